Context: an optimization exercise on an open-source flow, tuned for a short achievable clock period and few clock cycles. The choices shown serve that exercise and are no tape-out recipe.
Only simulation tests tie the RTL to the original design; equivalence was not proved.
Runs are listed by start time; runs that overlapped did not see each other's results, and the first one shown may already differ from the original design.
Some runs may be left out. An edit can pass the tests and still lose a function that they never use.
No activity file was given, so power comes from the tool's default toggle rates.

==> flow/design.v <==
package rrts_pkg;
  localparam int ThreadsDef   = 16;
  localparam int CountBitsDef = 32;
  localparam int ReqW    = 3;
  localparam int TidW    = 4;
  localparam int StatusW = 3;
  localparam int OutCntW = 32;
  typedef logic [ReqW-1:0]    req_t;
  typedef logic [StatusW-1:0] status_t;
  typedef logic [1:0]         mode_t;
  localparam req_t REQ_TICK   = 3'd0;
  localparam req_t REQ_SPAWN  = 3'd1;
  localparam req_t REQ_TERM   = 3'd2;
  localparam req_t REQ_BLOCK  = 3'd3;
  localparam req_t REQ_RESUME = 3'd4;
  localparam req_t REQ_QUERY  = 3'd5;
  localparam status_t ST_OK      = 3'd0;
  localparam status_t ST_INVALID = 3'd1;
  localparam status_t ST_FULL    = 3'd2;
  localparam status_t ST_MAIN    = 3'd3;
  localparam status_t ST_HALT    = 3'd4;
  localparam mode_t MODE_RUN     = 2'd0;
  localparam mode_t MODE_BLOCKED = 2'd1;
  localparam mode_t MODE_READY   = 2'd2;
endpackage
module rrts_ram #(
  parameter int WIDTH = 8,
  parameter int DEPTH = 16
) (
  input  logic                     clk,
  input  logic                     we,
  input  logic [$clog2(DEPTH)-1:0] waddr,
  input  logic [WIDTH-1:0]         wdata,
  input  logic [$clog2(DEPTH)-1:0] raddr,
  output logic [WIDTH-1:0]         rdata
);
  logic [WIDTH-1:0] mem [DEPTH];
  always_ff @(posedge clk) begin
    if (we) begin
      mem[waddr] <= wdata;
    end
    rdata <= mem[raddr];
  end
endmodule
module rrts_alu #(
  parameter int THREADS    = 16,
  parameter int COUNT_BITS = 32
) (
  input  logic [COUNT_BITS-1:0]      cnt_in,
  output logic [COUNT_BITS-1:0]      cnt_bump,
  input  logic [$clog2(THREADS)-1:0] idx_a,
  input  logic [$clog2(THREADS):0]   idx_b,
  output logic [$clog2(THREADS)-1:0] idx_sum
);
  localparam int IdW  = $clog2(THREADS);
  localparam int SumW = IdW + 2;
  logic [SumW-1:0] raw_sum;
  logic [SumW-1:0] wrap_sum;
  assign cnt_bump = (cnt_in == '1) ? cnt_in : cnt_in + COUNT_BITS'(1);
  assign raw_sum  = SumW'(idx_a) + SumW'(idx_b);
  assign wrap_sum = (raw_sum >= SumW'(THREADS)) ? raw_sum - SumW'(THREADS) : raw_sum;
  assign idx_sum  = IdW'(wrap_sum);
endmodule
module round_robin_thread_scheduler_unit #(
  parameter int THREADS    = rrts_pkg::ThreadsDef,
  parameter int COUNT_BITS = rrts_pkg::CountBitsDef
) (
  input  logic                         clk,
  input  logic                         rst_n,
  input  logic                         in_valid,
  output logic                         in_stall,
  input  logic [rrts_pkg::ReqW-1:0]    in_req_type,
  input  logic [rrts_pkg::TidW-1:0]    in_thread_id,
  output logic                         out_valid,
  input  logic                         out_stall,
  output logic [rrts_pkg::StatusW-1:0] out_status,
  output logic [rrts_pkg::TidW-1:0]    out_new_id,
  output logic [rrts_pkg::TidW-1:0]    out_running_id,
  output logic [rrts_pkg::OutCntW-1:0] out_thread_quantums,
  output logic [rrts_pkg::OutCntW-1:0] out_total_quantums
);
  localparam int IdW   = $clog2(THREADS);
  localparam int FillW = IdW + 1;
  localparam int OutW  = rrts_pkg::OutCntW;
  localparam logic [3:0] S_IDLE    = 4'd0;
  localparam logic [3:0] S_DECODE  = 4'd1;
  localparam logic [3:0] S_TICK_WR = 4'd2;
  localparam logic [3:0] S_DISP_RD = 4'd3;
  localparam logic [3:0] S_DISP_WR = 4'd4;
  localparam logic [3:0] S_SCAN    = 4'd5;
  localparam logic [3:0] S_WALK_RD = 4'd6;
  localparam logic [3:0] S_WALK_WR = 4'd7;
  localparam logic [3:0] S_QUERY   = 4'd8;
  localparam logic [3:0] S_DONE    = 4'd9;
  function automatic logic [OutW-1:0] clip_out(input logic [COUNT_BITS-1:0] v);
    logic [COUNT_BITS-1:0] hi;
    hi = v >> OutW;
    if (hi != '0) clip_out = '1;
    else clip_out = OutW'(v);
  endfunction
  logic [3:0]                  state_r, state_nxt;
  rrts_pkg::req_t              req_r, req_nxt;
  logic [rrts_pkg::TidW-1:0]   tid_r, tid_nxt;
  logic [IdW-1:0]              head_r, head_nxt;
  logic [FillW-1:0]            fill_r, fill_nxt;
  logic [IdW-1:0]              cur_r, cur_nxt;
  logic [COUNT_BITS-1:0]       elapsed_r, elapsed_nxt;
  logic [THREADS-1:0]          slot_used_r, slot_used_nxt;
  logic [THREADS-1:0]          cnt_vld_r, cnt_vld_nxt;
  rrts_pkg::mode_t [THREADS-1:0] mode_r;
  rrts_pkg::mode_t [THREADS-1:0] mode_nxt;
  logic [FillW-1:0]            i_r, i_nxt;
  logic [FillW-1:0]            n_r, n_nxt;
  rrts_pkg::status_t           status_r, status_nxt;
  logic [IdW-1:0]              new_id_r, new_id_nxt;
  logic [OutW-1:0]             tq_r, tq_nxt;
  logic                        q_vld_r, q_one_r;
  logic                        out_valid_r, out_valid_nxt;
  rrts_pkg::status_t           out_status_r, out_status_nxt;
  logic [rrts_pkg::TidW-1:0]   out_new_id_r, out_new_id_nxt;
  logic [rrts_pkg::TidW-1:0]   out_running_r, out_running_nxt;
  logic [OutW-1:0]             out_tq_r, out_tq_nxt;
  logic [OutW-1:0]             out_total_r, out_total_nxt;
  logic [IdW-1:0]        t;
  logic                  tid_ok;
  logic [IdW-1:0]        k;
  logic                  f_we;
  logic [IdW-1:0]        f_waddr, f_raddr, f_wdata, f_rdata;
  logic                  q_we;
  logic [IdW-1:0]        q_raddr;
  logic [COUNT_BITS-1:0] q_rdata, qv;
  logic [COUNT_BITS-1:0] alu_cnt_in, cnt_bump;
  logic [IdW-1:0]        alu_idx_a, idx_sum;
  logic [FillW-1:0]      alu_idx_b;
  assign t       = IdW'(tid_r);
  assign tid_ok  = (int'(tid_r) < THREADS) && slot_used_r[t];
  assign k       = i_r[IdW-1:0];
  assign q_raddr = (req_r == rrts_pkg::REQ_QUERY) ? t : cur_r;
  assign qv      = q_vld_r ? q_rdata : (q_one_r ? COUNT_BITS'(1) : '0);
  assign f_waddr = idx_sum;
  assign alu_idx_a = head_r;
  rrts_ram #(.WIDTH(IdW), .DEPTH(THREADS)) u_queue_ram (
    .clk   (clk),
    .we    (f_we),
    .waddr (f_waddr),
    .wdata (f_wdata),
    .raddr (f_raddr),
    .rdata (f_rdata)
  );
  rrts_ram #(.WIDTH(COUNT_BITS), .DEPTH(THREADS)) u_quantum_ram (
    .clk   (clk),
    .we    (q_we),
    .waddr (cur_r),
    .wdata (cnt_bump),
    .raddr (q_raddr),
    .rdata (q_rdata)
  );
  rrts_alu #(.THREADS(THREADS), .COUNT_BITS(COUNT_BITS)) u_alu (
    .cnt_in   (alu_cnt_in),
    .cnt_bump (cnt_bump),
    .idx_a    (alu_idx_a),
    .idx_b    (alu_idx_b),
    .idx_sum  (idx_sum)
  );
  always_comb begin
    state_nxt     = state_r;
    req_nxt       = req_r;
    tid_nxt       = tid_r;
    head_nxt      = head_r;
    fill_nxt      = fill_r;
    cur_nxt       = cur_r;
    elapsed_nxt   = elapsed_r;
    slot_used_nxt = slot_used_r;
    cnt_vld_nxt   = cnt_vld_r;
    mode_nxt      = mode_r;
    i_nxt         = i_r;
    n_nxt         = n_r;
    status_nxt    = status_r;
    new_id_nxt    = new_id_r;
    tq_nxt        = tq_r;
    out_valid_nxt   = out_valid_r && out_stall;
    out_status_nxt  = out_status_r;
    out_new_id_nxt  = out_new_id_r;
    out_running_nxt = out_running_r;
    out_tq_nxt      = out_tq_r;
    out_total_nxt   = out_total_r;
    f_we       = 1'b0;
    f_wdata    = cur_r;
    f_raddr    = head_r;
    q_we       = 1'b0;
    alu_cnt_in = qv;
    alu_idx_b  = fill_r;
    case (state_r)
      S_IDLE: begin
        if (in_valid) begin
          req_nxt    = in_req_type;
          tid_nxt    = in_thread_id;
          status_nxt = rrts_pkg::ST_OK;
          new_id_nxt = '0;
          tq_nxt     = '0;
          state_nxt  = S_DECODE;
        end
      end
      S_DECODE: begin
        state_nxt = S_DONE;
        case (req_r)
          rrts_pkg::REQ_TICK: begin
            alu_cnt_in      = elapsed_r;
            elapsed_nxt     = cnt_bump;
            mode_nxt[cur_r] = rrts_pkg::MODE_READY;
            state_nxt       = S_TICK_WR;
          end
          rrts_pkg::REQ_SPAWN: begin
            i_nxt     = '0;
            state_nxt = S_SCAN;
          end
          rrts_pkg::REQ_TERM: begin
            if (!tid_ok) begin
              status_nxt = rrts_pkg::ST_INVALID;
            end else if (t == '0) begin
              slot_used_nxt = THREADS'(1);
              cnt_vld_nxt   = '0;
              for (int j = 0; j < THREADS; j++) begin
                mode_nxt[j] = rrts_pkg::MODE_READY;
              end
              mode_nxt[0] = rrts_pkg::MODE_RUN;
              head_nxt    = '0;
              fill_nxt    = '0;
              cur_nxt     = '0;
              elapsed_nxt = COUNT_BITS'(1);
              status_nxt  = rrts_pkg::ST_HALT;
            end else begin
              slot_used_nxt[t] = 1'b0;
              cnt_vld_nxt[t]   = 1'b0;
              mode_nxt[t]      = rrts_pkg::MODE_READY;
              if (mode_r[t] == rrts_pkg::MODE_READY) begin
                i_nxt     = '0;
                n_nxt     = '0;
                state_nxt = S_WALK_RD;
              end else if (mode_r[t] == rrts_pkg::MODE_RUN) begin
                state_nxt = S_DISP_RD;
              end
            end
          end
          rrts_pkg::REQ_BLOCK: begin
            if (!tid_ok) begin
              status_nxt = rrts_pkg::ST_INVALID;
            end else if (t == '0) begin
              status_nxt = rrts_pkg::ST_MAIN;
            end else if (mode_r[t] == rrts_pkg::MODE_READY) begin
              mode_nxt[t] = rrts_pkg::MODE_BLOCKED;
              i_nxt       = '0;
              n_nxt       = '0;
              state_nxt   = S_WALK_RD;
            end else if (mode_r[t] == rrts_pkg::MODE_RUN) begin
              mode_nxt[t] = rrts_pkg::MODE_BLOCKED;
              state_nxt   = S_DISP_RD;
            end
          end
          rrts_pkg::REQ_RESUME: begin
            if (!tid_ok) begin
              status_nxt = rrts_pkg::ST_INVALID;
            end else if (mode_r[t] == rrts_pkg::MODE_BLOCKED) begin
              mode_nxt[t] = rrts_pkg::MODE_READY;
              if (fill_r < FillW'(THREADS)) begin
                f_we     = 1'b1;
                f_wdata  = t;
                fill_nxt = fill_r + FillW'(1);
              end
            end
          end
          rrts_pkg::REQ_QUERY: begin
            if (!tid_ok) begin
              status_nxt = rrts_pkg::ST_INVALID;
            end else begin
              state_nxt = S_QUERY;
            end
          end
          default: begin
            state_nxt = S_DONE;
          end
        endcase
      end
      S_TICK_WR: begin
        q_we               = 1'b1;
        cnt_vld_nxt[cur_r] = 1'b1;
        if (fill_r < FillW'(THREADS)) begin
          f_we     = 1'b1;
          f_wdata  = cur_r;
          fill_nxt = fill_r + FillW'(1);
        end
        state_nxt = S_DISP_RD;
      end
      S_DISP_RD: begin
        if (fill_r == '0) begin
          state_nxt = S_DONE;
        end else begin
          alu_idx_b = FillW'(1);
          head_nxt  = idx_sum;
          fill_nxt  = fill_r - FillW'(1);
          state_nxt = S_DISP_WR;
        end
      end
      S_DISP_WR: begin
        cur_nxt           = f_rdata;
        mode_nxt[f_rdata] = rrts_pkg::MODE_RUN;
        state_nxt         = S_DONE;
      end
      S_SCAN: begin
        if (!slot_used_r[k]) begin
          slot_used_nxt[k] = 1'b1;
          cnt_vld_nxt[k]   = 1'b0;
          mode_nxt[k]      = rrts_pkg::MODE_READY;
          new_id_nxt       = k;
          if (fill_r < FillW'(THREADS)) begin
            f_we     = 1'b1;
            f_wdata  = k;
            fill_nxt = fill_r + FillW'(1);
          end
          state_nxt = S_DONE;
        end else if (i_r == FillW'(THREADS - 1)) begin
          status_nxt = rrts_pkg::ST_FULL;
          state_nxt  = S_DONE;
        end else begin
          i_nxt = i_r + FillW'(1);
        end
      end
      S_WALK_RD: begin
        alu_idx_b = i_r;
        if (i_r < fill_r) begin
          f_raddr   = idx_sum;
          state_nxt = S_WALK_WR;
        end else begin
          fill_nxt  = n_r;
          state_nxt = S_DONE;
        end
      end
      S_WALK_WR: begin
        alu_idx_b = n_r;
        if (f_rdata != t) begin
          f_we    = 1'b1;
          f_wdata = f_rdata;
          n_nxt   = n_r + FillW'(1);
        end
        i_nxt     = i_r + FillW'(1);
        state_nxt = S_WALK_RD;
      end
      S_QUERY: begin
        tq_nxt    = clip_out(qv);
        state_nxt = S_DONE;
      end
      S_DONE: begin
        if (!out_valid_r || !out_stall) begin
          out_valid_nxt   = 1'b1;
          out_status_nxt  = status_r;
          out_new_id_nxt  = rrts_pkg::TidW'(new_id_r);
          out_running_nxt = rrts_pkg::TidW'(cur_r);
          out_tq_nxt      = tq_r;
          out_total_nxt   = clip_out(elapsed_r);
          state_nxt       = S_IDLE;
        end
      end
      default: begin
        state_nxt = S_IDLE;
      end
    endcase
  end
  always_ff @(posedge clk) begin
    if (!rst_n) begin
      state_r     <= S_IDLE;
      head_r      <= '0;
      fill_r      <= '0;
      cur_r       <= '0;
      elapsed_r   <= COUNT_BITS'(1);
      slot_used_r <= THREADS'(1);
      cnt_vld_r   <= '0;
      mode_r[0]   <= rrts_pkg::MODE_RUN;
      for (int j = 1; j < THREADS; j++) begin
        mode_r[j] <= rrts_pkg::MODE_READY;
      end
      out_valid_r <= 1'b0;
    end else begin
      state_r     <= state_nxt;
      head_r      <= head_nxt;
      fill_r      <= fill_nxt;
      cur_r       <= cur_nxt;
      elapsed_r   <= elapsed_nxt;
      slot_used_r <= slot_used_nxt;
      cnt_vld_r   <= cnt_vld_nxt;
      mode_r      <= mode_nxt;
      out_valid_r <= out_valid_nxt;
    end
  end
  always_ff @(posedge clk) begin
    req_r         <= req_nxt;
    tid_r         <= tid_nxt;
    i_r           <= i_nxt;
    n_r           <= n_nxt;
    status_r      <= status_nxt;
    new_id_r      <= new_id_nxt;
    tq_r          <= tq_nxt;
    q_vld_r       <= cnt_vld_r[q_raddr];
    q_one_r       <= (q_raddr == '0);
    out_status_r  <= out_status_nxt;
    out_new_id_r  <= out_new_id_nxt;
    out_running_r <= out_running_nxt;
    out_tq_r      <= out_tq_nxt;
    out_total_r   <= out_total_nxt;
  end
  assign in_stall            = (state_r != S_IDLE);
  assign out_valid           = out_valid_r;
  assign out_status          = out_status_r;
  assign out_new_id          = out_new_id_r;
  assign out_running_id      = out_running_r;
  assign out_thread_quantums = out_tq_r;
  assign out_total_quantums  = out_total_r;
endmodule
==> flow/run.sh <==
#!/bin/bash
# synth_recipe.tcl (not shown) runs the flow's synth.tcl, then flattens the netlist and writes it again
# the make line also repeats each setting of config.mk as NAME=value (left out here)
make -C /OpenROAD-flow-scripts/flow DESIGN_CONFIG=/design/flow/config.mk WORK_HOME=/design/flow/orfs CLKGATE_MAP_FILE= SYNTH_SCRIPT=/design/flow/synth_recipe.tcl finish
==> flow/config.mk <==
export PLATFORM = sky130hd
export DESIGN_NAME = round_robin_thread_scheduler_unit
export DESIGN_NICKNAME = round_robin_thread_scheduler_unit
export VERILOG_FILES = /design/flow/design.v
export SDC_FILE = /design/flow/constraint.sdc
export NUM_CORES = 4
export LEC_CHECK = 0
export CAP_MARGIN = 20
export CORE_MARGIN = 2
export CORE_UTILIZATION = 40
export PLACE_DENSITY = 0.6
export SLEW_MARGIN = 20
==> flow/constraint.sdc <==
create_clock -name core_clock -period 6.0 [get_ports {clk}]
set_input_delay 1.2000 -clock core_clock [delete_from_list [all_inputs] [get_ports {clk}]]
set_output_delay 1.2000 -clock core_clock [all_outputs]
set_load 0.01 [all_outputs]
==> summary.txt, run 1 <==
Critical path
  – Critical path fanouts, max: 21
  – Critical path cell sequence: or4b_4, nor3_4, buf_4, nand2_1, nand2_1, ha_1, nand3_1, or3_1, a211oi_4, a211oi_2, and3_4, xor2_1
  – CP top delay family: simple AND/OR/NAND/NOR gates
  – Crit path largest cell delay: 0.79 ns
  – Buf+Inv Stages, Crit Path: 1
  – Crit-path slowest cell: xor2_1
  – WP depth: 12
  – R2R depth: 12
  – Most frequent CP cell: nand2_1
  – Worst endpoint required time: 6.34 ns
  – Worst path arrival time: 4.99 ns
  – Crit. End Element: flop
  – Critical path class: reg -> reg
  – Startpoint types: flop

Clock tree
  – Hold_buf cts: 0
  – Post-CTS sizing: 0
  – Later-pin clock latency in the skew report: 0.68 ns
  – TritonCTS buffer count: 88
  – Root Buffer: clkbuf_16
  – H-tree levels: 3
  – Clock-pin slew on the worst setup and hold paths: 0.06 ns
  – CTS tree: done
  – Clock sinks: 859
  – Post-CTS setup buffers: 0
  – Clk buf depth: 3

Timing
  – RSZ-0062 raised after global routing: false
  – Period utilization: 77.5%
  – Final Max Slew Viols: 0
  – Setup_tns: 0 ns
  – Actual slew at the worst max-slew pin: 1.24 ns
  – Final Hold Fails: 0
  – Fmax achieved: 215 MHz
  – Final Skew: 0.0348 ns
  – Fin crit period: 4.65 ns
  – Max-slew headroom: 17.6%
  – Count of final setup violators: 0
  – Worst hold margin: 0.417 ns

Hold path
  – Worst Hold Class: reg -> reg
  – Worst hold stages: 0

Drt
  – First-pass iteration count of the detailed router: 5
  – DRC: 0
  – Highest metal used: met4
  – Vias/cell: 5.91
  – DRT iter0 DRCs: 3161
  – WL per Instance: 23.8 um
  – Wire length on met3: 10.4 mm
  – DRT met1 WL: 48.9 mm
  – Final wirelength: 112 mm
  – Antenna Nets Post-Route: 0
  – Met2 Routed Length: 50.5 mm
  – Vias: 27900

Final layout
  – Share of cells above drive strength 1: 9.10%
  – Fin area: 0.0439 mm2
  – Nets: 3423
  – Syn-to-layout area delta: 14.3%
  – Post-layout util: 46.2%

GRT
  – Vias in the first global route: 25900
  – Largest net degree at the start of global routing: 150
  – First-pass GRT wire length: 167 mm
  – Initial antenna violation count: 0
  – Total GRT Usage: 22.4%
  – GR Overflow Total: 0

Synthesis
  – Synthesized area per cell: 11.5 um2
  – Mapped Area: 0.0384 mm2
  – Top_reg_cell synth: edfxtp_1
  – Seq/Total Area, Yosys: 63.1%
  – Ys async rst share: 0%
  – Yosys top cell area share: 55.2%
  – Synth top area cells: edfxtp_1, dfxtp_1, nand2_1
  – Post-synth top cells: edfxtp_1, nand2_1, a21oi_1, nor2_1, clkbuf_1
  – Area leader, netlist: edfxtp_1
  – Synth warnings: 3
  – Post-synth EDFFs: 707
  – Count leader, synth: edfxtp_1
  – Synth Instances: 3336
  – Flip-flop and latch count after synthesis: 859
  – Post-synthesis net count: 3381
  – Library cells used by synthesis: 90

Floorplanning
  – CORE AREA: 0.0952 mm2
  – I/O Pins: 88
  – Floorplan row count: 113
  – Die Span Y: 314 um
  – Die W: 314 um
  – Starting Density: 40.4%
  – Die area: 0.0986 mm2

Placed design
  – Post-place instance area: 0.0410 mm2
  – Final Wtd Congestion: 0.974
  – Input/output buffers: 87
  – Dpl hpwl: 68.4 mm

Power
  – Power per Cell Area: 304 mW/mm2
  – P_leak: 14.7 nW
  – VDD IR max: 216 uV

Outcome
  – Status: complete, no violations

Run
  – Max Cap Violations: 0
## report_power, final
part	switching (mW)	total [mW]	internal, mW
sequential	0.136	6.78	6.65
clock	2.37	5.35	2.98
combinational	0.849	1.20	0.353
total	3.35	13.3	9.98
## through the flow
| stage | power [mW] | instances | setup WS, ns |
|---|---|---|---|
| after floorplan | 7.58 | 3336 | 0.709 |
| after global placement | 8.06 | 4550 | 1.32 |
| after detailed placement | 8.07 | 4553 | 1.16 |
| after CTS | 13.4 | 4716 | 1.13 |
| after global routing | 13.8 | 4716 | 0.882 |
| final | 13.3 | 4717 | 1.35 |
## final cells by class
type / instances / area (um2)
inverters: 49 / 184
diodes: 1 / 2.50
repair buffers: 176 / 1680
well taps: 1265 / 1580
flip-flops and latches: 859 / 24300
clock buffers: 122 / 2420
clock inverters: 41 / 398
fillers: 8573 / 51200
multi-input cells: 2204 / 13400
## metal layers
layer / track usage, % / vias to the layer above
met5: 0 / -
met2: 34.3 / 1301
met1: 31.9 / 13700
li1: - / 12700
met4: 6.10 / 0
met3: 5.07 / 176
## cell usage in the layout (no fill, tap or decap), types with 47 or more instances in the layout
cell,count
a211oi_1,176
a21oi_1,218
a311oi_1,66
a31oi_1,101
and2_1,152
buf_4,77
clkbuf_16,88
clkdlybuf4s50_1,86
dfxtp_1,151
edfxtp_1,707
inv_1,47
nand2_1,492
nand3_1,101
nor2_1,186
nor3_1,53
o21ai_0,137
## registers in the layout, summed over array words and instances (netlist names), 5 cells and up
| signal | cells |
|---|---|
| cnt_vld_r | 16 |
| elapsed_r | 32 |
| fill_r | 5 |
| i_r | 5 |
| mode_r | 32 |
| n_r | 5 |
| out_total_r | 32 |
| out_tq_r | 32 |
| slot_used_r | 16 |
| tq_r | 32 |
| u_quantum_ram.mem | 512 |
| u_quantum_ram.rdata | 32 |
| u_queue_ram.mem | 64 |
## kinds of logic after synthesis
kind of cell	Yosys count	synth area share, %
xor+xnor	61	1.39
simple gates	1171	14.3
flops	859	63.1
buf+inv	273	2.79
fa+ha+maj	34	1.13
mux	53	1.84
compound gates	885	15.4
## path summary, 6_finish.rpt
check	from	endpoint	slack, ns
setup / recovery	state_r[2]$_SDFFE_PN0P_	u_quantum_ram.mem[0][31]$_DFFE_PP_	1.35
setup reg to reg	state_r[2]$_SDFFE_PN0P_	u_quantum_ram.mem[0][31]$_DFFE_PP_	1.35
hold reg to reg	tq_r[10]$_SDFFCE_PN0P_	out_tq_r[10]$_DFFE_PP_	0.42
hold / removal	tq_r[10]$_SDFFCE_PN0P_	out_tq_r[10]$_DFFE_PP_	0.42
Testbench counts, summed over its fixed seeds: cycles 61,159.
==> run 2: changes to the inputs <==
==> flow/design.v (replaced) <==
package rrts_pkg;
  localparam int ThreadsDef   = 16;
  localparam int CountBitsDef = 32;
  localparam int ReqW    = 3;
  localparam int TidW    = 4;
  localparam int StatusW = 3;
  localparam int OutCntW = 32;
  typedef logic [ReqW-1:0]    req_t;
  typedef logic [StatusW-1:0] status_t;
  typedef logic [1:0]         mode_t;
  localparam req_t REQ_TICK   = 3'd0;
  localparam req_t REQ_SPAWN  = 3'd1;
  localparam req_t REQ_TERM   = 3'd2;
  localparam req_t REQ_BLOCK  = 3'd3;
  localparam req_t REQ_RESUME = 3'd4;
  localparam req_t REQ_QUERY  = 3'd5;
  localparam status_t ST_OK      = 3'd0;
  localparam status_t ST_INVALID = 3'd1;
  localparam status_t ST_FULL    = 3'd2;
  localparam status_t ST_MAIN    = 3'd3;
  localparam status_t ST_HALT    = 3'd4;
  localparam mode_t MODE_RUN     = 2'd0;
  localparam mode_t MODE_BLOCKED = 2'd1;
  localparam mode_t MODE_READY   = 2'd2;
endpackage
module round_robin_thread_scheduler_unit #(
  parameter int THREADS    = rrts_pkg::ThreadsDef,
  parameter int COUNT_BITS = rrts_pkg::CountBitsDef
) (
  input  logic                         clk,
  input  logic                         rst_n,
  input  logic                         in_valid,
  output logic                         in_stall,
  input  logic [rrts_pkg::ReqW-1:0]    in_req_type,
  input  logic [rrts_pkg::TidW-1:0]    in_thread_id,
  output logic                         out_valid,
  input  logic                         out_stall,
  output logic [rrts_pkg::StatusW-1:0] out_status,
  output logic [rrts_pkg::TidW-1:0]    out_new_id,
  output logic [rrts_pkg::TidW-1:0]    out_running_id,
  output logic [rrts_pkg::OutCntW-1:0] out_thread_quantums,
  output logic [rrts_pkg::OutCntW-1:0] out_total_quantums
);
  localparam int IdW  = rrts_pkg::TidW;
  localparam int OutW = rrts_pkg::OutCntW;
  localparam int ResW = rrts_pkg::StatusW + 2 * IdW + 2 * OutW;
  localparam int FD   = 3;   
  function automatic logic [OutW-1:0] clip_out(input logic [COUNT_BITS-1:0] v);
    logic [COUNT_BITS-1:0] hi;
    hi = v >> OutW;
    if (hi != '0) clip_out = '1;
    else clip_out = OutW'(v);
  endfunction
  function automatic logic [COUNT_BITS-1:0] sat_inc(input logic [COUNT_BITS-1:0] v);
    if (v == '1) sat_inc = v;
    else sat_inc = v + COUNT_BITS'(1);
  endfunction
  function automatic logic [IdW-1:0] enc(input logic [THREADS-1:0] oh);
    enc = '0;
    for (int i = 0; i < THREADS; i++) begin
      if (oh[i]) enc = enc | IdW'(i);
    end
  endfunction
  logic                accept;
  logic                in_stall_r;
  logic                a_v, a_tick, a_spawn, a_term, a_block, a_resume, a_query;
  logic                a_t0, a_clr;
  logic [IdW-1:0]      a_t;
  logic [THREADS-1:0]  a_toh;
  assign accept = rst_n && in_valid && !in_stall_r;
  always_ff @(posedge clk) begin
    a_v      <= accept;
    a_tick   <= accept && (in_req_type == rrts_pkg::REQ_TICK);
    a_spawn  <= accept && (in_req_type == rrts_pkg::REQ_SPAWN);
    a_term   <= accept && (in_req_type == rrts_pkg::REQ_TERM);
    a_block  <= accept && (in_req_type == rrts_pkg::REQ_BLOCK);
    a_resume <= accept && (in_req_type == rrts_pkg::REQ_RESUME);
    a_query  <= accept && (in_req_type == rrts_pkg::REQ_QUERY);
    a_t      <= in_thread_id;
    a_t0     <= (in_thread_id == '0);
    for (int i = 0; i < THREADS; i++) a_toh[i] <= (int'(in_thread_id) == i);
    a_clr    <= !rst_n || (accept && (in_req_type == rrts_pkg::REQ_TERM) && (in_thread_id == '0));
  end
  logic [THREADS-1:0]    used_r, ready_r, blk_r, cur_r;
  logic [THREADS-1:0]    used_n, ready_n, blk_n, cur_n;
  logic [THREADS-1:0]    older_r [THREADS];
  logic [THREADS-1:0]    older_n [THREADS];
  logic [COUNT_BITS-1:0] cnt_r [THREADS];
  logic [COUNT_BITS-1:0] cnt_n [THREADS];
  logic [COUNT_BITS-1:0] total_r, total_n;
  logic                  any_ready, full;
  logic [THREADS-1:0]    head, lf, enq;
  logic                  t_used, t_ready, t_blk, t_cur;
  logic                  term_ok, block_ok, spawn_ok, resume_ok, run_disp, dsel, rm_t;
  rrts_pkg::status_t     b_status;
  always_comb begin
    any_ready = |ready_r;
    full      = &used_r;
    for (int i = 0; i < THREADS; i++) begin
      logic blocked_by;
      blocked_by = 1'b0;
      for (int j = 0; j < THREADS; j++) begin
        if (j < i) blocked_by = blocked_by | (ready_r[j] & older_r[j][i]);
        else if (j > i) blocked_by = blocked_by | (ready_r[j] & ~older_r[i][j]);
      end
      head[i] = ready_r[i] & ~blocked_by;
    end
    for (int i = 0; i < THREADS; i++) begin
      lf[i] = ~used_r[i];
      for (int j = 0; j < i; j++) lf[i] = lf[i] & used_r[j];
    end
    t_used  = |(a_toh & used_r);
    t_ready = |(a_toh & ready_r);
    t_blk   = |(a_toh & blk_r);
    t_cur   = |(a_toh & cur_r);
    term_ok   = a_term & t_used & ~a_t0;
    block_ok  = a_block & t_used & ~a_t0;
    spawn_ok  = a_spawn & ~full;
    resume_ok = a_resume & t_used & t_blk;
    rm_t      = (term_ok | block_ok) & t_ready;
    run_disp  = (term_ok | block_ok) & t_cur;
    dsel      = (a_tick | run_disp) & any_ready;
    enq = ((a_tick & any_ready) ? cur_r : '0)
        | (spawn_ok ? lf : '0)
        | (resume_ok ? a_toh : '0);
    cur_n   = dsel ? head : cur_r;
    ready_n = (ready_r & ~(dsel ? head : '0) & ~(rm_t ? a_toh : '0)) | enq;
    blk_n   = (blk_r | (block_ok ? a_toh : '0)) & ~((term_ok | resume_ok) ? a_toh : '0);
    used_n  = (used_r | (spawn_ok ? lf : '0)) & ~(term_ok ? a_toh : '0);
    for (int x = 0; x < THREADS; x++) begin
      older_n[x] = older_r[x];
      for (int y = x + 1; y < THREADS; y++) begin
        if (enq[x]) older_n[x][y] = 1'b0;
        else if (enq[y]) older_n[x][y] = 1'b1;
      end
    end
    for (int i = 0; i < THREADS; i++) begin
      if ((term_ok & a_toh[i]) | (spawn_ok & lf[i])) cnt_n[i] = '0;
      else if (a_tick & cur_r[i]) cnt_n[i] = sat_inc(cnt_r[i]);
      else cnt_n[i] = cnt_r[i];
    end
    total_n = a_tick ? sat_inc(total_r) : total_r;
    b_status = rrts_pkg::ST_OK;
    if (a_spawn & full) b_status = rrts_pkg::ST_FULL;
    if ((a_term | a_block | a_resume | a_query) & ~t_used) b_status = rrts_pkg::ST_INVALID;
    if (a_term & a_t0) b_status = rrts_pkg::ST_HALT;
    if (a_block & a_t0) b_status = rrts_pkg::ST_MAIN;
  end
  always_ff @(posedge clk) begin
    if (a_clr) begin
      used_r  <= THREADS'(1);
      ready_r <= '0;
      blk_r   <= '0;
      cur_r   <= THREADS'(1);
      total_r <= COUNT_BITS'(1);
      for (int i = 0; i < THREADS; i++) cnt_r[i] <= (i == 0) ? COUNT_BITS'(1) : '0;
    end else begin
      used_r  <= used_n;
      ready_r <= ready_n;
      blk_r   <= blk_n;
      cur_r   <= cur_n;
      total_r <= total_n;
      for (int i = 0; i < THREADS; i++) cnt_r[i] <= cnt_n[i];
    end
  end
  always_ff @(posedge clk) begin
    for (int i = 0; i < THREADS; i++) older_r[i] <= older_n[i];
  end
  logic                c_v, c_q;
  rrts_pkg::status_t   c_status;
  logic [IdW-1:0]      c_new;
  logic [THREADS-1:0]  c_toh;
  always_ff @(posedge clk) begin
    c_v      <= rst_n && a_v;
    c_status <= b_status;
    c_new    <= spawn_ok ? enc(lf) : '0;
    c_q      <= a_query & t_used;
    c_toh    <= a_toh;
  end
  logic [COUNT_BITS-1:0] c_cnt;
  logic [ResW-1:0]       c_res;
  always_comb begin
    c_cnt = '0;
    for (int i = 0; i < THREADS; i++) begin
      if (c_toh[i]) c_cnt = c_cnt | cnt_r[i];
    end
    c_res = {c_status, c_new, enc(cur_r), (c_q ? clip_out(c_cnt) : OutW'(0)), clip_out(total_r)};
  end
  logic            o_v;
  logic [ResW-1:0] o_res;
  logic [ResW-1:0] f_res [FD];
  logic [1:0]      f_cnt;
  logic [2:0]      occ_r;
  logic            deliver, o_take;
  logic [2:0]      occ_n;
  assign deliver = o_v && !out_stall;
  assign o_take  = !o_v || !out_stall;
  assign occ_n   = occ_r + 3'(accept) - 3'(deliver);
  always_ff @(posedge clk) begin
    if (!rst_n) begin
      o_v        <= 1'b0;
      f_cnt      <= '0;
      occ_r      <= '0;
      in_stall_r <= 1'b1;
    end else begin
      occ_r      <= occ_n;
      in_stall_r <= (occ_n >= 3'(FD + 1));
      if (o_take) begin
        if (f_cnt != '0) begin
          o_v   <= 1'b1;
          f_cnt <= f_cnt - 2'd1 + 2'(c_v);
        end else begin
          o_v   <= c_v;
        end
      end else begin
        f_cnt <= f_cnt + 2'(c_v);
      end
    end
  end
  always_ff @(posedge clk) begin
    if (o_take) begin
      o_res <= (f_cnt != '0) ? f_res[0] : c_res;
      for (int i = 0; i < FD; i++) begin
        if (c_v && (f_cnt != '0) && (int'(f_cnt) - 1 == i)) f_res[i] <= c_res;
        else if (i < FD - 1) f_res[i] <= f_res[i + 1];
      end
    end else begin
      for (int i = 0; i < FD; i++) begin
        if (c_v && (int'(f_cnt) == i)) f_res[i] <= c_res;
      end
    end
  end
  assign in_stall = in_stall_r;
  assign out_valid = o_v;
  assign {out_status, out_new_id, out_running_id, out_thread_quantums, out_total_quantums} = o_res;
endmodule
--- a/flow/config.mk
+++ b/flow/config.mk
@@ -7,2 +7,3 @@
 export LEC_CHECK = 0
+export ABC_CLOCK_PERIOD_IN_PS = 1800
 export CAP_MARGIN = 20
@@ -11,2 +12,3 @@
 export PLACE_DENSITY = 0.6
+export SETUP_SLACK_MARGIN = 4.0
 export SLEW_MARGIN = 20
==> run 2 against run 1 <==
Against the previous run: design area is 55% higher; clock skew increased by 0.036 ns; largest power group unchanged; first-iteration DRC count rose by 110%; routed wire length up 93%; via count rose by 74%; clock power grew 41%; register-to-register slack improved by 2.1 ns.
==> summary.txt, run 2 <==
Synthesis
  – Post-synthesis net count: 5610 (+66%)
  – Post-synth top cells: dfxtp_1, nand2_1, nor2_1, edfxtp_1, nand3_1
  – Library cells used by synthesis: 85 (-5.6%)
  – Mapped Area: 0.0503 mm2 (+31%)
  – Area leader, netlist: dfxtp_1
  – Synthesized area per cell: 9.03 um2 (-22%)
  – Synth top area cells: dfxtp_1, edfxtp_1, nand2_1
  – Yosys top cell area share: 31.2% (-24 points)
  – Synth warnings: 6 (+3)
  – Seq/Total Area, Yosys: 49.1% (-14 points)
  – Ys async rst share: 0% (unchanged)
  – Top_reg_cell synth: dfxtp_1
  – Flip-flop and latch count after synthesis: 1084 (+26%)
  – Post-synth EDFFs: 300 (-58%)
  – Synth Instances: 5577 (+67%)

Floorplanning
  – Die Span Y: 359 um (+14%)
  – CORE AREA: 0.125 mm2 (+32%)
  – Floorplan row count: 130 (+15%)
  – Starting Density: 40.2% (-0.21 points)
  – Die W: 359 um (+14%)
  – I/O Pins: 88 (unchanged)
  – Die area: 0.129 mm2 (+31%)

Timing
  – Final Skew: 0.0711 ns (+0.0363 ns)
  – Period utilization: 43.3% (-34 points)
  – Max-slew headroom: 15.9% (-1.7 points)
  – Setup_tns: 0 ns (unchanged)
  – Final Hold Fails: 0 (unchanged)
  – Final Max Slew Viols: 0 (unchanged)
  – RSZ-0062 raised after global routing: true
  – Count of final setup violators: 0 (unchanged)
  – Actual slew at the worst max-slew pin: 1.26 ns (+0.0222 ns)
  – Fin crit period: 2.60 ns (-2.05 ns)
  – Fmax achieved: 385 MHz (+79%)

Critical path
  – WP depth: 1 (-11)
  – Crit-path slowest cell: edfxtp_1
  – Worst endpoint required time: 4.80 ns (-1.54 ns)
  – Crit path largest cell delay: 0.47 ns (-0.32 ns)
  – Startpoint types: flop
  – Crit. End Element: primary output
  – R2R depth: 12 (unchanged)
  – CP top delay family: flip-flops
  – Critical path class: reg -> out
  – Buf+Inv Stages, Crit Path: 1 (unchanged)
  – Critical path fanouts, max: 1 (-95%)
  – Critical path cell sequence: buf_6
  – Worst path arrival time: 1.40 ns (-3.59 ns)

Final layout
  – Register area: 0.0250 mm2 (+3.2%)
  – Nets: 5982 (+75%)
  – Share of cells above drive strength 1: 30.1% (+21 points)
  – Biggest registers after layout: cnt_r x512, f_res x225, older_r x120
  – Layout fillers: 10800 (+26%)
  – Most common cell after layout, fill and taps aside: nand2_1
  – Multi-input gate area: 0.0299 mm2 (+120%)
  – Most flops, register: cnt_r
  – Max FFs per register: 512 (unchanged)
  – Commonest non-fill, non-tap cells in the layout: nand2_1, dfxtp_1, nor2_1, edfxtp_1, nand4_1
  – Syn-to-layout area delta: 35.1%
  – Post-layout util: 54.3% (+8.1 points)

Placed design
  – Final Wtd Congestion: 1.04 (+6.9%)
  – Dpl hpwl: 132 mm (+93%)
  – Input/output buffers: 87 (unchanged)

Power
  – Seq pwr share: 48.2% (-2.7 points)
  – Logic gate share of total power: 3.8% (-5.2 points)
  – Clock share of power: 48.0% (+7.9 points)
  – VDD IR max: 226 uV (+4.6%)
  – Power per Cell Area: 231 mW/mm2 (-24%)
  – Switching Share: 23.1% (-2.0 points)
  – P_leak: 23.9 nW (+63%)
  – NetSw: 3.62 mW (+8.1%)
  – Cell Int Power: 12.1 mW (+21%)

Clock tree
  – Clk buf depth: 3 (unchanged)
  – Clock-pin slew on the worst setup and hold paths: 0.07 ns (about the same)
  – Hold_buf cts: 0 (unchanged)
  – Later-pin clock latency in the skew report: 0.78 ns (+0.10 ns)
  – Root Buffer: clkbuf_16
  – TritonCTS buffer count: 114 (+30%)
  – H-tree levels: 3 (unchanged)
  – Clock sinks: 1084 (+26%)
  – CTS tree: done

GRT
  – First-pass GRT wire length: 304 mm (+82%)
  – GR Overflow Total: 0 (unchanged)
  – Initial antenna violation count: 9 (+9)
  – Largest net degree at the start of global routing: 67 (-55%)
  – Vias in the first global route: 44500 (+72%)
  – Total GRT Usage: 31.8% (+9.5 points)

Drt
  – First-pass iteration count of the detailed router: 9 (+4)
  – DRC: 0 (unchanged)
  – DRT iter0 DRCs: 6587 (+110%)
  – WL per Instance: 28.1 um (+18%)
  – Final wirelength: 216 mm (+93%)
  – DRT met1 WL: 82.6 mm (+69%)
  – Antenna Nets Post-Route: 0 (unchanged)
  – Wire length on met3: 26.2 mm (+150%)
  – Vias/cell: 6.29 (+6.4%)
  – Met2 Routed Length: 91.3 mm (+81%)
  – Highest metal used: met5
  – Vias: 48400 (+74%)

Hold path
  – Worst Hold Class: reg -> reg
  – Worst hold stages: 0 (unchanged)

Outcome
  – Status: complete, no violations

Run
  – Max Cap Violations: 0 (unchanged)
run 2: changes by cell type after synthesis, moves of 112 or more:
cell	delta
nor2_1	+487
xor2_1	+196
a211oi_1	-148
dfxtp_1	+632
nand2_1	+292
edfxtp_1	-407
o21a_1	+119
nand3_1	+173
a21oi_1	-112
a22oi_1	+194
xnor2_1	+204
nand4_1	+229
run 2: per-stage QoR:
step	total power, mW	setup slack (ns)	cells	hold slack (ns)	area (um2)
6_report	15.7	3.40	7696	0.433	68000
3_3_place_gp	8.00	2.25	7073	0.414	52600
2_1_floorplan	7.88	2.39	5577	0.326	50400
3_5_place_dp	8.01	2.20	7073	0.421	52600
5_1_grt	16.1	3.20	7695	0.452	68000
4_1_cts	15.6	3.38	7609	0.436	64200
run 2: path summary, 6_finish.rpt:
path,from,endpoint,slack (ns)
setup / recovery,o_res[67]$_DFFE_PN_,out_running_id[3],3.40
hold / removal,total_r[19]$_SDFFE_PP0P_,f_res[2][19]$_DFFE_PP_,0.43
setup reg to reg,a_toh[3]$_DFF_P_,cnt_r[10][26]$_SDFFE_PP0P_,3.45
hold reg to reg,total_r[19]$_SDFFE_PP0P_,f_res[2][19]$_DFFE_PP_,0.43
run 2: cells by family (layout without fill, tap and decap cells):
family | count (synthesis) | after routing | synth area share (%)
DFF | 1084 | 1084 | 49.1
buffers and inverters | 430 | 869 | 3.45
and+or+nand+nor | 2611 | 2622 | 24.7
adders and majority gates | 22 | 22 | 0.562
other | 0 | 2 | 0
xor gates and xnor gates | 461 | 461 | 8.02
AOI/OAI and AO/OA | 958 | 975 | 14.0
muxes | 11 | 11 | 0.219
run 2: worst register-to-register path, stage by stage (launching register included):
cell and delay [ns]:
dfxtp_4 0.39, a22oi_2 0.24, nand2_2 0.12, nor4_4 0.27, buf_6 0.18, nor3b_4 0.07, buf_6 0.15, buf_6 0.13
buf_16 0.12, a211o_4 0.42, buf_12 0.16, buf_16 0.15, nor2b_1 0.10
run 2: what timing repair did:
item	4_1_cts	5_1_grt
pin swaps	440	320
resized for setup	1368	747
setup buffers	249	67
endpoints found under the setup margin	1336	1041
cloned	76	18
run 2: final cells by class:
| type | count | share of cell area [%] |
|---|---|---|
| tap | 1650 | 3.04 |
| multi-input combinational | 4091 | 44.0 |
| sequential | 1084 | 36.8 |
| antenna | 2 | 0.00736 |
| clock inverter | 65 | 1.17 |
| timing repair buffer | 541 | 9.68 |
| clock buffer | 146 | 4.62 |
| inverter | 117 | 0.692 |
run 2: routing by layer:
metal,global-route usage [%],vias to the layer above
li1,-,21000
met1,41.0,23400
met2,46.5,3102
met3,9.24,859
met4,20.5,10
met5,0,-
run 2: power by group through the flow:
stage	clock [mW]	combinational, mW	sequential [mW]
after floorplan	0	0.155	7.72
after global placement	0	0.252	7.75
after detailed placement	0	0.255	7.75
after CTS	7.58	0.484	7.56
after global routing	7.89	0.605	7.57
final	7.52	0.593	7.57
Testbench counts for the RTL of run 2, summed over its fixed seeds: cycles 6,424.
==> run 3: changes to the inputs <==
--- a/flow/design.v
+++ b/flow/design.v
@@ -46,3 +46,3 @@
   localparam int ResW = rrts_pkg::StatusW + 2 * IdW + 2 * OutW;
-  localparam int FD   = 3;   
+  localparam int QD   = 3;   
   function automatic logic [OutW-1:0] clip_out(input logic [COUNT_BITS-1:0] v);
@@ -54,4 +54,10 @@
   function automatic logic [COUNT_BITS-1:0] sat_inc(input logic [COUNT_BITS-1:0] v);
-    if (v == '1) sat_inc = v;
-    else sat_inc = v + COUNT_BITS'(1);
+    logic all1;
+    all1 = &v;
+    for (int b = 0; b < COUNT_BITS; b++) begin
+      logic low1;
+      low1 = 1'b1;
+      for (int j = 0; j < b; j++) low1 = low1 & v[j];
+      sat_inc[b] = v[b] ^ (low1 & ~all1);
+    end
   endfunction
@@ -67,3 +73,2 @@
   logic                a_t0, a_clr;
-  logic [IdW-1:0]      a_t;
   logic [THREADS-1:0]  a_toh;
@@ -78,3 +83,2 @@
     a_query  <= accept && (in_req_type == rrts_pkg::REQ_QUERY);
-    a_t      <= in_thread_id;
     a_t0     <= (in_thread_id == '0);
@@ -90,6 +94,7 @@
   logic [COUNT_BITS-1:0] total_r, total_n;
+  logic [IdW-1:0]        cur_id_r;
   logic                  any_ready, full;
-  logic [THREADS-1:0]    head, lf, enq;
-  logic                  t_used, t_ready, t_blk, t_cur;
-  logic                  term_ok, block_ok, spawn_ok, resume_ok, run_disp, dsel, rm_t;
+  logic [THREADS-1:0]    head, lf, enq, go;
+  logic                  t_used, t_cur;
+  logic                  term_nz, block_nz, tb_nz, disp;
   rrts_pkg::status_t     b_status;
@@ -111,20 +116,23 @@
     end
-    t_used  = |(a_toh & used_r);
-    t_ready = |(a_toh & ready_r);
-    t_blk   = |(a_toh & blk_r);
-    t_cur   = |(a_toh & cur_r);
-    term_ok   = a_term & t_used & ~a_t0;
-    block_ok  = a_block & t_used & ~a_t0;
-    spawn_ok  = a_spawn & ~full;
-    resume_ok = a_resume & t_used & t_blk;
-    rm_t      = (term_ok | block_ok) & t_ready;
-    run_disp  = (term_ok | block_ok) & t_cur;
-    dsel      = (a_tick | run_disp) & any_ready;
-    enq = ((a_tick & any_ready) ? cur_r : '0)
-        | (spawn_ok ? lf : '0)
-        | (resume_ok ? a_toh : '0);
-    cur_n   = dsel ? head : cur_r;
-    ready_n = (ready_r & ~(dsel ? head : '0) & ~(rm_t ? a_toh : '0)) | enq;
-    blk_n   = (blk_r | (block_ok ? a_toh : '0)) & ~((term_ok | resume_ok) ? a_toh : '0);
-    used_n  = (used_r | (spawn_ok ? lf : '0)) & ~(term_ok ? a_toh : '0);
+    t_used = |(a_toh & used_r);
+    t_cur  = |(a_toh & cur_r);
+    term_nz  = a_term & ~a_t0;
+    block_nz = a_block & ~a_t0;
+    tb_nz    = term_nz | block_nz;
+    disp     = a_tick | (tb_nz & t_cur);
+    for (int i = 0; i < THREADS; i++) begin
+      go[i]  = head[i] & disp;
+      enq[i] = (a_tick & any_ready & cur_r[i])
+             | (a_spawn & lf[i])
+             | (a_resume & a_toh[i] & blk_r[i]);
+      if (cur_r[i]) cur_n[i] = ~(any_ready & (a_tick | (tb_nz & a_toh[i])));
+      else cur_n[i] = go[i];
+      ready_n[i] = (ready_r[i] & ~go[i] & ~(tb_nz & a_toh[i])) | enq[i];
+      blk_n[i]   = (blk_r[i] & ~((term_nz | a_resume) & a_toh[i]))
+                 | (block_nz & a_toh[i] & used_r[i]);
+      used_n[i]  = (used_r[i] & ~(term_nz & a_toh[i])) | (a_spawn & lf[i]);
+      if ((term_nz & a_toh[i] & used_r[i]) | (a_spawn & lf[i])) cnt_n[i] = '0;
+      else if (a_tick & cur_r[i]) cnt_n[i] = sat_inc(cnt_r[i]);
+      else cnt_n[i] = cnt_r[i];
+    end
     for (int x = 0; x < THREADS; x++) begin
@@ -135,7 +143,2 @@
       end
-    end
-    for (int i = 0; i < THREADS; i++) begin
-      if ((term_ok & a_toh[i]) | (spawn_ok & lf[i])) cnt_n[i] = '0;
-      else if (a_tick & cur_r[i]) cnt_n[i] = sat_inc(cnt_r[i]);
-      else cnt_n[i] = cnt_r[i];
     end
@@ -168,15 +171,7 @@
   end
-  logic                c_v, c_q;
-  rrts_pkg::status_t   c_status;
-  logic [IdW-1:0]      c_new;
-  logic [THREADS-1:0]  c_toh;
-  always_ff @(posedge clk) begin
-    c_v      <= rst_n && a_v;
-    c_status <= b_status;
-    c_new    <= spawn_ok ? enc(lf) : '0;
-    c_q      <= a_query & t_used;
-    c_toh    <= a_toh;
-  end
+  logic                  c_v;
   logic [COUNT_BITS-1:0] c_cnt;
   logic [ResW-1:0]       c_res;
+  logic [IdW-1:0]        run_n;
+  assign c_v = a_v;
   always_comb begin
@@ -184,16 +179,46 @@
     for (int i = 0; i < THREADS; i++) begin
-      if (c_toh[i]) c_cnt = c_cnt | cnt_r[i];
-    end
-    c_res = {c_status, c_new, enc(cur_r), (c_q ? clip_out(c_cnt) : OutW'(0)), clip_out(total_r)};
-  end
+      if (a_toh[i]) c_cnt = c_cnt | cnt_r[i];
+    end
+    run_n = (any_ready & disp) ? enc(head) : cur_id_r;
+    c_res = {b_status,
+             (a_spawn & ~full) ? enc(lf) : IdW'(0),
+             a_clr ? IdW'(0) : run_n,
+             (a_query & t_used) ? clip_out(c_cnt) : OutW'(0),
+             a_clr ? OutW'(1) : clip_out(total_n)};
+  end
+  always_ff @(posedge clk) begin
+    if (a_clr) cur_id_r <= '0;
+    else cur_id_r <= run_n;
+  end
+  logic [ResW-1:0] q_mem [QD];
+  logic [QD-1:0]   q_rp, q_wp;
+  logic [QD-1:0]   q_th, q_th_n;
+  logic [QD-1:0]   occ_th, occ_th_n;
   logic            o_v;
   logic [ResW-1:0] o_res;
-  logic [ResW-1:0] f_res [FD];
-  logic [1:0]      f_cnt;
-  logic [2:0]      occ_r;
-  logic            deliver, o_take;
-  logic [2:0]      occ_n;
+  logic            deliver, q_up, q_dn, occ_up, occ_dn;
+  logic [ResW-1:0] m0, m1, x0, y;
   assign deliver = o_v && !out_stall;
-  assign o_take  = !o_v || !out_stall;
-  assign occ_n   = occ_r + 3'(accept) - 3'(deliver);
+  assign q_up    = c_v && !deliver;
+  assign q_dn    = deliver && !c_v;
+  assign occ_up  = accept && !deliver;
+  assign occ_dn  = deliver && !accept;
+  always_comb begin
+    for (int k = 0; k < QD; k++) begin
+      if (q_up) q_th_n[k] = (k == 0) ? 1'b1 : q_th[k - 1];
+      else if (q_dn) q_th_n[k] = (k == QD - 1) ? 1'b0 : q_th[k + 1];
+      else q_th_n[k] = q_th[k];
+      if (occ_up) occ_th_n[k] = (k == 0) ? 1'b1 : occ_th[k - 1];
+      else if (occ_dn) occ_th_n[k] = (k == QD - 1) ? 1'b0 : occ_th[k + 1];
+      else occ_th_n[k] = occ_th[k];
+    end
+    m0 = '0;
+    m1 = '0;
+    for (int k = 0; k < QD; k++) begin
+      if (q_rp[k]) m0 = m0 | q_mem[k];
+      if (q_rp[(k + QD - 1) % QD]) m1 = m1 | q_mem[k];
+    end
+    x0 = q_th[0] ? m0 : c_res;
+    y  = !o_v ? x0 : (q_th[1] ? m1 : c_res);
+  end
   always_ff @(posedge clk) begin
@@ -201,32 +226,21 @@
       o_v        <= 1'b0;
-      f_cnt      <= '0;
-      occ_r      <= '0;
+      q_th       <= '0;
+      q_rp       <= QD'(1);
+      q_wp       <= QD'(1);
+      occ_th     <= '0;
       in_stall_r <= 1'b1;
     end else begin
-      occ_r      <= occ_n;
-      in_stall_r <= (occ_n >= 3'(FD + 1));
-      if (o_take) begin
-        if (f_cnt != '0) begin
-          o_v   <= 1'b1;
-          f_cnt <= f_cnt - 2'd1 + 2'(c_v);
-        end else begin
-          o_v   <= c_v;
-        end
-      end else begin
-        f_cnt <= f_cnt + 2'(c_v);
-      end
-    end
-  end
-  always_ff @(posedge clk) begin
-    if (o_take) begin
-      o_res <= (f_cnt != '0) ? f_res[0] : c_res;
-      for (int i = 0; i < FD; i++) begin
-        if (c_v && (f_cnt != '0) && (int'(f_cnt) - 1 == i)) f_res[i] <= c_res;
-        else if (i < FD - 1) f_res[i] <= f_res[i + 1];
-      end
-    end else begin
-      for (int i = 0; i < FD; i++) begin
-        if (c_v && (int'(f_cnt) == i)) f_res[i] <= c_res;
-      end
-    end
+      o_v        <= c_v || (deliver ? q_th[1] : q_th[0]);
+      q_th       <= q_th_n;
+      if (deliver) q_rp <= {q_rp[QD-2:0], q_rp[QD-1]};
+      if (c_v) q_wp <= {q_wp[QD-2:0], q_wp[QD-1]};
+      occ_th     <= occ_th_n;
+      in_stall_r <= occ_th_n[QD-1];
+    end
+  end
+  always_ff @(posedge clk) begin
+    for (int k = 0; k < QD; k++) begin
+      if (c_v && q_wp[k]) q_mem[k] <= c_res;
+    end
+    o_res <= out_stall ? x0 : y;
   end
--- a/flow/config.mk
+++ b/flow/config.mk
@@ -10,4 +10,6 @@
 export CORE_MARGIN = 2
-export CORE_UTILIZATION = 40
-export PLACE_DENSITY = 0.6
+export CORE_UTILIZATION = 65
+export CTS_CLUSTER_DIAMETER = 80
+export CTS_CLUSTER_SIZE = 24
+export PLACE_DENSITY = 0.75
 export SETUP_SLACK_MARGIN = 4.0
==> run 3 against run 2 <==
Against the previous run: the flow now stops in global routing; synthesized area fell by 4.0%; synthesized cell count down 5.5%.
==> summary.txt, run 3 <==
Timing
  – Grt repair worst endpoint: o_res[16]$_DFF_P_/D
  – Worst_ep kind: register input

Clock tree
  – Root Buffer: clkbuf_16
  – TritonCTS buffer count: 51 (-55%)
  – Clk buf depth: 3 (unchanged)
  – H-tree levels: 2 (-1)
  – Clock sinks: 1070 (-1.3%)

Synthesis
  – Yosys top cell area share: 35.0% (+3.8 points)
  – Synthesized area per cell: 9.17 um2 (+1.6%)
  – Post-synthesis net count: 5299 (-5.5%)
  – Count leader, synth: dfxtp_1
  – Synth warnings: 6 (unchanged)
  – Mapped Area: 0.0483 mm2 (-4.0%)
  – Ys async rst share: 0% (unchanged)
  – Seq/Total Area, Yosys: 49.0% (-0.093 points)
  – Post-synth top cells: dfxtp_1, nor2_1, nand2_1, xor2_1, clkbuf_1
  – Post-synth EDFFs: 225 (-25%)
  – Top_reg_cell synth: dfxtp_1
  – Synth Instances: 5268 (-5.5%)
  – Flip-flop and latch count after synthesis: 1070 (-1.3%)
  – Synth top area cells: dfxtp_1, edfxtp_1, nor2_1
  – Area leader, netlist: dfxtp_1
  – Library cells used by synthesis: 79 (-7.1%)

Placed design
  – Dpl hpwl: 108 mm (-18%)
  – Final Wtd Congestion: 1.02 (-2.0%)
  – Post-place instance area: 0.0500 mm2 (-4.9%)
  – Input/output buffers: 87 (unchanged)

GRT
  – GR Overflow Total: 1467
  – Total GRT Usage: 87.3%
  – Largest net degree at the start of global routing: 83

Outcome
  – Error msg: [ERROR GRT-0232] Routing congestion too high. Check the congestion heatmap in the GUI.
  – Status: did not finish
  – Fail Step: global routing

Floorplanning
  – Die Span Y: 277 um (-23%)
  – Die W: 277 um (-23%)
  – Starting Density: 65.9% (+26 points)
  – I/O Pins: 88 (unchanged)
  – Floorplan row count: 99 (-24%)
==> run 3: metal layers <==
layer  GRT overflow  GRT usage [%]
met3             88           75.7
met5             18           52.3
met1             65           85.5
met4            425           88.8
met2            871            101
==> run 3: power groups by stage <==
stage,Sequential (mW),Combinational (mW),Clock (mW)
after detailed placement,7.61,0.442,0
after CTS,7.39,0.560,4.02
after floorplan,7.58,0.272,0
after global placement,7.61,0.436,0
==> run 3: kinds of logic after synthesis <==
| logic type | share of synthesized area, % |
|---|---|
| buffers and inverters | 3.35 |
| multiplexers | 0.124 |
| adder cells (fa/ha/maj) | 0.518 |
| AND/OR/NAND/NOR | 21.2 |
| AO/OA/AOI/OAI | 17.5 |
| flip-flops | 49.0 |
| XOR/XNOR | 8.35 |
==> run 3: repair_timing <==
| action | in CTS |
|---|---|
| pin swaps | 269 |
| endpoints found under the hold margin | 0 |
| gates cloned | 47 |
| resized for setup | 1655 |
| endpoints found under the setup margin | 1239 |
| setup buffers | 450 |
| hold buffers | 0 |
==> run 3: worst min path at each step <==
stage | end | start | depth (start not counted)
after floorplan | q_wp[0]$_SDFFE_PN1P_ | q_wp[0]$_SDFFE_PN1P_ | 2
after detailed placement | q_wp[0]$_SDFFE_PN1P_ | q_wp[0]$_SDFFE_PN1P_ | 2
after global placement | q_wp[0]$_SDFFE_PN1P_ | q_wp[0]$_SDFFE_PN1P_ | 2
after CTS | q_wp[0]$_SDFFE_PN1P_ | q_wp[0]$_SDFFE_PN1P_ | 2
==> run 3: through the flow <==
| stage | hold slack [ns] | cells | worst slack (ns) | util [%] |
|---|---|---|---|---|
| global placement | 0.451 | 6046 | 1.85 | 68.2 |
| floorplan | 0.434 | 5268 | 3.44 | - |
| detailed placement | 0.457 | 6047 | 1.74 | 68.2 |
| CTS | 0.482 | 6626 | 3.64 | 83.2 |
Testbench counts for the RTL of run 3, summed over its fixed seeds: cycles 6,416.
==> run 4: changes to the inputs <==
--- a/flow/design.v
+++ b/flow/design.v
@@ -93,3 +93,3 @@
   logic [COUNT_BITS-1:0] cnt_n [THREADS];
-  logic [COUNT_BITS-1:0] total_r, total_n;
+  logic [COUNT_BITS-1:0] total_r, total_n, total_p1_r;
   logic [IdW-1:0]        cur_id_r;
@@ -144,3 +144,3 @@
     end
-    total_n = a_tick ? sat_inc(total_r) : total_r;
+    total_n = a_tick ? total_p1_r : total_r;
     b_status = rrts_pkg::ST_OK;
@@ -158,2 +158,3 @@
       total_r <= COUNT_BITS'(1);
+      total_p1_r <= COUNT_BITS'(2);
       for (int i = 0; i < THREADS; i++) cnt_r[i] <= (i == 0) ? COUNT_BITS'(1) : '0;
@@ -165,2 +166,3 @@
       total_r <= total_n;
+      if (a_tick) total_p1_r <= sat_inc(total_p1_r);
       for (int i = 0; i < THREADS; i++) cnt_r[i] <= cnt_n[i];
@@ -199,3 +201,4 @@
   logic            deliver, q_up, q_dn, occ_up, occ_dn;
-  logic [ResW-1:0] m0, m1, x0, y;
+  logic [ResW-1:0] m0, m1, m_sel;
+  logic            sel_c;
   assign deliver = o_v && !out_stall;
@@ -220,4 +223,4 @@
     end
-    x0 = q_th[0] ? m0 : c_res;
-    y  = !o_v ? x0 : (q_th[1] ? m1 : c_res);
+    sel_c = out_stall ? !q_th[0] : !q_th[1];
+    m_sel = out_stall ? m0 : m1;
   end
@@ -244,3 +247,3 @@
     end
-    o_res <= out_stall ? x0 : y;
+    o_res <= sel_c ? c_res : m_sel;
   end
--- a/flow/config.mk
+++ b/flow/config.mk
@@ -10,7 +10,7 @@
 export CORE_MARGIN = 2
-export CORE_UTILIZATION = 65
-export CTS_CLUSTER_DIAMETER = 80
-export CTS_CLUSTER_SIZE = 24
-export PLACE_DENSITY = 0.75
-export SETUP_SLACK_MARGIN = 4.0
+export CORE_UTILIZATION = 50
+export CTS_CLUSTER_DIAMETER = 100
+export CTS_CLUSTER_SIZE = 30
+export PLACE_DENSITY = 0.65
+export SETUP_SLACK_MARGIN = 3.7
 export SLEW_MARGIN = 20
==> run 4 against run 3 <==
Against the previous run: now clean on timing, DRC and antenna; synthesized cell count increased by 3.4%; synthesized area increased by 4.5%.
==> summary.txt, run 4 <==
Floorplanning
  – Starting Density: 50.4% (-15 points)
  – Die area: 0.104 mm2
  – Die Span Y: 322 um (+16%)
  – Floorplan row count: 116 (+17%)
  – CORE AREA: 0.100 mm2
  – I/O Pins: 88 (unchanged)
  – Die W: 322 um (+16%)

Final layout
  – Post-layout util: 57.7%
  – Commonest non-fill, non-tap cells in the layout: nor2_1, dfxtp_1, nand2_1, nand3_1, edfxtp_1
  – Layout fillers: 8798
  – Nets: 5495
  – Max FFs per register: 512
  – Most common cell after layout, fill and taps aside: nor2_1
  – Syn-to-layout area delta: 14.3%
  – Share of cells above drive strength 1: 17.4%
  – Biggest registers after layout: cnt_r x512, q_mem x225, older_r x120
  – Most flops, register: cnt_r

Timing
  – Final Max Slew Viols: 0
  – Worst hold margin: 0.491 ns
  – Actual slew at the worst max-slew pin: 0.972 ns
  – Max-slew headroom: 34.8%
  – Worst setup margin: 3.60 ns
  – Count of final setup violators: 0
  – Final Skew: 0.0305 ns
  – Period utilization: 40.1%
  – Fmax achieved: 416 MHz
  – Setup_tns: 0 ns
  – RSZ-0062 raised after global routing: true
  – Final Hold Fails: 0
  – Fin crit period: 2.40 ns

Critical path
  – Worst path arrival time: 1.20 ns
  – Worst Setup EP: out_thread_quantums[27]
  – Critical path cell sequence: buf_6
  – Critical path class: reg -> out
  – Reg2reg start: cnt_r[10][8]$_SDFFE_PP0P_
  – Critical path origin: o_res[59]$_DFF_P_
  – Worst endpoint required time: 4.80 ns
  – R2R depth: 10
  – Crit. End Element: primary output
  – Buf+Inv Stages, Crit Path: 1
  – CP top delay family: flip-flops
  – Critical path fanouts, max: 1
  – Startpoint types: flop
  – Crit path largest cell delay: 0.40 ns
  – Worst R2R End: cnt_r[10][1]$_SDFFE_PP0P_
  – Crit-path slowest cell: dfxtp_4
  – WP depth: 1
  – Worst reg-to-reg setup slack: 3.62 ns

Drt
  – DRT iter0 DRCs: 6341
  – First-pass iteration count of the detailed router: 9
  – Antenna Nets Post-Route: 0
  – Vias/cell: 6.62
  – WL per Instance: 27.4 um
  – DRC: 0
  – Vias: 45000
  – Final wirelength: 186 mm

GRT
  – Vias in the first global route: 39800
  – Total GRT Usage: 34.4%
  – Initial antenna violation count: 9
  – First-pass GRT wire length: 268 mm
  – Largest net degree at the start of global routing: 105
  – GR Overflow Total: 0

Clock tree
  – CTS tree: done
  – Root Buffer: clkbuf_16
  – Clk buf depth: 3 (unchanged)
  – H-tree levels: 2 (unchanged)
  – Later-pin clock latency in the skew report: 0.70 ns
  – Clock-pin slew on the worst setup and hold paths: 0.11 ns
  – TritonCTS buffer count: 45 (-12%)
  – Clock sinks: 1102 (+3.0%)
  – Hold_buf cts: 0 (unchanged)

Synthesis
  – Ys async rst share: 0% (unchanged)
  – Library cells used by synthesis: 88 (+11%)
  – Post-synth top cells: dfxtp_1, nor2_1, nand2_1, clkbuf_1, nand3_1
  – Synthesized area per cell: 9.27 um2 (+1.1%)
  – Post-synth EDFFs: 225 (unchanged)
  – Synth top area cells: dfxtp_1, edfxtp_1, nor2_1
  – Area leader, netlist: dfxtp_1
  – Seq/Total Area, Yosys: 48.1% (-0.86 points)
  – Mapped Area: 0.0505 mm2 (+4.5%)
  – Post-synthesis net count: 5480 (+3.4%)
  – Yosys top cell area share: 34.8% (-0.25 points)
  – Synth Instances: 5449 (+3.4%)
  – Synth warnings: 6 (unchanged)
  – Top_reg_cell synth: dfxtp_1
  – Count leader, synth: dfxtp_1
  – Flip-flop and latch count after synthesis: 1102 (+3.0%)

Power
  – Total power: 12.1 mW
  – VDD IR max: 195 uV
  – Power per Cell Area: 210 mW/mm2
  – P_leak: 19.3 nW

Placed design
  – Dpl hpwl: 127 mm (+18%)
  – Final Wtd Congestion: 1.05 (+2.9%)
  – Input/output buffers: 87 (unchanged)
  – Worst slack, placed: 2.43 ns (+0.698 ns)

Hold path
  – Worst Hold Class: reg -> reg

Run
  – Max Cap Violations: 0

Outcome
  – Status: complete, no violations
## run 4: changes by cell type after synthesis, sizes merged, moves of 37 or more
cell	before	now
nand2	519	441
xor2	293	216
mux2i	6	79
nor3	81	141
o21ai	136	76
a21oi	121	171
xnor2	168	213
mux2	0	39
buf	52	90
nand3	219	256
## run 4: worst register-to-register path: stages (launching register included)
cell,delay [ns]
dfxtp_4,0.38
nand3_4,0.11
nor3_4,0.21
nand4_1,0.12
or4_4,0.57
nor2_4,0.25
nand3_2,0.14
ha_4,0.19
nand3_1,0.08
xor2_1,0.15
nor2_1,0.05
## run 4: report_power, final
part / switching, mW / leakage (nW) / internal, mW
Sequential: 0.0466 / 9.51 / 7.54
Combinational: 0.288 / 9.07 / 0.138
Clock: 2.47 / 0.715 / 1.65
Total: 2.80 / 19.3 / 9.33
## run 4: timing repair
item                                    CTS  global route
gates resized for setup                 791           287
cloned                                   10             4
setup buffers                            59            78
endpoints found under the setup margin  896           623
pin swaps                                24            49
## run 4: area by class of cell
| cell class | instances | area (um2) | area share [%] |
|---|---|---|---|
| Clock inverter | 12 | 169 | 0.292 |
| Antenna cell | 4 | 10.0 | 0.0173 |
| Clock buffer | 67 | 1300 | 2.26 |
| Multi-Input combinational cell | 3913 | 26300 | 45.6 |
| Tap cell | 1298 | 1620 | 2.81 |
| Inverter | 89 | 358 | 0.620 |
| Sequential cell | 1102 | 24800 | 42.9 |
| Timing Repair Buffer | 313 | 3160 | 5.47 |
## run 4: routing by layer
metal / GRT usage (%) / routed length (um)
met5: 0 / 69
met4: 24.1 / 15900
met3: 6.06 / 18600
met2: 51.8 / 79900
met1: 44.9 / 71900
## run 4: cell families after synthesis
family / count (synthesis) / synth area share, %
and+or+nand+nor: 2311 / 22.6
buffers and inverters: 440 / 3.46
muxes: 118 / 2.43
adders and majority gates: 20 / 0.495
AOI/OAI and AO/OA: 1029 / 15.5
DFF: 1102 / 48.1
xor gates and xnor gates: 429 / 7.44
## run 4: worst min-delay path by stage
stage                         startpoint              endpoint  slack [ns]  cells past startpoint
finish              q_wp[0]$_SDFFE_PN1P_  q_wp[0]$_SDFFE_PN1P_        0.49                      2
global route        q_wp[0]$_SDFFE_PN1P_  q_wp[0]$_SDFFE_PN1P_        0.52                      2
CTS                 q_wp[0]$_SDFFE_PN1P_  q_wp[0]$_SDFFE_PN1P_        0.49                      2
detailed placement  q_wp[0]$_SDFFE_PN1P_  q_wp[0]$_SDFFE_PN1P_        0.46                      2
global placement    q_wp[0]$_SDFFE_PN1P_  q_wp[0]$_SDFFE_PN1P_        0.46                      2
floorplan           q_wp[0]$_SDFFE_PN1P_  q_wp[0]$_SDFFE_PN1P_        0.43                      2
## run 4: per-stage QoR
| step | std cells | cell area (um2) |
|---|---|---|
| finish | 6798 | 57700 |
| detailed placement | 6564 | 52300 |
| global placement | 6564 | 52300 |
| floorplan | 5449 | 50500 |
| CTS | 6712 | 56200 |
| global route | 6794 | 57700 |
Testbench counts for the RTL of run 4, summed over its fixed seeds: cycles 6,416.
==> run 5: changes to the inputs <==
--- a/flow/design.v
+++ b/flow/design.v
@@ -63,2 +63,11 @@
   endfunction
+  function automatic logic [COUNT_BITS-1:0] inc_of(input logic [COUNT_BITS-1:0] v,
+                                                   input logic go);
+    for (int b = 0; b < COUNT_BITS; b++) begin
+      logic low1;
+      low1 = 1'b1;
+      for (int j = 0; j < b; j++) low1 = low1 & v[j];
+      inc_of[b] = v[b] ^ (low1 & go);
+    end
+  endfunction
   function automatic logic [IdW-1:0] enc(input logic [THREADS-1:0] oh);
@@ -72,2 +81,3 @@
   logic                a_v, a_tick, a_spawn, a_term, a_block, a_resume, a_query;
+  logic [THREADS-1:0]  a_qoh;   
   logic                a_t0, a_clr;
@@ -83,2 +93,4 @@
     a_query  <= accept && (in_req_type == rrts_pkg::REQ_QUERY);
+    for (int i = 0; i < THREADS; i++)
+      a_qoh[i] <= accept && (in_req_type == rrts_pkg::REQ_QUERY) && (int'(in_thread_id) == i);
     a_t0     <= (in_thread_id == '0);
@@ -93,2 +105,3 @@
   logic [COUNT_BITS-1:0] cnt_n [THREADS];
+  logic [THREADS-1:0]    sat_r, sat_n;
   logic [COUNT_BITS-1:0] total_r, total_n, total_p1_r;
@@ -133,5 +146,12 @@
       used_n[i]  = (used_r[i] & ~(term_nz & a_toh[i])) | (a_spawn & lf[i]);
-      if ((term_nz & a_toh[i] & used_r[i]) | (a_spawn & lf[i])) cnt_n[i] = '0;
-      else if (a_tick & cur_r[i]) cnt_n[i] = sat_inc(cnt_r[i]);
-      else cnt_n[i] = cnt_r[i];
+      if ((term_nz & a_toh[i] & used_r[i]) | (a_spawn & lf[i])) begin
+        cnt_n[i] = '0;
+        sat_n[i] = 1'b0;
+      end else if (a_tick & cur_r[i] & ~sat_r[i]) begin
+        cnt_n[i] = inc_of(cnt_r[i], ~sat_r[i]);
+        sat_n[i] = (cnt_r[i] == {{(COUNT_BITS - 1){1'b1}}, 1'b0});
+      end else begin
+        cnt_n[i] = cnt_r[i];
+        sat_n[i] = sat_r[i];
+      end
     end
@@ -160,2 +180,3 @@
       for (int i = 0; i < THREADS; i++) cnt_r[i] <= (i == 0) ? COUNT_BITS'(1) : '0;
+      sat_r   <= '0;
     end else begin
@@ -168,2 +189,3 @@
       for (int i = 0; i < THREADS; i++) cnt_r[i] <= cnt_n[i];
+      sat_r   <= sat_n;
     end
@@ -181,3 +203,3 @@
     for (int i = 0; i < THREADS; i++) begin
-      if (a_toh[i]) c_cnt = c_cnt | cnt_r[i];
+      if (a_qoh[i] & used_r[i]) c_cnt = c_cnt | cnt_r[i];
     end
@@ -187,3 +209,3 @@
              a_clr ? IdW'(0) : run_n,
-             (a_query & t_used) ? clip_out(c_cnt) : OutW'(0),
+             clip_out(c_cnt),
              a_clr ? OutW'(1) : clip_out(total_n)};
--- a/flow/config.mk
+++ b/flow/config.mk
@@ -10,7 +10,7 @@
 export CORE_MARGIN = 2
-export CORE_UTILIZATION = 50
-export CTS_CLUSTER_DIAMETER = 100
-export CTS_CLUSTER_SIZE = 30
-export PLACE_DENSITY = 0.65
-export SETUP_SLACK_MARGIN = 3.7
+export CORE_UTILIZATION = 55
+export CTS_CLUSTER_DIAMETER = 80
+export CTS_CLUSTER_SIZE = 24
+export PLACE_DENSITY = 0.7
+export SETUP_SLACK_MARGIN = 3.65
 export SLEW_MARGIN = 20
==> run 5 against run 4 <==
Against the previous run: design area is 3.6% lower; sequential cell count is 32 higher; sequential power is 3.3% higher; die area is 11% lower; highest routed layer is now met4; largest power group unchanged; clock power is 8.7% higher; combinational power is 13% lower.
==> summary.txt, run 5 <==
Critical path
  – R2R depth: 6 (-4)
  – Worst reg-to-reg setup slack: 3.59 ns (-0.03 ns)
  – Worst path arrival time: 3.02 ns (+1.82 ns)
  – Critical path class: reg -> reg
  – Worst endpoint required time: 6.61 ns (+1.81 ns)
  – Startpoint types: flop
  – Worst R2R End: cnt_r[0][29]$_SDFFE_PP0P_
  – Critical path fanouts, max: 7 (+6)
  – Crit. End Element: flop
  – Reg2reg start: a_tick$_DFF_P_

Final layout
  – Post-layout util: 62.1% (+4.4 points)
  – Syn-to-layout area delta: 12.3%
  – Share of cells above drive strength 1: 13.9% (-3.5 points)
  – Biggest registers after layout: cnt_r x512, q_mem x225, older_r x120
  – Layout fillers: 7451 (-15%)
  – Most flops, register: cnt_r
  – Commonest non-fill, non-tap cells in the layout: nor2_1, dfxtp_1, nand2_1, xor2_1, edfxtp_1
  – Most common cell after layout, fill and taps aside: nor2_1
  – Max FFs per register: 512 (unchanged)
  – Nets: 5306 (-3.4%)

Timing
  – Final Max Slew Viols: 0 (unchanged)
  – Setup_tns: 0 ns (unchanged)
  – Count of final setup violators: 0 (unchanged)
  – Final Skew: 0.0332 ns (+0.00273 ns)
  – Max-slew headroom: 41.4% (+6.6 points)
  – Fmax achieved: 415 MHz (-0.30%)
  – RSZ-0062 raised after global routing: true
  – Actual slew at the worst max-slew pin: 0.872 ns (-0.0997 ns)
  – Final Hold Fails: 0 (unchanged)
  – Worst setup margin: 3.59 ns (-0.00723 ns)
  – Fin crit period: 2.41 ns (+0.00723 ns)
  – Period utilization: 40.2% (+0.12 points)

Floorplanning
  – Floorplan row count: 110 (-5.2%)
  – Starting Density: 55.3% (+4.8 points)
  – Die W: 304 um (-5.5%)
  – Die Span Y: 304 um (-5.5%)
  – Die area: 0.0926 mm2 (-11%)
  – I/O Pins: 88 (unchanged)
  – CORE AREA: 0.0897 mm2 (-10%)

GRT
  – Total GRT Usage: 33.8% (-0.60 points)
  – Largest net degree at the start of global routing: 87 (-17%)
  – First-pass GRT wire length: 242 mm (-9.7%)
  – Initial antenna violation count: 2 (-7)
  – Vias in the first global route: 38400 (-3.6%)
  – GR Overflow Total: 0 (unchanged)

Synthesis
  – Synth Instances: 5265 (-3.4%)
  – Synth warnings: 6 (unchanged)
  – Post-synth top cells: dfxtp_1, nor2_1, nand2_1, clkbuf_1, xor2_1
  – Post-synth EDFFs: 225 (unchanged)
  – Yosys top cell area share: 36.7% (+1.9 points)
  – Synthesized area per cell: 9.42 um2 (+1.6%)
  – Area leader, netlist: dfxtp_1
  – Flip-flop and latch count after synthesis: 1134 (+2.9%)
  – Seq/Total Area, Yosys: 50.3% (+2.2 points)
  – Post-synthesis net count: 5296 (-3.4%)
  – Mapped Area: 0.0496 mm2 (-1.9%)
  – Ys async rst share: 0% (unchanged)
  – Synth top area cells: dfxtp_1, edfxtp_1, nor2_1
  – Count leader, synth: dfxtp_1
  – Library cells used by synthesis: 71 (-19%)
  – Top_reg_cell synth: dfxtp_1

Clock tree
  – CTS tree: done
  – Root Buffer: clkbuf_16
  – Clock sinks: 1134 (+2.9%)
  – Hold_buf cts: 0 (unchanged)
  – H-tree levels: 2 (unchanged)
  – Clock-pin slew on the worst setup and hold paths: 0.10 ns (about the same)
  – TritonCTS buffer count: 56 (+24%)
  – Clk buf depth: 3 (unchanged)
  – Later-pin clock latency in the skew report: 0.70 ns (about the same)

Power
  – VDD IR max: 269 uV (+38%)
  – P_leak: 19.3 nW (+0.17%)
  – Power per Cell Area: 228 mW/mm2 (+8.5%)

Drt
  – WL per Instance: 25.1 um (-8.6%)
  – Vias: 42200 (-6.3%)
  – DRC: 0 (unchanged)
  – Antenna Nets Post-Route: 0 (unchanged)
  – DRT iter0 DRCs: 5888 (-7.1%)
  – First-pass iteration count of the detailed router: 11 (+2)
  – Vias/cell: 6.50 (-1.9%)
  – Final wirelength: 163 mm (-13%)

Placed design
  – Worst slack, placed: 2.59 ns (+0.158 ns)
  – Final Wtd Congestion: 1.03 (-2.0%)
  – Dpl hpwl: 109 mm (-14%)
  – Input/output buffers: 87 (unchanged)

Run
  – Max Cap Violations: 0 (unchanged)

Hold path
  – Worst hold path endpoint: sat_r[13]$_SDFFE_PP0P_
  – Worst hold stages: 2 (unchanged)
  – Worst Hold Class: reg -> reg
  – Worst hold start: sat_r[13]$_SDFFE_PP0P_

Outcome
  – Status: complete, no violations
run 5: cell count changes after synthesis, moves of 47 or more:
cell	previous run	this run
nand3_1	255	187
a221oi_1	102	55
a31oi_1	72	23
xor2_1	216	290
a22oi_1	108	202
a22o_1	102	53
nor2_1	769	883
nor3_1	137	66
run 5: layer usage:
layer,wire [um],GRT usage (%),vias up
li1,-,-,19000
met1,63500,44.2,20300
met2,71200,52.1,2248
met3,14700,4.99,564
met4,13300,22.9,0
met5,0,0,-
run 5: area by class of cell:
cell class | instances | area [um2] | area share [%]
Sequential cell | 1134 | 25200 | 45.2
Multi-Input combinational cell | 3708 | 24200 | 43.5
Timing Repair Buffer | 284 | 2730 | 4.91
Clock buffer | 81 | 1550 | 2.78
Tap cell | 1176 | 1470 | 2.64
Inverter | 91 | 365 | 0.656
Clock inverter | 13 | 176 | 0.317
Antenna cell | 2 | 5.00 | 0.00899
run 5: metrics by stage:
step                      instances  hold slack (ns)  instance area [um2]  power, mW
after detailed placement       6255            0.467                51200       8.36
after global placement         6255            0.455                51200       8.36
after global routing           6487            0.514                55700       13.0
after CTS                      6412            0.488                54400       12.7
final                          6489            0.487                55700       12.7
after floorplan                5265            0.434                49600       8.22
run 5: power breakdown:
part	switching [mW]	total [mW]	internal, mW
Clock	2.56	4.48	1.92
Sequential	0.0644	7.84	7.78
Combinational	0.234	0.370	0.136
run 5: how the worst max path moves through the flow:
stage                    from                          end  slack [ns]  depth (start not counted)
6_report       a_tick$_DFF_P_    cnt_r[0][29]$_SDFFE_PP0P_        3.59                          6
5_1_grt        a_tick$_DFF_P_  total_p1_r[28]$_SDFFE_PP0P_        3.53                          9
4_1_cts        a_tick$_DFF_P_  total_p1_r[28]$_SDFFE_PP0P_        3.43                          9
3_5_place_dp   a_tick$_DFF_P_  total_p1_r[28]$_SDFFE_PP0P_        2.59                          7
3_3_place_gp   a_tick$_DFF_P_  total_p1_r[28]$_SDFFE_PP0P_        2.65                          7
2_1_floorplan       out_stall            o_res[24]$_DFF_P_        3.57                          5
run 5: worst max-delay path: stages (launching register included):
cell and delay, ns:
dfxtp_4 0.39, buf_12 0.15, nand3b_1 0.13, or4_4 0.54, or4_4 0.63, or3_1 0.36
a21oi_1 0.11
run 5: repair_timing:
action	in CTS	in global routing
resized for setup	643	149
setup buffers	62	72
pin swaps	30	45
setup endpoints to repair	873	670
gates cloned	1	3
run 5: cell families after synthesis:
logic type	count (synthesis)	synth area share (%)
xor+xnor	484	8.55
simple gates	2145	20.6
compound gates	938	14.2
mux	120	2.60
fa+ha+maj	20	0.505
flops	1134	50.3
buf+inv	424	3.24
Testbench counts for the RTL of run 5, summed over its fixed seeds: cycles 6,416.
==> run 6: changes to the inputs <==
--- a/flow/design.v
+++ b/flow/design.v
@@ -53,20 +53,23 @@
   endfunction
-  function automatic logic [COUNT_BITS-1:0] sat_inc(input logic [COUNT_BITS-1:0] v);
-    logic all1;
-    all1 = &v;
-    for (int b = 0; b < COUNT_BITS; b++) begin
-      logic low1;
-      low1 = 1'b1;
-      for (int j = 0; j < b; j++) low1 = low1 & v[j];
-      sat_inc[b] = v[b] ^ (low1 & ~all1);
-    end
-  endfunction
-  function automatic logic [COUNT_BITS-1:0] inc_of(input logic [COUNT_BITS-1:0] v,
-                                                   input logic go);
-    for (int b = 0; b < COUNT_BITS; b++) begin
-      logic low1;
-      low1 = 1'b1;
-      for (int j = 0; j < b; j++) low1 = low1 & v[j];
-      inc_of[b] = v[b] ^ (low1 & go);
-    end
+  localparam int CW = (COUNT_BITS % 8 == 0) ? 8 : COUNT_BITS;
+  localparam int NC = COUNT_BITS / CW;
+  function automatic logic [NC+COUNT_BITS-1:0] step(input logic [COUNT_BITS-1:0] v,
+                                                    input logic [NC-1:0] f,
+                                                    input logic go);
+    logic [COUNT_BITS-1:0] nv;
+    logic [NC-1:0]         nf;
+    logic                  cin;
+    cin = go & ~(&f);
+    for (int k = 0; k < NC; k++) begin
+      for (int j = 0; j < CW; j++) begin
+        logic low1;
+        low1 = 1'b1;
+        for (int m = 0; m < j; m++) low1 = low1 & v[k * CW + m];
+        nv[k * CW + j] = v[k * CW + j] ^ (cin & low1);
+      end
+      if (cin) nf[k] = (v[k * CW +: CW] == {{(CW - 1){1'b1}}, 1'b0});
+      else nf[k] = (v[k * CW +: CW] == '1);
+      cin = cin & f[k];
+    end
+    step = {nf, nv};
   endfunction
@@ -105,4 +108,6 @@
   logic [COUNT_BITS-1:0] cnt_n [THREADS];
-  logic [THREADS-1:0]    sat_r, sat_n;
+  logic [NC-1:0]         cf_r [THREADS];
+  logic [NC-1:0]         cf_n [THREADS];
   logic [COUNT_BITS-1:0] total_r, total_n, total_p1_r;
+  logic [NC-1:0]         tf_r;
   logic [IdW-1:0]        cur_id_r;
@@ -148,9 +153,8 @@
         cnt_n[i] = '0;
-        sat_n[i] = 1'b0;
-      end else if (a_tick & cur_r[i] & ~sat_r[i]) begin
-        cnt_n[i] = inc_of(cnt_r[i], ~sat_r[i]);
-        sat_n[i] = (cnt_r[i] == {{(COUNT_BITS - 1){1'b1}}, 1'b0});
+        cf_n[i]  = '0;
+      end else if (a_tick & cur_r[i]) begin
+        {cf_n[i], cnt_n[i]} = step(cnt_r[i], cf_r[i], 1'b1);
       end else begin
         cnt_n[i] = cnt_r[i];
-        sat_n[i] = sat_r[i];
+        cf_n[i]  = cf_r[i];
       end
@@ -180,3 +184,4 @@
       for (int i = 0; i < THREADS; i++) cnt_r[i] <= (i == 0) ? COUNT_BITS'(1) : '0;
-      sat_r   <= '0;
+      for (int i = 0; i < THREADS; i++) cf_r[i] <= '0;
+      tf_r    <= '0;
     end else begin
@@ -187,5 +192,5 @@
       total_r <= total_n;
-      if (a_tick) total_p1_r <= sat_inc(total_p1_r);
+      if (a_tick) {tf_r, total_p1_r} <= step(total_p1_r, tf_r, 1'b1);
       for (int i = 0; i < THREADS; i++) cnt_r[i] <= cnt_n[i];
-      sat_r   <= sat_n;
+      for (int i = 0; i < THREADS; i++) cf_r[i] <= cf_n[i];
     end
--- a/flow/config.mk
+++ b/flow/config.mk
@@ -10,6 +10,6 @@
 export CORE_MARGIN = 2
-export CORE_UTILIZATION = 55
+export CORE_UTILIZATION = 60
 export CTS_CLUSTER_DIAMETER = 80
 export CTS_CLUSTER_SIZE = 24
-export PLACE_DENSITY = 0.7
+export PLACE_DENSITY = 0.72
 export SETUP_SLACK_MARGIN = 3.65
==> run 6 against run 5 <==
Against the previous run: still clean; first-iteration DRC count decreased by 3.4%; register-to-register slack got worse by 0.03 ns; worst setup slack got worse by 0.034 ns; routed wire length increased by 4.4%; worst hold slack got worse by 0.012 ns; clock power about the same; synthesized cell count increased by 5.2%; design area increased by 3.6%; fmax decreased by 1.4%; critical path type unchanged; largest power group unchanged.
==> summary.txt, run 6 <==
Drt
  – DRC: 0 (unchanged)
  – Final wirelength: 170 mm (+4.4%)
  – WL per Instance: 25.4 um (+1.2%)
  – Antenna Nets Post-Route: 0 (unchanged)
  – Vias: 43600 (+3.4%)
  – First-pass iteration count of the detailed router: 10 (-1)
  – DRT iter0 DRCs: 5685 (-3.4%)
  – Vias/cell: 6.51 (+0.29%)

Clock tree
  – Hold_buf cts: 0 (unchanged)
  – Clock-pin slew on the worst setup and hold paths: 0.10 ns (about the same)
  – Root Buffer: clkbuf_16
  – H-tree levels: 2 (unchanged)
  – Clock sinks: 1186 (+4.6%)
  – Clk buf depth: 3 (unchanged)
  – Later-pin clock latency in the skew report: 0.71 ns (about the same)
  – TritonCTS buffer count: 57 (+1.8%)
  – CTS tree: done

Final layout
  – Syn-to-layout area delta: 10.2%
  – Commonest non-fill, non-tap cells in the layout: nor2_1, dfxtp_1, nand2_1, a21oi_1, xor2_1
  – Most flops, register: cnt_r
  – Max FFs per register: 512 (unchanged)
  – Register area: 0.0262 mm2 (+4.3%)
  – Layout fillers: 6957 (-6.6%)
  – Biggest registers after layout: cnt_r x512, q_mem x225, older_r x120
  – Share of cells above drive strength 1: 12.3% (-1.6 points)
  – Final Non-Filler Cells: 6692 (+3.1%)
  – Multi-input gate area: 0.0256 mm2 (+5.8%)
  – Nets: 5633 (+6.2%)
  – Most common cell after layout, fill and taps aside: nor2_1

Placed design
  – Placed insts: 6515 (+4.2%)
  – Input/output buffers: 87 (unchanged)
  – Dpl hpwl: 117 mm (+6.9%)
  – Final Wtd Congestion: 1.04 (+0.67%)

GRT
  – Total GRT Usage: 36.5% (+2.6 points)
  – GR Overflow Total: 0 (unchanged)
  – Vias in the first global route: 39800 (+3.7%)
  – First-pass GRT wire length: 250 mm (+3.3%)
  – Largest net degree at the start of global routing: 102 (+17%)
  – Initial antenna violation count: 1 (-1)

Synthesis
  – Mapped Area: 0.0524 mm2 (+5.6%)
  – Top_reg_cell synth: dfxtp_1
  – Library cells used by synthesis: 75 (+5.6%)
  – Ys async rst share: 0% (unchanged)
  – Flip-flop and latch count after synthesis: 1186 (+4.6%)
  – Mux share of post-synthesis cell area: 2.51% (-0.092 points)
  – Synth Instances: 5538 (+5.2%)
  – Adder-Cell Fraction of Synth Area: 2.92% (+2.4 points)
  – Synth warnings: 8 (+2)
  – Post-synth top cells: dfxtp_1, nor2_1, nand2_1, a21oi_1, xor2_1
  – Simple-Gate Fraction of Synth Area: 19.3% (-1.3 points)
  – Seq/Total Area, Yosys: 49.7% (-0.67 points)
  – Synthesized area per cell: 9.45 um2 (+0.37%)
  – Area leader, netlist: dfxtp_1
  – Post-synth EDFFs: 225 (unchanged)
  – XOR/XNOR Fraction of Synth Area: 7.46% (-1.1 points)
  – Synth top area cells: dfxtp_1, edfxtp_1, nor2_1
  – Count leader, synth: dfxtp_1
  – Post-synthesis net count: 5671 (+7.1%)
  – Complex-gate fraction of the synthesized area: 15.0% (+0.87 points)
  – Main combinational cell family by area after synthesis: simple AND/OR/NAND/NOR gates
  – Yosys top cell area share: 36.7% (+0.051 points)

Floorplanning
  – Floorplan row count: 108 (-1.8%)
  – Starting Density: 60.4% (+5.2 points)
  – Die area: 0.0896 mm2 (-3.2%)
  – Die Span Y: 299 um (-1.6%)
  – I/O Pins: 88 (unchanged)
  – Die W: 299 um (-1.6%)
  – CORE AREA: 0.0866 mm2 (-3.5%)

Critical path
  – Crit-path slowest cell: a221oi_1
  – Worst path arrival time: 3.03 ns (about the same)
  – Critical path class: reg -> reg
  – Startpoint types: flop
  – Crit. End Element: flop
  – Crit path largest cell delay: 0.57 ns (-0.06 ns)
  – Most frequent CP cell: buf_4
  – Critical path fanouts, max: 32 (+25)
  – Worst endpoint required time: 6.58 ns (-0.03 ns)
  – Critical path cell sequence: and2_1, buf_4, a22o_1, a221oi_1, nand4_1, buf_4, nor2_1, a21oi_1

Power
  – P_leak: 20.1 nW (+3.9%)
  – Power per Cell Area: 226 mW/mm2 (-0.65%)
  – VDD IR max: 263 uV (-2.4%)

Hold path
  – Worst Hold Class: reg -> reg

Timing
  – Actual slew at the worst max-slew pin: 0.911 ns (+0.0393 ns)
  – Final Hold Fails: 0 (unchanged)
  – Fin crit period: 2.45 ns (+0.0340 ns)
  – Final Max Slew Viols: 0 (unchanged)
  – Count of final setup violators: 0 (unchanged)
  – Period utilization: 40.8% (+0.57 points)
  – Fmax achieved: 409 MHz (-1.4%)
  – Final Skew: 0.0218 ns (-0.0114 ns)
  – Setup_tns: 0 ns (unchanged)
  – RSZ-0062 raised after global routing: true
  – Max-slew headroom: 38.7% (-2.7 points)

Outcome
  – Status: complete, no violations

Run
  – Max Cap Violations: 0 (unchanged)
-- run 6: cell count changes in the layout (fill, tap and decap cells not counted), sizes merged, moves of 50 or more --
cell	previous run	this run
a21oi	195	303
a221oi	55	129
dfxtp	909	961
and3	101	26
ha	20	122
nand3	187	237
a22oi	202	56
nand2	399	551
a22o	53	126
-- run 6: stage by stage --
stage | power (mW) | cell area, um2 | hold WS [ns] | util [%] | setup slack (ns)
floorplan | 8.56 | 52400 | 0.429 | - | 3.59
global placement | 8.70 | 54000 | 0.449 | 62.3 | 2.57
detailed placement | 8.71 | 54000 | 0.456 | 62.3 | 2.54
CTS | 13.1 | 56900 | 0.481 | 65.7 | 3.51
global route | 13.4 | 57700 | 0.503 | 66.6 | 3.54
finish | 13.1 | 57700 | 0.475 | 66.6 | 3.55
-- run 6: what timing repair did --
item	4_1_cts	5_1_grt
cloned	0	2
pin swaps	30	17
hold endpoints to repair	0	0
setup buffers	64	15
gates resized for setup	597	127
endpoints found under the setup margin	760	563
-- run 6: cells by family after synthesis --
family | Yosys count
compound gates | 1051
xor+xnor | 446
fa+ha+maj | 122
buf+inv | 408
flops | 1186
mux | 122
simple gates | 2203
-- run 6: routing by layer --
layer  wire, um  track usage [%]
met1      66400             49.2
met2      74100             56.3
met3      19400             7.36
met4       9900             17.4
met5          0                0
-- run 6: path summary, 6_finish.rpt --
kind	from	slack, ns	end	cells after the start
worst max-delay path	used_r[9]$_SDFF_PP0_	3.55	o_res[54]$_DFF_P_	8
worst min-delay path	q_wp[0]$_SDFFE_PN1P_	0.48	q_wp[0]$_SDFFE_PN1P_	2
worst max register to register	used_r[9]$_SDFF_PP0_	3.55	o_res[54]$_DFF_P_	8
worst min register to register	q_wp[0]$_SDFFE_PN1P_	0.48	q_wp[0]$_SDFFE_PN1P_	2
-- run 6: report_power, final --
group	leakage, nW	internal (mW)	switching [mW]
registers	10.2	8.11	0.0553
clock network	0.807	1.85	2.66
logic	9.09	0.132	0.246
-- run 6: critical path, delay by kind of cell, from the launching register on --
kind,cells,cell delay [ns]
buffers and inverters,2,0.53
flip-flops,1,0.40
AND/OR/NAND/NOR,3,0.48
AO/OA/AOI/OAI,3,0.88
-- run 6: area by class of cell --
class	instances	share of cell area, %
flip-flops and latches	1186	45.5
multi-input cells	3946	44.4
repair buffers	252	4.19
clock buffers	80	2.64
well taps	1155	2.51
inverters	57	0.419
clock inverters	14	0.299
diodes	2	0.00868
Testbench counts for the RTL of run 6, summed over its fixed seeds: cycles 6,416.
==> run 7: changes to the inputs <==
--- a/flow/config.mk
+++ b/flow/config.mk
@@ -10,7 +10,7 @@
 export CORE_MARGIN = 2
-export CORE_UTILIZATION = 60
+export CORE_UTILIZATION = 55
 export CTS_CLUSTER_DIAMETER = 80
 export CTS_CLUSTER_SIZE = 24
-export PLACE_DENSITY = 0.72
-export SETUP_SLACK_MARGIN = 3.65
+export PLACE_DENSITY = 0.7
+export SETUP_SLACK_MARGIN = 3.75
 export SLEW_MARGIN = 20
==> run 7 against run 6 <==
Against the previous run: still clean; worst setup slack gained 0.019 ns; via count grew 0.41%; fmax grew 0.78%; sequential cell count is the same; critical path depth shrank 7; first-iteration DRC count grew 7.5%; combinational power is essentially flat; die area grew 9.0%; worst hold slack gained 0.0085 ns; clock power grew 3%; utilization shrank 4.8 points; design area grew 1.5%; critical endpoint is now out_thread_quantums[29]; largest cell class unchanged; largest power group unchanged; highest routed layer is now met5.
==> summary.txt, run 7 <==
Outcome
  – Status: complete, no violations

Drt
  – Vias: 43800 (+0.41%)
  – Antenna Nets Post-Route: 0 (unchanged)
  – DRC: 0 (unchanged)
  – Final wirelength: 173 mm (+1.9%)
  – Vias/cell: 6.40 (-1.8%)
  – WL per Instance: 25.3 um (-0.37%)
  – DRT iter0 DRCs: 6114 (+7.5%)
  – First-pass iteration count of the detailed router: 12 (+2)

GRT
  – GR Overflow Total: 0 (unchanged)
  – Initial antenna violation count: 3 (+2)
  – Largest net degree at the start of global routing: 81 (-21%)
  – Vias in the first global route: 40400 (+1.5%)
  – Total GRT Usage: 34.3% (-2.2 points)
  – First-pass GRT wire length: 256 mm (+2.4%)

Timing
  – RSZ-0062 raised after global routing: true
  – Fmax achieved: 412 MHz (+0.78%)
  – Fin crit period: 2.43 ns (-0.0188 ns)
  – Final Skew: 0.0340 ns (+0.0122 ns)
  – Final Max Slew Viols: 0 (unchanged)
  – Actual slew at the worst max-slew pin: 0.969 ns (+0.0580 ns)
  – Worst hold margin: 0.484 ns (+0.00855 ns)
  – Count of final setup violators: 0 (unchanged)
  – Period utilization: 40.4% (-0.31 points)
  – Setup_tns: 0 ns (unchanged)
  – Final Hold Fails: 0 (unchanged)
  – Max-slew headroom: 35.4% (-3.3 points)

Critical path
  – Buf+Inv Stages, Crit Path: 1 (-1)
  – Worst path arrival time: 1.23 ns (-1.80 ns)
  – Crit-path slowest cell: dfxtp_4
  – Crit path largest cell delay: 0.38 ns (-0.19 ns)
  – CP top delay family: flip-flops
  – Crit. End Element: primary output
  – Critical path class: reg -> out
  – Worst endpoint required time: 4.80 ns (-1.78 ns)
  – Critical path cell sequence: buf_6
  – Critical path fanouts, max: 1 (-97%)
  – Startpoint types: flop

Synthesis
  – Ys async rst share: 0% (unchanged)
  – Post-synth top cells: dfxtp_1, nor2_1, nand2_1, a21oi_1, xor2_1
  – Seq/Total Area, Yosys: 49.7% (unchanged)
  – Top_reg_cell synth: dfxtp_1
  – Post-synth EDFFs: 225 (unchanged)
  – Count leader, synth: dfxtp_1
  – Library cells used by synthesis: 75 (unchanged)
  – Mapped Area: 0.0524 mm2 (unchanged)
  – Yosys top cell area share: 36.7% (unchanged)
  – Synth warnings: 8 (unchanged)
  – Area leader, netlist: dfxtp_1
  – Flip-flop and latch count after synthesis: 1186 (unchanged)
  – Post-synthesis net count: 5671 (unchanged)
  – Synth top area cells: dfxtp_1, edfxtp_1, nor2_1
  – Synth Instances: 5538 (unchanged)
  – Synthesized area per cell: 9.45 um2 (unchanged)

Floorplanning
  – Die area: 0.0977 mm2 (+9.0%)
  – Die W: 313 um (+4.4%)
  – Starting Density: 55.3% (-5.2 points)
  – CORE AREA: 0.0947 mm2 (+9.4%)
  – Die Span Y: 313 um (+4.4%)
  – Floorplan row count: 113 (+4.6%)
  – I/O Pins: 88 (unchanged)

Power
  – VDD IR max: 233 uV (-11%)
  – P_leak: 20.4 nW (+1.8%)
  – Power per Cell Area: 225 mW/mm2 (-0.62%)

Placed design
  – Input/output buffers: 87 (unchanged)
  – Dpl hpwl: 118 mm (+1.3%)
  – Final Wtd Congestion: 0.996 (-3.8%)

Clock tree
  – Clock-pin slew on the worst setup and hold paths: 0.10 ns (about the same)
  – Root Buffer: clkbuf_16
  – TritonCTS buffer count: 58 (+1.8%)
  – Clock sinks: 1186 (unchanged)
  – CTS tree: done
  – Later-pin clock latency in the skew report: 0.73 ns (+0.02 ns)
  – H-tree levels: 2 (unchanged)
  – Hold_buf cts: 0 (unchanged)
  – Clk buf depth: 3 (unchanged)

Hold path
  – Worst Hold Class: reg -> reg

Final layout
  – Most common cell after layout, fill and taps aside: dfxtp_1
  – Max FFs per register: 512 (unchanged)
  – Most flops, register: cnt_r
  – Syn-to-layout area delta: 11.8%
  – Nets: 5674 (+0.73%)
  – Biggest registers after layout: cnt_r x512, q_mem x225, older_r x120
  – Commonest non-fill, non-tap cells in the layout: dfxtp_1, nor2_1, nand2_1, a21oi_1, xor2_1
  – Share of cells above drive strength 1: 13.5% (+1.2 points)
  – Antenna Cells: 0 (-2)

Run
  – Max Cap Violations: 0 (unchanged)
-- run 7: what timing repair did --
item                       CTS  global route
setup buffers               81            36
gates resized for setup    633           151
pin swaps                   43            31
gates cloned                 3             1
setup endpoints to repair  945           680
-- run 7: path summary, 6_finish.rpt --
kind	from	end	slack [ns]	cells after the start
min reg2reg	cf_r[12][1]$_SDFFE_PP0P_	cf_r[12][1]$_SDFFE_PP0P_	0.48	2
max	o_res[61]$_DFF_P_	out_thread_quantums[29]	3.57	1
min	cf_r[12][1]$_SDFFE_PP0P_	cf_r[12][1]$_SDFFE_PP0P_	0.48	2
max reg2reg	ready_r[15]$_SDFF_PP0_	q_mem[2][66]$_DFFE_PP_	3.63	8
-- run 7: layer usage --
metal | part of all wire (%) | track usage [%] | up-vias
met3 | 11 | 7.25 | 456
met5 | 0.0058 | 0 | -
li1 | - | - | 19900
met2 | 44 | 52.9 | 2334
met4 | 5.1 | 14.9 | 2
met1 | 40 | 46.7 | 21100
-- run 7: through the flow --
stage               utilization (%)  cell area [um2]  cells  setup WS, ns  power (mW)
floorplan                         -            52400   5538          3.68        8.56
global placement               57.2            54100   6625          2.65        8.71
detailed placement             57.2            54200   6625          2.59        8.71
CTS                            60.7            57500   6806          3.55        13.2
global route                   61.8            58500   6843          3.55        13.5
finish                         61.8            58500   6843          3.57        13.2
-- run 7: logic make-up after synthesis --
family,Yosys count,share of synthesized area [%]
flops,1186,49.7
buf+inv,408,3.11
xor+xnor,446,7.46
fa+ha+maj,122,2.92
simple gates,2203,19.3
compound gates,1051,15.0
mux,122,2.51
-- run 7: area by class of cell --
| type | count | area, um2 |
|---|---|---|
| clock buffer | 81 | 1560 |
| sequential | 1186 | 26200 |
| multi-input combinational | 3947 | 26000 |
| timing repair buffer | 291 | 2760 |
| fill | 8028 | 36200 |
| inverter | 57 | 248 |
| tap | 1265 | 1580 |
| clock inverter | 16 | 195 |
-- run 7: power breakdown --
group          internal, mW  leakage (nW)  switching [mW]
sequential             8.11          10.2          0.0552
combinational         0.134          9.42           0.246
clock                  1.94         0.847            2.69
total                  10.2          20.4            2.99
==> run 8: changes to the inputs <==
--- a/flow/design.v
+++ b/flow/design.v
@@ -84,3 +84,4 @@
   logic                a_v, a_tick, a_spawn, a_term, a_block, a_resume, a_query;
-  logic [THREADS-1:0]  a_qoh;   
+  logic [COUNT_BITS-1:0] a_cnt;
+  logic                  a_qinc, a_qrst;
   logic                a_t0, a_clr;
@@ -96,4 +97,2 @@
     a_query  <= accept && (in_req_type == rrts_pkg::REQ_QUERY);
-    for (int i = 0; i < THREADS; i++)
-      a_qoh[i] <= accept && (in_req_type == rrts_pkg::REQ_QUERY) && (int'(in_thread_id) == i);
     a_t0     <= (in_thread_id == '0);
@@ -200,4 +199,23 @@
   end
+  always_ff @(posedge clk) begin
+    a_cnt  <= '0;
+    a_qinc <= 1'b0;
+    for (int i = 0; i < THREADS; i++) begin
+      if (int'(in_thread_id) == i) begin
+        a_cnt  <= cnt_r[i];
+        a_qinc <= a_tick & cur_r[i];
+      end
+    end
+    a_qrst <= a_clr;
+  end
+  logic [NC-1:0]         q_f, q_fn;
+  logic [COUNT_BITS-1:0] q_cnt, q_inc;
+  always_comb begin
+    for (int k = 0; k < NC; k++) q_f[k] = &a_cnt[k * CW +: CW];
+    {q_fn, q_inc} = step(a_cnt, q_f, 1'b1);
+    if (a_qrst) q_cnt = COUNT_BITS'(1);
+    else if (a_qinc) q_cnt = q_inc;
+    else q_cnt = a_cnt;
+  end
   logic                  c_v;
-  logic [COUNT_BITS-1:0] c_cnt;
   logic [ResW-1:0]       c_res;
@@ -206,6 +224,2 @@
   always_comb begin
-    c_cnt = '0;
-    for (int i = 0; i < THREADS; i++) begin
-      if (a_qoh[i] & used_r[i]) c_cnt = c_cnt | cnt_r[i];
-    end
     run_n = (any_ready & disp) ? enc(head) : cur_id_r;
@@ -214,3 +228,3 @@
              a_clr ? IdW'(0) : run_n,
-             clip_out(c_cnt),
+             (a_query & t_used) ? clip_out(q_cnt) : OutW'(0),
              a_clr ? OutW'(1) : clip_out(total_n)};
--- a/flow/config.mk
+++ b/flow/config.mk
@@ -14,3 +14,3 @@
 export PLACE_DENSITY = 0.7
-export SETUP_SLACK_MARGIN = 3.75
+export SETUP_SLACK_MARGIN = 3.7
 export SLEW_MARGIN = 20
==> run 8 against run 7 <==
Against the previous run: clock power increased by 2%; routed wire length is 5.0% higher; sequential cell count is 18 higher; via count up 7.8%; global-route usage is 0.87 points lower; critical endpoint is now out_running_id[1]; largest cell class is now multi-input gates.
==> summary.txt, run 8 <==
Timing
  – Actual slew at the worst max-slew pin: 1.15 ns (+0.177 ns)
  – Final Skew: 0.0228 ns (-0.0112 ns)
  – Fmax achieved: 406 MHz (-1.6%)
  – Setup_tns: 0 ns (unchanged)
  – Fin crit period: 2.47 ns (+0.0390 ns)
  – Period utilization: 41.1% (+0.65 points)
  – Final Max Slew Viols: 0 (unchanged)
  – Max-slew headroom: 23.5% (-12 points)
  – Count of final setup violators: 0 (unchanged)
  – Worst setup margin: 3.53 ns (-0.0390 ns)
  – RSZ-0062 raised after global routing: true
  – Final Hold Fails: 0 (unchanged)

Drt
  – Vias: 47200 (+7.8%)
  – Final wirelength: 182 mm (+5.0%)
  – Vias/cell: 6.48 (+1.2%)
  – Antenna Nets Post-Route: 0 (unchanged)
  – DRC: 0 (unchanged)
  – WL per Instance: 24.9 um (-1.4%)
  – DRT iter0 DRCs: 6287 (+2.8%)
  – First-pass iteration count of the detailed router: 11 (-1)

Final layout
  – Multi-input gate area: 0.0291 mm2 (+12%)
  – Syn-to-layout area delta: 12.3%
  – Nets: 6091 (+7.3%)
  – Antenna Cells: 0 (unchanged)
  – Biggest registers after layout: cnt_r x512, q_mem x225, older_r x120
  – Most common cell after layout, fill and taps aside: nor2_1
  – Post-layout util: 62.3% (+0.45 points)
  – Most flops, register: cnt_r
  – Max FFs per register: 512 (unchanged)
  – Register area: 0.0266 mm2 (+1.3%)
  – Commonest non-fill, non-tap cells in the layout: nor2_1, dfxtp_1, nand2_1, a21oi_1, xor2_1
  – Share of cells above drive strength 1: 14.2% (+0.71 points)
  – Layout fillers: 8362 (+4.2%)
  – Fin area: 0.0623 mm2 (+6.3%)

Clock tree
  – Clock-pin slew on the worst setup and hold paths: 0.10 ns (about the same)
  – Hold_buf cts: 0 (unchanged)
  – Root Buffer: clkbuf_16
  – TritonCTS buffer count: 58 (unchanged)
  – Clock sinks: 1204 (+1.5%)
  – Later-pin clock latency in the skew report: 0.72 ns (about the same)
  – CTS tree: done
  – H-tree levels: 2 (unchanged)
  – Clk buf depth: 3 (unchanged)

Power
  – Cell Int Power: 10.5 mW (+3.5%)
  – Total power: 13.8 mW (+4.5%)
  – Switching Share: 23.5% (+0.77 points)
  – VDD IR max: 233 uV (+0.18%)
  – Power per Cell Area: 221 mW/mm2 (-1.7%)
  – P_leak: 21.7 nW (+6.4%)
  – Logic gate share of total power: 5.2% (+2.3 points)
  – NetSw: 3.24 mW (+8.0%)
  – Clock share of power: 34.2% (-0.9 points)
  – Seq pwr share: 60.6% (-1.4 points)

Synthesis
  – Synth warnings: 8 (unchanged)
  – Top_reg_cell synth: dfxtp_1
  – Post-synth top cells: dfxtp_1, nor2_1, nand2_1, a21oi_1, xor2_1
  – Area leader, netlist: dfxtp_1
  – Main combinational cell family by area after synthesis: simple AND/OR/NAND/NOR gates
  – Synth top area cells: dfxtp_1, edfxtp_1, nor2_1
  – Count leader, synth: dfxtp_1
  – Simple-Gate Fraction of Synth Area: 19.3% (about the same)
  – Ys async rst share: 0% (unchanged)
  – XOR/XNOR Fraction of Synth Area: 7.35% (-0.12 points)
  – Flip-flop and latch count after synthesis: 1204 (+1.5%)
  – Adder-Cell Fraction of Synth Area: 2.84% (-0.072 points)
  – Seq/Total Area, Yosys: 47.5% (-2.1 points)
  – Post-synthesis net count: 6117 (+7.9%)
  – Yosys top cell area share: 35.4% (-1.4 points)
  – Synth Instances: 5980 (+8.0%)
  – Synthesized area per cell: 9.27 um2 (-1.9%)
  – Complex-gate fraction of the synthesized area: 14.8% (-0.19 points)
  – Mux share of post-synthesis cell area: 4.71% (+2.2 points)
  – Library cells used by synthesis: 83 (+11%)
  – Mapped Area: 0.0554 mm2 (+5.9%)
  – Post-synth EDFFs: 225 (unchanged)

Critical path
  – Critical path class: reg -> out
  – Startpoint types: flop
  – Crit path largest cell delay: 0.42 ns (+0.04 ns)
  – Crit. End Element: primary output
  – Worst endpoint required time: 4.80 ns (about the same)
  – Critical path fanouts, max: 1 (unchanged)
  – Crit-path slowest cell: dfxtp_4
  – CP top delay family: flip-flops
  – Worst path arrival time: 1.27 ns (+0.04 ns)
  – Buf+Inv Stages, Crit Path: 1 (unchanged)
  – Critical path cell sequence: buf_6

Placed design
  – Post-place instance area: 0.0572 mm2 (+5.5%)
  – Final Wtd Congestion: 1.01 (+0.98%)
  – Worst slack, placed: 1.74 ns (-0.841 ns)
  – Input/output buffers: 87 (unchanged)
  – Dpl hpwl: 124 mm (+5.3%)

GRT
  – GR Overflow Total: 0 (unchanged)
  – Largest net degree at the start of global routing: 67 (-17%)
  – Total GRT Usage: 33.4% (-0.87 points)
  – First-pass GRT wire length: 266 mm (+3.8%)
  – Initial antenna violation count: 2 (-1)
  – Vias in the first global route: 42100 (+4.4%)

Hold path
  – Worst Hold Class: reg -> reg

Floorplanning
  – Starting Density: 55.4% (+0.17 points)
  – CORE AREA: 0.100 mm2 (+5.6%)
  – Die area: 0.103 mm2 (+5.8%)
  – I/O Pins: 88 (unchanged)
  – Floorplan row count: 116 (+2.7%)
  – Die W: 321 um (+2.9%)
  – Die Span Y: 321 um (+2.9%)

Run
  – Max Cap Violations: 0 (unchanged)

Outcome
  – Status: complete, no violations
[run 8: cell types whose count changed in the layout (fill, tap and decap cells not counted), sizes merged, moves of 29 or more]
cell    change
a22o       -97
nor2       +35
nand3      +29
a22oi      +37
mux2i      +71
nand2      +74
a21oi      +52
o22ai      +58
o21ai      +73
a221oi     -89
[run 8: final timing paths]
| path | endpoint | start | cells after the start | slack [ns] |
|---|---|---|---|---|
| hold / removal | blk_r[0]$_SDFF_PP0_ | blk_r[0]$_SDFF_PP0_ | 2 | 0.47 |
| setup reg to reg | q_mem[2][65]$_DFFE_PP_ | ready_r[9]$_SDFF_PP0_ | 6 | 3.62 |
| setup / recovery | out_running_id[1] | o_res[65]$_DFF_P_ | 1 | 3.53 |
| hold reg to reg | blk_r[0]$_SDFF_PP0_ | blk_r[0]$_SDFF_PP0_ | 2 | 0.47 |
[run 8: repair_timing]
action,in CTS,in global routing
pin swaps,24,48
setup buffers,52,67
endpoints found under the setup margin,1043,848
endpoints found under the hold margin,0,0
gates cloned,9,7
gates resized for setup,648,197
[run 8: final cells by class]
cell class	instances	share of cell area (%)
Timing Repair inverter	1	0.0121
Timing Repair Buffer	271	4.40
Clock buffer	87	2.69
Multi-Input combinational cell	4335	46.8
Clock inverter	9	0.189
Inverter	83	0.597
Sequential cell	1204	42.7
Tap cell	1298	2.61
[run 8: logic make-up (layout without fill, tap and decap cells)]
logic type               Yosys count  count (layout)
AO/OA/AOI/OAI                   1164            1165
XOR/XNOR                         465             465
adder cells (fa/ha/maj)          126             126
buffers and inverters            448             451
flip-flops                      1204            1204
multiplexers                     229             230
AND/OR/NAND/NOR                 2344            2349
[run 8: routing by layer]
metal | GRT usage (%) | wire [um]
met4 | 15.1 | 10400
met3 | 5.32 | 17400
met5 | 0 | 27
met1 | 45.7 | 73400
met2 | 52.2 | 80300
[run 8: tightest hold or removal path, stage by stage (launching register included)]
cell,delay (ns)
dfxtp_1,0.34
inv_1,0.05
a211oi_1,0.04
[run 8: power by group through the flow]
stage	Sequential, mW	Clock (mW)	Combinational [mW]
floorplan	8.49	0	0.448
global placement	8.53	0	0.595
detailed placement	8.53	0	0.600
CTS	8.34	4.76	0.661
global route	8.35	5.03	0.754
finish	8.34	4.70	0.721
[run 8: stage by stage]
stage | instances | hold WS (ns)
after global placement | 7057 | 0.435
after global routing | 7288 | 0.494
after detailed placement | 7057 | 0.453
after CTS | 7214 | 0.471
final | 7288 | 0.473
after floorplan | 5980 | 0.329
Testbench counts for the RTL of run 8, summed over its fixed seeds: cycles 6,416.
==> run 9: changes to the inputs <==
--- a/flow/config.mk
+++ b/flow/config.mk
@@ -10,6 +10,6 @@
 export CORE_MARGIN = 2
-export CORE_UTILIZATION = 55
+export CORE_UTILIZATION = 62
 export CTS_CLUSTER_DIAMETER = 80
 export CTS_CLUSTER_SIZE = 24
-export PLACE_DENSITY = 0.7
+export PLACE_DENSITY = 0.72
 export SETUP_SLACK_MARGIN = 3.7
==> run 9 against run 8 <==
Against the previous run: die area is 11% lower; sequential share of layout area is 0.23 points lower; sequential cell count stayed put; clock power is 1% higher; largest power group unchanged; highest routed layer unchanged.
==> summary.txt, run 9 <==
Outcome
  – Status: complete, no violations

Synthesis
  – Area leader, netlist: dfxtp_1
  – Complex-gate fraction of the synthesized area: 14.8% (unchanged)
  – Synth warnings: 8 (unchanged)
  – Count leader, synth: dfxtp_1
  – Top_reg_cell synth: dfxtp_1
  – Yosys top cell area share: 35.4% (unchanged)
  – XOR/XNOR Fraction of Synth Area: 7.35% (unchanged)
  – Mapped Area: 0.0554 mm2 (unchanged)
  – Flip-flop and latch count after synthesis: 1204 (unchanged)
  – Seq/Total Area, Yosys: 47.5% (unchanged)
  – Synthesized area per cell: 9.27 um2 (unchanged)
  – Synth top area cells: dfxtp_1, edfxtp_1, nor2_1
  – Main combinational cell family by area after synthesis: simple AND/OR/NAND/NOR gates
  – Post-synth top cells: dfxtp_1, nor2_1, nand2_1, a21oi_1, xor2_1
  – Adder-Cell Fraction of Synth Area: 2.84% (unchanged)
  – Library cells used by synthesis: 83 (unchanged)
  – Synth Instances: 5980 (unchanged)
  – Post-synthesis net count: 6117 (unchanged)
  – Mux share of post-synthesis cell area: 4.71% (unchanged)
  – Ys async rst share: 0% (unchanged)
  – Post-synth EDFFs: 225 (unchanged)
  – Simple-Gate Fraction of Synth Area: 19.3% (unchanged)

Placed design
  – Post-place instance area: 0.0570 mm2 (-0.35%)
  – Worst slack, placed: 1.65 ns (-0.0926 ns)
  – Dpl hpwl: 127 mm (+1.7%)
  – Final Wtd Congestion: 1.07 (+6.2%)
  – Input/output buffers: 87 (unchanged)

Critical path
  – Reg2reg start: ready_r[15]$_SDFF_PP0_
  – Worst reg-to-reg setup slack: 3.51 ns (-0.11 ns)
  – Crit. End Element: flop
  – Most frequent CP cell: buf_4
  – Worst path arrival time: 3.09 ns (+1.82 ns)
  – Critical path origin: ready_r[15]$_SDFF_PP0_
  – R2R depth: 9 (+3)
  – Crit-path slowest cell: dfxtp_4
  – Startpoint types: flop
  – Critical path fanouts, max: 7 (+6)
  – Worst R2R End: o_res[66]$_DFF_P_
  – Worst endpoint required time: 6.60 ns (+1.80 ns)
  – Worst Setup EP: o_res[66]$_DFF_P_
  – Critical path cell sequence: clkinvlp_4, buf_4, a211oi_1, nand4_1, o211ai_1, buf_4, nor3_4, buf_4, o32ai_2
  – WP depth: 9 (+8)
  – Buf+Inv Stages, Crit Path: 4 (+3)
  – CP top delay family: compound AO/OA/AOI/OAI gates
  – Crit path largest cell delay: 0.43 ns (about the same)
  – Critical path class: reg -> reg

Timing
  – Final Max Slew Viols: 0 (unchanged)
  – Count of final setup violators: 0 (unchanged)
  – Fmax achieved: 402 MHz (-0.81%)
  – Worst setup margin: 3.51 ns (-0.0202 ns)
  – Fin crit period: 2.49 ns (+0.0202 ns)
  – Setup_tns: 0 ns (unchanged)
  – Final Hold Fails: 0 (unchanged)
  – Period utilization: 41.4% (+0.34 points)
  – RSZ-0062 raised after global routing: true
  – Actual slew at the worst max-slew pin: 1.13 ns (-0.0158 ns)
  – Final Skew: 0.0381 ns (+0.0153 ns)
  – Max-slew headroom: 24.6% (+1.2 points)

GRT
  – Largest net degree at the start of global routing: 86 (+28%)
  – Initial antenna violation count: 1 (-1)
  – Total GRT Usage: 38.8% (+5.4 points)
  – Vias in the first global route: 42500 (+0.85%)
  – First-pass GRT wire length: 270 mm (+1.5%)
  – GR Overflow Total: 0 (unchanged)

Final layout
  – Share of cells above drive strength 1: 14.7% (+0.50 points)
  – Most flops, register: cnt_r
  – Layout fillers: 6855 (-18%)
  – Syn-to-layout area delta: 13.0%
  – Post-layout util: 70.7% (+8.5 points)
  – Fin area: 0.0626 mm2 (+0.58%)
  – Commonest non-fill, non-tap cells in the layout: nor2_1, dfxtp_1, nand2_1, a21oi_1, xor2_1
  – Max FFs per register: 512 (unchanged)
  – Nets: 6117 (+0.43%)
  – Biggest registers after layout: cnt_r x512, q_mem x225, older_r x120
  – Most common cell after layout, fill and taps aside: nor2_1

Clock tree
  – Clk buf depth: 3 (unchanged)
  – CTS tree: done
  – Root Buffer: clkbuf_16
  – Clock sinks: 1204 (unchanged)
  – TritonCTS buffer count: 59 (+1.7%)
  – Clock-pin slew on the worst setup and hold paths: 0.10 ns (about the same)
  – Later-pin clock latency in the skew report: 0.71 ns (about the same)
  – H-tree levels: 2 (unchanged)

Drt
  – Antenna Nets Post-Route: 0 (unchanged)
  – First-pass iteration count of the detailed router: 27 (+16)
  – Final wirelength: 186 mm (+2.2%)
  – Vias/cell: 6.61 (+2.1%)
  – Vias: 47500 (+0.61%)
  – DRT iter0 DRCs: 6690 (+6.4%)
  – DRC: 0 (unchanged)
  – WL per Instance: 25.8 um (+3.7%)

Power
  – Power per Cell Area: 221 mW/mm2 (about the same)
  – Total power: 13.8 mW (+0.55%)
  – VDD IR max: 226 uV (-3.1%)
  – P_leak: 22.0 nW (+1.1%)

Hold path
  – Worst Hold Class: reg -> reg
  – Worst hold start: blk_r[0]$_SDFF_PP0_

Floorplanning
  – Die Span Y: 303 um (-5.7%)
  – I/O Pins: 88 (unchanged)
  – CORE AREA: 0.0885 mm2 (-11%)
  – Die area: 0.0918 mm2 (-11%)
  – Die W: 303 um (-5.7%)
  – Starting Density: 62.6% (+7.2 points)
  – Floorplan row count: 109 (-6.0%)

Run
  – Max Cap Violations: 0 (unchanged)
==> run 9: through the flow <==
stage                     hold WS (ns)  std cells
after floorplan                  0.329       5980
after global placement           0.434       6919
after detailed placement         0.444       6920
after CTS                        0.460       7116
after global routing             0.479       7182
final                            0.460       7183
==> run 9: logic make-up after synthesis <==
logic type | Yosys count
mux | 229
flops | 1204
fa+ha+maj | 126
simple gates | 2344
xor+xnor | 465
buf+inv | 448
compound gates | 1164
==> run 9: worst reg2reg max path, stage by stage, from the launching register on <==
cell and delay [ns]:
dfxtp_4 0.43, clkinvlp_4 0.21, buf_4 0.20, a211oi_1 0.28, nand4_1 0.34, o211ai_1 0.21
buf_4 0.21, nor3_4 0.08, buf_4 0.14, o32ai_2 0.29
==> run 9: how the worst min path moves through the flow <==
stage | to | cells after the start | slack, ns
finish | blk_r[0]$_SDFF_PP0_ | 2 | 0.46
global route | blk_r[0]$_SDFF_PP0_ | 2 | 0.48
CTS | blk_r[0]$_SDFF_PP0_ | 2 | 0.46
detailed placement | blk_r[0]$_SDFF_PP0_ | 2 | 0.44
global placement | blk_r[0]$_SDFF_PP0_ | 2 | 0.43
floorplan | a_qrst$_DFF_P_ | 0 | 0.33
==> run 9: routing by layer <==
layer	routed length, um	part of all wire, %	GRT usage [%]
met3	17800	9.6	6.06
met5	36	0.019	0
met1	72800	39	52.0
met4	12800	6.9	20.9
met2	82100	44	60.4
==> run 9: power by group <==
part | leakage [nW] | switching (mW) | internal, mW | total [mW]
logic | 11.1 | 0.454 | 0.286 | 0.740
clock network | 0.885 | 2.70 | 2.05 | 4.75
registers | 10.1 | 0.0946 | 8.26 | 8.35
==> run 9: repair_timing <==
action                     in CTS  in global routing
setup endpoints to repair     883                687
gates resized for setup       704                175
setup buffers                  86                 57
hold endpoints to repair        0                  0
hold buffers                    0                  0
pin swaps                      42                 52
gates cloned                   12                  9
==> run 9: final cells by class <==
| type | count | area [um2] | share of cell area, % |
|---|---|---|---|
| clock buffers | 85 | 1630 | 2.60 |
| flip-flops and latches | 1204 | 26600 | 42.5 |
| multi-input cells | 4334 | 29100 | 46.5 |
| clock inverters | 13 | 203 | 0.324 |
| inverters | 83 | 374 | 0.597 |
| diodes | 1 | 2.50 | 0.00400 |
| well taps | 1165 | 1460 | 2.33 |
| repair inverters | 2 | 16.3 | 0.0260 |
| repair buffers | 296 | 3220 | 5.14 |
==> run 10: changes to the inputs <==
--- a/flow/design.v
+++ b/flow/design.v
@@ -84,4 +84,3 @@
   logic                a_v, a_tick, a_spawn, a_term, a_block, a_resume, a_query;
-  logic [COUNT_BITS-1:0] a_cnt;
-  logic                  a_qinc, a_qrst;
+  logic [THREADS-1:0]  a_qoh;   
   logic                a_t0, a_clr;
@@ -97,2 +96,4 @@
     a_query  <= accept && (in_req_type == rrts_pkg::REQ_QUERY);
+    for (int i = 0; i < THREADS; i++)
+      a_qoh[i] <= accept && (in_req_type == rrts_pkg::REQ_QUERY) && (int'(in_thread_id) == i);
     a_t0     <= (in_thread_id == '0);
@@ -199,23 +200,4 @@
   end
-  always_ff @(posedge clk) begin
-    a_cnt  <= '0;
-    a_qinc <= 1'b0;
-    for (int i = 0; i < THREADS; i++) begin
-      if (int'(in_thread_id) == i) begin
-        a_cnt  <= cnt_r[i];
-        a_qinc <= a_tick & cur_r[i];
-      end
-    end
-    a_qrst <= a_clr;
-  end
-  logic [NC-1:0]         q_f, q_fn;
-  logic [COUNT_BITS-1:0] q_cnt, q_inc;
-  always_comb begin
-    for (int k = 0; k < NC; k++) q_f[k] = &a_cnt[k * CW +: CW];
-    {q_fn, q_inc} = step(a_cnt, q_f, 1'b1);
-    if (a_qrst) q_cnt = COUNT_BITS'(1);
-    else if (a_qinc) q_cnt = q_inc;
-    else q_cnt = a_cnt;
-  end
   logic                  c_v;
+  logic [COUNT_BITS-1:0] c_cnt;
   logic [ResW-1:0]       c_res;
@@ -224,2 +206,6 @@
   always_comb begin
+    c_cnt = '0;
+    for (int i = 0; i < THREADS; i++) begin
+      if (a_qoh[i] & used_r[i]) c_cnt = c_cnt | cnt_r[i];
+    end
     run_n = (any_ready & disp) ? enc(head) : cur_id_r;
@@ -228,3 +214,3 @@
              a_clr ? IdW'(0) : run_n,
-             (a_query & t_used) ? clip_out(q_cnt) : OutW'(0),
+             clip_out(c_cnt),
              a_clr ? OutW'(1) : clip_out(total_n)};
--- a/flow/config.mk
+++ b/flow/config.mk
@@ -14,3 +14,3 @@
 export PLACE_DENSITY = 0.72
-export SETUP_SLACK_MARGIN = 3.7
+export SETUP_SLACK_MARGIN = 3.75
 export SLEW_MARGIN = 20
==> run 10 against run 9 <==
Against the previous run: still clean; die area decreased by 5.5%; worst setup slack improved by 0.085 ns; count of clock-buffer cells in the layout decreased by 7; first-iteration DRC count decreased by 9.3%; sequential share of layout area increased by 2.5 points; critical path type is now reg -> out; largest power group unchanged.
==> summary.txt, run 10 <==
Outcome
  – Status: complete, no violations

Critical path
  – CP top delay family: flip-flops
  – Worst reg-to-reg setup slack: 3.64 ns (+0.13 ns)
  – Buf+Inv Stages, Crit Path: 1 (-3)
  – Critical path cell sequence: buf_6
  – Worst path arrival time: 1.20 ns (-1.89 ns)
  – Crit. End Element: primary output
  – Crit path largest cell delay: 0.38 ns (-0.05 ns)
  – Startpoint types: flop
  – Crit-path slowest cell: dfxtp_4
  – Critical path fanouts, max: 1 (-6)
  – Critical path class: reg -> out
  – Worst endpoint required time: 4.80 ns (-1.80 ns)

Clock tree
  – H-tree levels: 2 (unchanged)
  – Clk buf depth: 3 (unchanged)
  – CTS tree: done
  – Clock sinks: 1186 (-1.5%)
  – Hold_buf cts: 0 (unchanged)
  – TritonCTS buffer count: 57 (-3.4%)
  – Later-pin clock latency in the skew report: 0.70 ns (about the same)
  – Clock-pin slew on the worst setup and hold paths: 0.10 ns (about the same)
  – Root Buffer: clkbuf_16

Drt
  – First-pass iteration count of the detailed router: 10 (-63%)
  – DRC: 0 (unchanged)
  – Vias: 44100 (-7.0%)
  – Final wirelength: 172 mm (-7.3%)
  – WL per Instance: 25.7 um (-0.63%)
  – Vias/cell: 6.59 (-0.32%)
  – DRT iter0 DRCs: 6070 (-9.3%)
  – Antenna Nets Post-Route: 0 (unchanged)

Power
  – P_leak: 20.4 nW (-7.1%)
  – NetSw: 2.95 mW (-9.3%)
  – Switching Share: 22.4% (-1.1 points)
  – Seq pwr share: 62.1% (+1.8 points)
  – Clock share of power: 35.0% (+0.7 points)
  – Logic gate share of total power: 2.9% (-2.4 points)
  – Cell Int Power: 10.2 mW (-3.7%)
  – Total power: 13.1 mW (-5.1%)
  – VDD IR max: 266 uV (+17%)
  – Power per Cell Area: 225 mW/mm2 (+1.8%)

Final layout
  – Layout fillers: 6509 (-5.0%)
  – Biggest registers after layout: cnt_r x512, q_mem x225, older_r x120
  – Nets: 5663 (-7.4%)
  – Share of cells above drive strength 1: 13.6% (-1.1 points)
  – Fin area: 0.0584 mm2 (-6.7%)
  – Post-layout util: 69.8% (-0.97 points)
  – Most common cell after layout, fill and taps aside: nor2_1
  – Max FFs per register: 512 (unchanged)
  – Most flops, register: cnt_r
  – Commonest non-fill, non-tap cells in the layout: nor2_1, dfxtp_1, nand2_1, a21oi_1, xor2_1
  – Syn-to-layout area delta: 11.5%

Placed design
  – Input/output buffers: 87 (unchanged)
  – Post-place instance area: 0.0540 mm2 (-5.2%)
  – Worst slack, placed: 2.64 ns (+0.991 ns)
  – Final Wtd Congestion: 1.00 (-6.1%)
  – Dpl hpwl: 117 mm (-7.7%)

Floorplanning
  – Die Span Y: 295 um (-2.8%)
  – Starting Density: 62.6% (-0.077 points)
  – CORE AREA: 0.0837 mm2 (-5.4%)
  – I/O Pins: 88 (unchanged)
  – Floorplan row count: 106 (-2.8%)
  – Die area: 0.0868 mm2 (-5.5%)
  – Die W: 295 um (-2.8%)

Synthesis
  – Synth top area cells: dfxtp_1, edfxtp_1, nor2_1
  – Seq/Total Area, Yosys: 49.7% (+2.1 points)
  – Library cells used by synthesis: 75 (-9.6%)
  – Area leader, netlist: dfxtp_1
  – Synth Instances: 5538 (-7.4%)
  – Ys async rst share: 0% (unchanged)
  – Post-synth top cells: dfxtp_1, nor2_1, nand2_1, a21oi_1, xor2_1
  – Yosys top cell area share: 36.7% (+1.4 points)
  – Flip-flop and latch count after synthesis: 1186 (-1.5%)
  – Post-synth EDFFs: 225 (unchanged)
  – Post-synthesis net count: 5671 (-7.3%)
  – Synth warnings: 8 (unchanged)
  – Synthesized area per cell: 9.45 um2 (+2.0%)
  – Count leader, synth: dfxtp_1
  – Top_reg_cell synth: dfxtp_1
  – Mapped Area: 0.0524 mm2 (-5.6%)

Timing
  – Period utilization: 40.0% (-1.4 points)
  – Count of final setup violators: 0 (unchanged)
  – Max-slew headroom: 41.9% (+17 points)
  – Final Hold Fails: 0 (unchanged)
  – RSZ-0062 raised after global routing: true
  – Final Max Slew Viols: 0 (unchanged)
  – Fin crit period: 2.40 ns (-0.0851 ns)
  – Actual slew at the worst max-slew pin: 0.872 ns (-0.259 ns)
  – Setup_tns: 0 ns (unchanged)
  – Worst setup margin: 3.60 ns (+0.0851 ns)
  – Final Skew: 0.0292 ns (-0.00896 ns)
  – Fmax achieved: 417 MHz (+3.5%)

Run
  – Max Cap Violations: 0 (unchanged)

Hold path
  – Worst Hold Class: reg -> reg

GRT
  – Total GRT Usage: 38.4% (-0.37 points)
  – First-pass GRT wire length: 251 mm (-6.7%)
  – Vias in the first global route: 40200 (-5.5%)
  – GR Overflow Total: 0 (unchanged)
  – Initial antenna violation count: 5 (+4)
  – Largest net degree at the start of global routing: 106 (+23%)
## run 10: power by group through the flow
stage / sequential (mW) / clock (mW) / combinational [mW]
2_1_floorplan: 8.33 / 0 / 0.230
3_3_place_gp: 8.36 / 0 / 0.347
3_5_place_dp: 8.36 / 0 / 0.352
4_1_cts: 8.16 / 4.62 / 0.374
5_1_grt: 8.17 / 4.90 / 0.407
6_report: 8.16 / 4.60 / 0.384
## run 10: repair_timing
item | CTS | global route
setup endpoints to repair | 902 | 641
pin swaps | 41 | 16
cloned | 3 | 2
setup buffers | 86 | 18
gates resized for setup | 651 | 145
## run 10: per-layer routing
layer,GRT usage (%),wire (um)
met1,51.5,67600
met2,59.4,75000
met3,7.70,19200
met4,19.0,10200
met5,0,16
## run 10: path summary, 6_finish.rpt
check                               from                endpoint  cells after the start
setup reg to reg  ready_r[15]$_SDFF_PP0_  q_mem[0][67]$_DFFE_PP_                      9
setup / recovery       o_res[33]$_DFF_P_  out_thread_quantums[1]                      1
hold reg to reg     q_wp[0]$_SDFFE_PN1P_    q_wp[0]$_SDFFE_PN1P_                      2
hold / removal      q_wp[0]$_SDFFE_PN1P_    q_wp[0]$_SDFFE_PN1P_                      2
## run 10: cell type report
class                   count  area (um2)  area share [%]
diodes                      2        5.00         0.00857
clock buffers              78        1540            2.63
clock inverters            15         216           0.371
inverters                  57         244           0.418
multi-input cells        3946       26000            44.5
flip-flops and latches   1186       26300            45.0
well taps                1134        1420            2.43
repair buffers            282        2750            4.71
## run 10: cell families (layout without fill, tap and decap cells)
group,Yosys count,in the layout,synth area share [%]
simple gates,2203,2204,19.3
flops,1186,1186,49.7
compound gates,1051,1052,15.0
xor+xnor,446,446,7.46
buf+inv,408,432,3.11
fa+ha+maj,122,122,2.92
mux,122,122,2.51
other cells,0,2,0
## run 10: per-stage QoR
step | instances | hold slack (ns)
global route | 6699 | 0.499
finish | 6700 | 0.481
global placement | 6496 | 0.455
floorplan | 5538 | 0.429
detailed placement | 6496 | 0.455
CTS | 6678 | 0.480
Testbench counts for the RTL of run 10, summed over its fixed seeds: cycles 6,416.

port drivers added, routing unchanged:
The results above use ideal ports. As a check the final layouts listed here were re-extracted and re-timed, cells and wires unchanged. Step 1: set_driving_cell puts a clkbuf_16 on clk and a buf_2 on each other input, an assumption about the parent block. Step 2 adds t to the input delays and takes it off the output delays; t is the mean of the earliest and latest rising clock arrival at the registers after step 1. Input paths then give back, and output paths get back, about the clock's delay inside the block. Three values: ideal, step 1, step 2; two values: the first two.
run | shift t [ns] | setup slack, ns | worst slew at a driven data input, ns | pins driven straight from the clock port
run 1 | 0.726 | 1.349 / 1.349 / 1.349 | 0.03 | 1
run 2 | 0.823 | 3.401 / 3.320 / 3.216 | 0.05 | 1
run 4 | 0.761 | 3.596 / 3.519 / 3.085 | 0.10 | 1
run 5 | 0.752 | 3.588 / 3.541 / 2.931 | 0.05 | 1
run 6 | 0.772 | 3.554 / 3.526 / 3.044 | 0.04 | 1
run 7 | 0.790 | 3.573 / 3.496 / 3.015 | 0.04 | 1
run 8 | 0.786 | 3.534 / 3.458 / 2.737 | 0.27 | 1
run 9 | 0.770 | 3.514 / 3.406 / 2.636 | 0.36 | 1
run 10 | 0.758 | 3.599 / 3.524 / 3.114 | 0.06 | 1
After both steps setup and hold are still met in every run listed. The setup slack of run 9, which loses most, moves by -0.108 ns with the drivers and by -0.878 ns with both steps.
